From an optimization exercise on the open Yosys and OpenROAD flow, aimed at small area, a short achievable clock period and few clock cycles; shortcuts taken in it are not production practice. Function was checked by simulation only, so behaviour that the tests miss may differ from the original. Runs are listed by start time; runs that overlapped did not see each other's results, and the first one shown may already differ from the original design. Not every run is shown, and edits may drop behaviour that the tests do not exercise. No activity file was given, so power comes from the tool's default toggle rates.

### run.sh
#!/bin/bash
# synth_recipe.tcl (not shown) runs the flow's synth.tcl, then flattens the netlist and writes it again
# the make line also repeats each setting of config.mk as NAME=value (left out here)
make -C /OpenROAD-flow-scripts/flow DESIGN_CONFIG=/design/flow/config.mk WORK_HOME=/design/flow/orfs CLKGATE_MAP_FILE= SYNTH_SCRIPT=/design/flow/synth_recipe.tcl finish
### config.mk
export PLATFORM = sky130hd
export DESIGN_NAME = limit_order_match_engine
export DESIGN_NICKNAME = limit_order_match_engine
export VERILOG_FILES = /design/flow/design.v
export SDC_FILE = /design/flow/constraint.sdc
export NUM_CORES = 4
export LEC_CHECK = 0
export CAP_MARGIN = 20
export CORE_MARGIN = 2
export CORE_UTILIZATION = 40
export SLEW_MARGIN = 20
### constraint.sdc
create_clock -name core_clock -period 8.0 [get_ports {clk_i}]
set_input_delay 1.6000 -clock core_clock [delete_from_list [all_inputs] [get_ports {clk_i}]]
set_output_delay 1.6000 -clock core_clock [all_outputs]
set_load 0.01 [all_outputs]
### design.v
`timescale 1ns / 1ps
`default_nettype none
module lome_front (
  input  wire        clk_i,
  input  wire        rst_ni,
  input  wire        in_valid_i,
  output wire        in_ready_o,
  input  wire [65:0] in_req_i,
  output wire        q_valid_o,
  input  wire        q_ready_i,
  output wire [65:0] q_req_o
);
  localparam int unsigned QDepth = 2;
  reg  [65:0] mem0_q, mem1_q;
  reg         wp_q, rp_q;
  reg  [1:0]  cnt_q;
  wire        push, pop;
  assign in_ready_o = (cnt_q != 2'd2);
  assign q_valid_o  = (cnt_q != 2'd0);
  assign q_req_o    = rp_q ? mem1_q : mem0_q;
  assign push       = in_valid_i && in_ready_o;
  assign pop        = q_valid_o && q_ready_i;
  always @(posedge clk_i or negedge rst_ni) begin
    if (!rst_ni) begin
      wp_q  <= 1'b0;
      rp_q  <= 1'b0;
      cnt_q <= 2'd0;
    end else begin
      wp_q  <= wp_q ^ push;
      rp_q  <= rp_q ^ pop;
      cnt_q <= cnt_q + {1'b0, push} - {1'b0, pop};
    end
  end
  always @(posedge clk_i) begin
    if (push && !wp_q) mem0_q <= in_req_i;
    if (push &&  wp_q) mem1_q <= in_req_i;
  end
endmodule
`default_nettype wire
`timescale 1ns / 1ps
`default_nettype none
module lome_book #(
  parameter int unsigned BOOK_DEPTH = 64
) (
  input  wire        clk_i,
  input  wire        rst_ni,
  input  wire        q_valid_i,
  output wire        q_ready_o,
  input  wire [65:0] q_req_i,
  output wire        out_valid_o,
  input  wire        out_ready_i,
  output reg  [2:0]  out_status_o,
  output reg  [31:0] out_buy_id_o,
  output reg  [31:0] out_sell_id_o,
  output reg  [31:0] out_price_o,
  output reg  [6:0]  out_buys_o,
  output reg  [6:0]  out_sells_o
);
  localparam int unsigned IdxW = (BOOK_DEPTH > 1) ? $clog2(BOOK_DEPTH) : 1;
  localparam int unsigned ArrW = 40;
  localparam int unsigned CntW = 7;
  localparam [IdxW:0]   Depth   = BOOK_DEPTH;
  localparam [IdxW-1:0] LastIdx = BOOK_DEPTH - 1;
  localparam CMD_SUBMIT = 1'b0;
  localparam CMD_CANCEL = 1'b1;
  localparam SIDE_BUY   = 1'b0;
  localparam SIDE_SELL  = 1'b1;
  localparam [2:0] ST_RESTED    = 3'd0;
  localparam [2:0] ST_MATCHED   = 3'd1;
  localparam [2:0] ST_CANCELLED = 3'd2;
  localparam [2:0] ST_NOT_FOUND = 3'd3;
  localparam [2:0] ST_FULL      = 3'd4;
  localparam [1:0] S_IDLE = 2'd0;
  localparam [1:0] S_SCAN = 2'd1;
  localparam [1:0] S_DONE = 2'd2;
  localparam [1:0] S_OUT  = 2'd3;
  reg  [BOOK_DEPTH-1:0] valid_q;
  reg                   side_m [0:BOOK_DEPTH-1];
  reg  [31:0]           id_m   [0:BOOK_DEPTH-1];
  reg  [31:0]           pr_m   [0:BOOK_DEPTH-1];
  reg  [ArrW-1:0]       arr_m  [0:BOOK_DEPTH-1];
  reg  [1:0]      st_q;
  reg             rq_cmd, rq_side;    
  reg  [31:0]     rq_id, rq_pr;
  reg  [IdxW:0]   ra_q;         
  reg             rv_q;         
  reg  [IdxW-1:0] rx_q;         
  reg             r_vld_q, r_side_q;
  reg  [31:0]     r_id_q, r_pr_q;
  reg  [ArrW-1:0] r_arr_q;
  reg             bf_q, bb_q;   
  reg  [IdxW-1:0] bi_q;
  reg  [31:0]     bid_q, bpr_q;
  reg  [ArrW-1:0] barr_q;
  reg             ff_q;
  reg  [IdxW-1:0] fi_q;
  reg  [ArrW-1:0] arrc_q;
  reg  [CntW-1:0] buys_q, sells_q;
  reg             ok, better;
  wire            take, last;
  wire [IdxW-1:0] ra_lo = ra_q[IdxW-1:0];
  assign q_ready_o   = (st_q == S_IDLE);
  assign take        = q_valid_i && q_ready_o;
  assign out_valid_o = (st_q == S_OUT);
  assign last        = rv_q && (rx_q == LastIdx);
  always @(*) begin
    ok     = 1'b0;
    better = 1'b0;
    if (rq_cmd == CMD_SUBMIT) begin
      ok = r_vld_q && (r_side_q != rq_side) &&
           ((rq_side == SIDE_SELL) ? (r_pr_q >= rq_pr) : (r_pr_q <= rq_pr));
      if (!bf_q) begin
        better = 1'b1;
      end else if (r_pr_q != bpr_q) begin
        better = (rq_side == SIDE_SELL) ? (r_pr_q > bpr_q) : (r_pr_q < bpr_q);
      end else begin
        better = r_arr_q < barr_q;
      end
    end else begin
      ok = r_vld_q && (r_id_q == rq_id) &&
           ((r_side_q == SIDE_BUY) || !bb_q);
      if (r_side_q == SIDE_BUY) begin
        better = !bb_q || (r_arr_q < barr_q);
      end else begin
        better = !bf_q || (r_arr_q > barr_q);
      end
    end
  end
  always @(posedge clk_i or negedge rst_ni) begin
    if (!rst_ni) begin
      st_q    <= S_IDLE;
      rv_q    <= 1'b0;
      ra_q    <= '0;
      bf_q    <= 1'b0;
      bb_q    <= 1'b0;
      ff_q    <= 1'b0;
      arrc_q  <= '0;
      buys_q  <= '0;
      sells_q <= '0;
      valid_q <= '0;
    end else begin
      case (st_q)
        S_IDLE: begin
          if (take) begin
            st_q <= S_SCAN;
            ra_q <= '0;
            rv_q <= 1'b0;
            bf_q <= 1'b0;
            bb_q <= 1'b0;
            ff_q <= 1'b0;
          end
        end
        S_SCAN: begin
          rv_q <= (ra_q < Depth);
          if (ra_q < Depth) begin
            ra_q <= ra_q + 1'b1;
          end
          if (rv_q) begin
            if (ok && better) begin
              bf_q <= 1'b1;
              if (rq_cmd == CMD_CANCEL) begin
                bb_q <= (r_side_q == SIDE_BUY);
              end
            end
            if (!r_vld_q && !ff_q) begin
              ff_q <= 1'b1;
            end
          end
          if (last) begin
            st_q <= S_DONE;
          end
        end
        S_DONE: begin
          st_q <= S_OUT;
          if (rq_cmd == CMD_CANCEL) begin
            if (bf_q) begin
              valid_q[bi_q] <= 1'b0;
              if (bb_q) buys_q  <= buys_q - 1'b1;
              else      sells_q <= sells_q - 1'b1;
            end
          end else if (bf_q) begin
            valid_q[bi_q] <= 1'b0;
            if (rq_side == SIDE_SELL) buys_q  <= buys_q - 1'b1;
            else                      sells_q <= sells_q - 1'b1;
          end else if (ff_q) begin
            valid_q[fi_q] <= 1'b1;
            arrc_q        <= arrc_q + 1'b1;
            if (rq_side == SIDE_SELL) sells_q <= sells_q + 1'b1;
            else                      buys_q  <= buys_q + 1'b1;
          end
        end
        S_OUT: begin
          if (out_ready_i) begin
            st_q <= S_IDLE;
          end
        end
        default: st_q <= S_IDLE;
      endcase
    end
  end
  always @(posedge clk_i) begin
    if (take) begin
      rq_cmd  <= q_req_i[0];
      rq_side <= q_req_i[1];
      rq_id   <= q_req_i[33:2];
      rq_pr   <= q_req_i[65:34];
    end
    if (st_q == S_SCAN) begin
      r_vld_q <= valid_q[ra_lo];
    end
    rx_q     <= ra_lo;
    r_side_q <= side_m[ra_lo];
    r_id_q   <= id_m[ra_lo];
    r_pr_q   <= pr_m[ra_lo];
    r_arr_q  <= arr_m[ra_lo];
    if (st_q == S_SCAN && rv_q && ok && better) begin
      bi_q   <= rx_q;
      bid_q  <= r_id_q;
      bpr_q  <= r_pr_q;
      barr_q <= r_arr_q;
    end
    if (st_q == S_SCAN && rv_q && !r_vld_q && !ff_q) begin
      fi_q <= rx_q;
    end
    if (st_q == S_DONE && rq_cmd == CMD_SUBMIT && !bf_q && ff_q) begin
      side_m[fi_q] <= rq_side;
      id_m[fi_q]   <= rq_id;
      pr_m[fi_q]   <= rq_pr;
      arr_m[fi_q]  <= arrc_q;
    end
    if (st_q == S_DONE) begin
      out_buy_id_o  <= '0;
      out_sell_id_o <= '0;
      out_price_o   <= '0;
      out_buys_o    <= buys_q;
      out_sells_o   <= sells_q;
      if (rq_cmd == CMD_CANCEL) begin
        if (bf_q) begin
          out_status_o <= ST_CANCELLED;
          if (bb_q) out_buys_o  <= buys_q - 1'b1;
          else      out_sells_o <= sells_q - 1'b1;
        end else begin
          out_status_o <= ST_NOT_FOUND;
        end
      end else if (bf_q) begin
        out_status_o <= ST_MATCHED;
        out_price_o  <= bpr_q;
        if (rq_side == SIDE_SELL) begin
          out_buy_id_o  <= bid_q;
          out_sell_id_o <= rq_id;
          out_buys_o    <= buys_q - 1'b1;
        end else begin
          out_buy_id_o  <= rq_id;
          out_sell_id_o <= bid_q;
          out_sells_o   <= sells_q - 1'b1;
        end
      end else if (ff_q) begin
        out_status_o <= ST_RESTED;
        if (rq_side == SIDE_SELL) out_sells_o <= sells_q + 1'b1;
        else                      out_buys_o  <= buys_q + 1'b1;
      end else begin
        out_status_o <= ST_FULL;
      end
    end
  end
endmodule
`default_nettype wire
`timescale 1ns / 1ps
`default_nettype none
module limit_order_match_engine #(
  parameter int unsigned BOOK_DEPTH = 64
) (
  input  wire          clk_i,
  input  wire          rst_ni,
  input  wire          s_axis_tvalid,
  output wire          s_axis_tready,
  input  wire [63:0]   s_axis_tdata,
  input  wire [1:0]    s_axis_tuser,
  output wire          m_axis_tvalid,
  input  wire          m_axis_tready,
  output wire [111:0]  m_axis_tdata,
  output wire [2:0]    m_axis_tuser
);
  wire [65:0] in_req, q_req;
  wire        q_valid, q_ready;
  wire [2:0]  st;
  wire [31:0] buy_id, sell_id, price;
  wire [6:0]  buys, sells;
  assign in_req = {s_axis_tdata[63:32], s_axis_tdata[31:0], s_axis_tuser[1], s_axis_tuser[0]};
  lome_front u_front (
    .clk_i      (clk_i),
    .rst_ni     (rst_ni),
    .in_valid_i (s_axis_tvalid),
    .in_ready_o (s_axis_tready),
    .in_req_i   (in_req),
    .q_valid_o  (q_valid),
    .q_ready_i  (q_ready),
    .q_req_o    (q_req)
  );
  lome_book #(.BOOK_DEPTH(BOOK_DEPTH)) u_book (
    .clk_i        (clk_i),
    .rst_ni       (rst_ni),
    .q_valid_i    (q_valid),
    .q_ready_o    (q_ready),
    .q_req_i      (q_req),
    .out_valid_o  (m_axis_tvalid),
    .out_ready_i  (m_axis_tready),
    .out_status_o (st),
    .out_buy_id_o (buy_id),
    .out_sell_id_o(sell_id),
    .out_price_o  (price),
    .out_buys_o   (buys),
    .out_sells_o  (sells)
  );
  assign m_axis_tuser = st;
  assign m_axis_tdata = {2'b00, sells, buys, price, sell_id, buy_id};
endmodule
`default_nettype wire
==> results of run 1 <==
==> cell type report <==
type	count	area, µm²
inverter	135	507
clock inverter	390	3550
timing repair buffer	584	6020
sequential	7394	220000
antenna	16	40.0
clock buffer	939	19400
tap	9300	11600
multi-input combinational	3447	59200
fill	57300	382000
==> logic make-up (layout without fill, tap and decap cells) <==
kind of cell / after synthesis / in the layout / share of synthesized area [%]
AND/OR/NAND/NOR: 552 / 552 / 0.987
other: 1 / 18 / 0.00133
multiplexers: 2366 / 2366 / 18.3
AO/OA/AOI/OAI: 303 / 303 / 0.613
buffers and inverters: 699 / 2048 / 1.01
XOR/XNOR: 94 / 94 / 0.292
adder cells (fa/ha/maj): 130 / 130 / 0.577
flip-flops: 7394 / 7394 / 78.2
==> cell usage after synthesis (all sizes together), types with 3 or more instances <==
cell type / count
mux4: 2226
o31a: 4
o21ai: 148
and4: 8
o31ai: 5
or3: 5
a211oi: 4
mux2i: 67
nand2b: 11
nand3: 45
o211ai: 13
and2: 40
dfrtp: 135
xor2: 41
clkbuf: 363
xnor2: 53
inv: 134
a21o: 9
a41oi: 6
a21oi: 87
nand2: 111
edfxtp: 7148
nand4: 43
ha: 130
nor2: 137
nor3: 30
dfxtp: 111
nor4: 10
buf: 201
nor2b: 78
nand3b: 3
mux2: 73
a221o: 3
a221oi: 4
and3: 22
==> routing by layer <==
layer / vias to the layer above / GRT usage, %
met1: 73600 / 31.4
li1: 51200 / -
met4: 8 / 4.32
met5: - / 0
met3: 939 / 3.33
met2: 6449 / 33.9
==> per-stage QoR <==
stage	setup TNS, ps	std cells	area (µm²)	util (%)
2_1_floorplan	-8727480	11500	282000	-
6_report	0	22200	321000	45.6
4_1_cts	0	22200	321000	45.6
3_3_place_gp	0	20900	298000	42.4
3_5_place_dp	0	20900	298000	42.4
5_1_grt	0	22200	321000	45.6
==> placed cells by master, fill, tap and decap left out, types with 13 or more instances in the layout <==
master,n
and2_1,39
buf_12,94
dfrtp_1,117
clkinv_2,116
nand2_1,111
clkdlybuf4s50_1,183
buf_4,306
edfxtp_1,7148
clkbuf_8,29
nor2_4,62
mux2i_1,67
inv_1,133
diode_2,16
xnor2_1,53
clkbuf_16,733
dfxtp_1,111
o211ai_1,13
ha_1,126
xor2_1,41
nor2_1,75
and3_1,21
inv_6,20
mux2_2,73
a21oi_1,87
clkinvlp_4,13
bufinv_16,44
mux4_2,2226
nand3_1,45
nand4_1,43
clkinv_1,161
o21ai_0,130
nor2b_1,76
nor3_1,28
clkbuf_1,177
o21ai_1,18
==> registers in the layout, indices dropped and copies added (netlist names), 32 cells and up <==
name,flops
u_book.rq_id,32
u_book.r_pr_q,32
u_front.mem1_q,66
u_front.mem0_q,66
u_book.valid_q,64
u_book.out_price_o,32
u_book.bpr_q,32
u_book.r_arr_q,40
u_book.id_m,2048
u_book.side_m,64
u_book.arrc_q,40
u_book.out_buy_id_o,32
u_book.r_id_q,32
u_book.bid_q,32
u_book.pr_m,2048
u_book.rq_pr,32
u_book.barr_q,40
u_book.out_sell_id_o,32
u_book.arr_m,2560
==> worst max path at each step <==
| stage | depth (start not counted) | start | slack, ps | end |
|---|---|---|---|---|
| 3_5_place_dp | 10 | u_book.rq_id[27]$_DFFE_PP_ | 2520 | u_book.bpr_q[25]$_DFFE_PP_ |
| 4_1_cts | 10 | u_book.rq_id[27]$_DFFE_PP_ | 2530 | u_book.bpr_q[25]$_DFFE_PP_ |
| 6_report | 9 | u_book.rq_id[7]$_DFFE_PP_ | 2460 | u_book.bpr_q[24]$_DFFE_PP_ |
| 3_3_place_gp | 10 | u_book.rq_id[27]$_DFFE_PP_ | 2480 | u_book.bpr_q[24]$_DFFE_PP_ |
| 5_1_grt | 10 | u_book.rq_id[27]$_DFFE_PP_ | 2430 | u_book.bpr_q[31]$_DFFE_PP_ |
| 2_1_floorplan | 8 | u_book.st_q[0]$_DFFE_PN0P_ | -1530 | u_book.arr_m[30][0]$_DFFE_PP_ |
==> summary.md, run 1 <==
| Metric | Value |
|---|---|
| Status | `timing/DRC/antenna clean` |
| Number of global-route vias before repair | `approximately 130k` |
| DIE AREA | `between 700,000 and 800,000 µm²` |
| DPL Wire Length | `around 400 mm` |
| Global-route wire length before repair | `around 1100 mm` |
| CTS Buffer Depth | `4` |
| Die X | `843 µm` |
| Number of synthesized flops with an enable pin | `around 7,000` |
| Area growth syn-to-layout | `13.8%` |
| WL/cell | `34.9 µm` |
| Crit path DAT | `6320 ps` |
| RSZ-0062 raised after global routing | `false` |
| Clk root buf | `clkbuf_16` |
| Reg-to-Reg Start | `u_book.rq_id[7]$_DFFE_PP_` |
| Largest net degree at the start of global routing | `around 140` |
| Clock Sinks | `around 7,400` |
| Fin worst setup slack | `about 2500 ps` |
| TritonRoute pass-1 iters | `8` |
| Least-Margin Pin Slew | `approximately 1200 ps` |
| Final WL | `between 700 and 800 mm` |
| Post-Syn Area per Cell | `24.4 µm²` |
| Antenna Violating Nets Remaining | `0` |
| Via total after detailed routing | `about 130k` |
| Max_cap viols | `0` |
| Total congestion overflow | `0` |
| Worst setup path class | `flop to flop` |
| Worst path cell trace | `buf_4 -> xor2_1 -> nor4_1 -> nand3_1 -> a311oi_1 -> o211ai_1 -> o31ai_1 -> nor2b_4 -> buf_4` |
| Top cell family by delay on the critical path | `simple AND/OR/NAND/NOR gates` |
| Tmin final | `5540 ps` |
| I/O Buffers | `between 150 and 200` |
| Initial antenna violation count | `36` |
| Place WS | `2520 ps` |
| Iteration-0 DRC Markers | `roughly 19,000` |
| Fmax | `around 0.18 GHz` |
| CP Launch Type | `flop` |
| WP data required | `between 8000 and 9000 ps` |
| Hold Crit Depth | `0` |
| Final Max Slew Viols | `0` |
| CTS resizes | `0` |
| Highest Signal Layer | `met5` |
| Post-synth top area share | `about three quarters` |
| Hold path endpoint | `u_book.barr_q[1]$_DFFE_PP_` |
| YS warnings | `2` |
| TritonCTS clock tree | `done` |
| Slew Limit Headroom | `around a fifth` |
| Unique cell type count in the Yosys netlist | `64` |
| R2R setup slack | `about 2500 ps` |
| I/O Pins | `187` |
| Final Hold Fails | `0` |
| Clock skew | `between 70 and 80 ps` |
| Overall die height | `approximately 840 µm` |
| Wire length on met1 | `about 320 mm` |
| Rows | `about 300` |
| Worst hold path class | `flop to flop` |
| H-tree depth | `6` |
| Sequential area share after synthesis | `between 70% and 80%` |
| Reg clk slew, reported paths | `approximately 60 ps` |
| Crit-path max FO | `67` |
| R2R depth | `9` |
| Worst path bufs/invs | `2` |
| Gr usage total | `a little over a fifth` |
| Fin crit share | `69.2%` |
| Synth top area cells | `edfxtp_1 76%, mux4_2 18%, dfrtp_1 1.2%` |
| # setup viols final | `0` |
| Nets | `~12,000` |
| Met3 WL post-DR | `about 65 mm` |
| Setup bufs post-CTS | `0` |
| RD Place Congestion | `about 0.8` |
| Met2 WL post-DR | `370 mm` |
| Crit-path slowest cell | `nor2b_4` |
| Clock buffer count from CTS | `729` |
| WHS | `~430 ps` |
| Most Frequent Cell on Critical Path | `buf_4` |
| Yosys reg bits | `7,394` |
| Worst r2r dst | `u_book.bpr_q[24]$_DFFE_PP_` |
| Hold Crit Start | `u_book.r_arr_q[1]$_DFF_P_` |
| Share of layout cells above drive strength 1 | `about 29%` |
| Commonest register cell after synthesis | `edfxtp_1` |
| Slowest Stage Delay on Critical Path | `about 780 ps` |
| Worst Setup End Kind | `flop` |
| Via density | `~6.0` |
| CTS Hold Bufs | `0` |
| Syn Inst Count | `between 10,000 and 15,000` |
| Async SR Flop Fraction | `1.83%` |
| Core area | `between 700,000 and 800,000 µm²` |
| DRC viols | `0` |
| Mapped cell area | `282,000 µm²` |
| Synth area leader | `edfxtp_1` |
| Initial Utilization | `40.1%` |
| Worst-Skew Late Latency | `1150 ps` |
Testbench counts, summed over its fixed seeds: cycles 217,608.
Power of run 1 is not shown: the default activity estimate is doubtful for this run.
==> inputs of run 2 (changes only) <==
==> design.v (replaced) <==
`timescale 1ns / 1ps
`default_nettype none
module lome_front (
  input  wire        clk_i,
  input  wire        rst_ni,
  input  wire        in_valid_i,
  output wire        in_ready_o,
  input  wire [65:0] in_req_i,
  output wire        q_valid_o,
  input  wire        q_ready_i,
  output wire [65:0] q_req_o
);
  localparam int unsigned QDepth = 2;
  reg  [65:0] mem0_q, mem1_q;
  reg         wp_q, rp_q;
  reg  [1:0]  cnt_q;
  wire        push, pop;
  assign in_ready_o = (cnt_q != 2'd2);
  assign q_valid_o  = (cnt_q != 2'd0);
  assign q_req_o    = rp_q ? mem1_q : mem0_q;
  assign push       = in_valid_i && in_ready_o;
  assign pop        = q_valid_o && q_ready_i;
  always @(posedge clk_i or negedge rst_ni) begin
    if (!rst_ni) begin
      wp_q  <= 1'b0;
      rp_q  <= 1'b0;
      cnt_q <= 2'd0;
    end else begin
      wp_q  <= wp_q ^ push;
      rp_q  <= rp_q ^ pop;
      cnt_q <= cnt_q + {1'b0, push} - {1'b0, pop};
    end
  end
  always @(posedge clk_i) begin
    if (push && !wp_q) mem0_q <= in_req_i;
    if (push &&  wp_q) mem1_q <= in_req_i;
  end
endmodule
`default_nettype wire
`timescale 1ns / 1ps
`default_nettype none
module lome_book #(
  parameter int unsigned BOOK_DEPTH = 64
) (
  input  wire        clk_i,
  input  wire        rst_ni,
  input  wire        q_valid_i,
  output wire        q_ready_o,
  input  wire [65:0] q_req_i,
  output wire        out_valid_o,
  input  wire        out_ready_i,
  output reg  [2:0]  out_status_o,
  output reg  [31:0] out_buy_id_o,
  output reg  [31:0] out_sell_id_o,
  output reg  [31:0] out_price_o,
  output reg  [6:0]  out_buys_o,
  output reg  [6:0]  out_sells_o
);
  localparam int N = 64;
  localparam [2:0] ST_RESTED    = 3'd0;
  localparam [2:0] ST_MATCHED   = 3'd1;
  localparam [2:0] ST_CANCELLED = 3'd2;
  localparam [2:0] ST_NOT_FOUND = 3'd3;
  localparam [2:0] ST_FULL      = 3'd4;
  function automatic ge32(input [31:0] a, input [31:0] b);
    reg [31:0] g0, l0;
    reg [15:0] g1, l1;
    reg [7:0]  g2, l2;
    reg [3:0]  g3, l3;
    reg [1:0]  g4, l4;
    integer i;
    begin
      g0 = a & ~b;
      l0 = ~a & b;
      for (i = 0; i < 16; i = i + 1) begin
        g1[i] = g0[2*i+1] | (~l0[2*i+1] & g0[2*i]);
        l1[i] = l0[2*i+1] | (~g0[2*i+1] & l0[2*i]);
      end
      for (i = 0; i < 8; i = i + 1) begin
        g2[i] = g1[2*i+1] | (~l1[2*i+1] & g1[2*i]);
        l2[i] = l1[2*i+1] | (~g1[2*i+1] & l1[2*i]);
      end
      for (i = 0; i < 4; i = i + 1) begin
        g3[i] = g2[2*i+1] | (~l2[2*i+1] & g2[2*i]);
        l3[i] = l2[2*i+1] | (~g2[2*i+1] & l2[2*i]);
      end
      for (i = 0; i < 2; i = i + 1) begin
        g4[i] = g3[2*i+1] | (~l3[2*i+1] & g3[2*i]);
        l4[i] = l3[2*i+1] | (~g3[2*i+1] & l3[2*i]);
      end
      ge32 = !(l4[1] | (~g4[1] & l4[0]));
    end
  endfunction
  function automatic [7:0] lowest8(input [7:0] a);
    lowest8 = a & ~{a[6:0], 1'b0} & ~{a[5:0], 2'b0} & ~{a[4:0], 3'b0} &
              ~{a[3:0], 4'b0} & ~{a[2:0], 5'b0} & ~{a[1:0], 6'b0} & ~{a[0], 7'b0};
  endfunction
  function automatic [7:0] highest8(input [7:0] a);
    highest8 = a & ~{1'b0, a[7:1]} & ~{2'b0, a[7:2]} & ~{3'b0, a[7:3]} &
               ~{4'b0, a[7:4]} & ~{5'b0, a[7:5]} & ~{6'b0, a[7:6]} & ~{7'b0, a[7]};
  endfunction
  function automatic [N-1:0] track(input [N-1:0] v, input nb,
                                   input [N-1:0] l, input [N-1:0] r,
                                   input [N-1:0] d);
    integer i;
    begin
      for (i = 0; i < N; i = i + 1) begin
        track[i] = v[i];
        if (d[i]) track[i] = nb;
        else if (l[i] && i > 0) track[i] = v[(i > 0) ? i - 1 : i];
        else if (r[i] && i < N - 1) track[i] = v[(i < N - 1) ? i + 1 : i];
      end
    end
  endfunction
  reg  [31:0]  id_q [0:N-1];
  reg  [31:0]  pr_q [0:N-1];    
  reg  [5:0]   ar_q [0:N-1];    
  reg  [N-1:0] isb_q, iss_q;    
  reg  [6:0]   nb_q, ns_q, tot_q;
  reg          pend_v_q;
  reg  [5:0]   pend_r_q;
  reg          a2_v_q, a2_cmd_q, a2_side_q;
  reg  [31:0]  a2_id_q, a2_pr_q, a2_prx_q;
  reg  [N-1:0] a2_idq_q;        
  reg          a3_v_q, a3_cmd_q, a3_side_q;
  reg  [31:0]  a3_id_q, a3_pr_q, a3_prx_q;
  reg  [N-1:0] a3_idq_q;
  reg  [N-1:0] a3_c1_q;         
  reg  [7:0]   a3_m_q;          
  reg          a3_fb_q;         
  reg          a3_found_q;      
  reg          a3_exact_q;      
  reg  [N-1:0] a3_g_q;          
  reg          rb_v_q, rb_cmd_q, rb_side_q;
  reg  [31:0]  rb_id_q, rb_pr_q, rb_prx_q;
  reg  [N-1:0] rb_idq_q;
  reg  [N-1:0] rb_tgt_q;        
  reg          rb_tbuy_q;       
  reg          rb_found_q;      
  reg          rb_lost_q;       
  reg  [N-1:0] rb_g_q;
  reg          rb_cross_q;      
  reg          rs_q;            
  reg          rc_q;            
  reg  [N-1:0] rc_c1_q;
  reg  [7:0]   rc_m_q;
  reg          rc_fb_q, rc_found_q;
  reg          out_v_q;
  wire recomp  = rb_v_q && rb_cmd_q && rb_lost_q;
  wire fire    = rb_v_q && !recomp && (!out_v_q || out_ready_i);
  wire b_free  = !rb_v_q || fire;
  wire a3_adv  = a3_v_q && b_free;
  wire a3_free = !a3_v_q || a3_adv;
  wire a2_adv  = a2_v_q && a3_free && !recomp;
  wire a2_free = !a2_v_q || a2_adv;
  wire pop     = q_valid_i && a2_free;
  assign q_ready_o   = a2_free;
  assign out_valid_o = out_v_q;
  wire [31:0] q_id = q_req_i[33:2];
  wire is_sub = !rb_cmd_q;
  wire is_can =  rb_cmd_q;
  wire S      =  rb_side_q;
  wire full   = tot_q[6];
  wire match  = is_sub && rb_cross_q;
  wire ins    = is_sub && !match && !full;
  wire [N-1:0] gb     = rb_g_q & (S ? iss_q : isb_q);
  wire [N-1:0] gb_dn  = {gb[N-2:0], 1'b1};        
  wire [N-1:0] gb_up  = {1'b1, gb[N-1:1]};        
  wire [N-1:0] isb_dn = {isb_q[N-2:0], 1'b0};
  wire [N-1:0] iss_up = {1'b0, iss_q[N-1:1]};
  wire [N-1:0] ldv    = ~gb & (S ? gb_up : gb_dn);
  wire [N-1:0] shv    = S ? (~gb_up & iss_up) : (~gb_dn & isb_dn);
  wire can    = is_can && rb_found_q;
  wire can_b  = can &&  rb_tbuy_q;
  wire can_s  = can && !rb_tbuy_q;
  wire del_hb = match &&  S;               
  wire del_hs = match && !S;               
  wire del_b  = del_hb || can_b;
  wire del_s  = del_hs || can_s;
  wire del    = del_b || del_s;
  reg [N-1:0] pre, suf;
  integer k, sw;
  always @(*) begin
    pre = rb_tgt_q;
    suf = rb_tgt_q;
    for (sw = 1; sw < N; sw = sw * 2) begin
      pre = pre | (pre << sw);
      suf = suf | (suf >> sw);
    end
  end
  wire [N-1:0] tl = {N{fire}} & (({N{ins && !S}} & shv) |
                                 ({N{del_hs}} & iss_q) | ({N{can_s}} & iss_q & suf));
  wire [N-1:0] tr = {N{fire}} & (({N{ins && S}} & shv) |
                                 ({N{del_hb}} & isb_q) | ({N{can_b}} & isb_q & pre));
  wire [N-1:0] ld = {N{fire && ins}} & ldv;
  reg [5:0] ar_e [0:N-1];
  always @(*) begin
    for (k = 0; k < N; k = k + 1)
      ar_e[k] = ar_q[k] - {5'd0, (pend_v_q && (ar_q[k] > pend_r_q))};
  end
  reg [5:0] r_tgt;
  always @(*) begin
    r_tgt = '0;
    for (k = 0; k < N; k = k + 1) r_tgt = r_tgt | (ar_q[k] & {6{rb_tgt_q[k]}});
  end
  wire [5:0] r_raw = del_hb ? ar_q[0] : del_hs ? ar_q[N-1] : r_tgt;
  wire [5:0] r_new = r_raw - {5'd0, (pend_v_q && (r_raw > pend_r_q))};
  genvar gi;
  generate
    for (gi = 0; gi < N; gi = gi + 1) begin : g_slot
      localparam int L = (gi > 0) ? gi - 1 : gi;
      localparam int R = (gi < N - 1) ? gi + 1 : gi;
      wire hold = !(ld[gi] || tl[gi] || tr[gi]);
      always @(posedge clk_i) begin
        id_q[gi] <= ({32{ld[gi]}} & rb_id_q) | ({32{tl[gi]}} & id_q[L]) |
                    ({32{tr[gi]}} & id_q[R]) | ({32{hold}} & id_q[gi]);
        pr_q[gi] <= ({32{ld[gi]}} & rb_prx_q) | ({32{tl[gi]}} & pr_q[L]) |
                    ({32{tr[gi]}} & pr_q[R]) | ({32{hold}} & pr_q[gi]);
        ar_q[gi] <= ({6{ld[gi]}} & tot_q[5:0]) | ({6{tl[gi]}} & ar_e[L]) |
                    ({6{tr[gi]}} & ar_e[R]) | ({6{hold}} & ar_e[gi]);
      end
    end
  endgenerate
  always @(posedge clk_i) begin
    pend_r_q <= r_new;
  end
  wire ins_b = fire && ins && !S;
  wire ins_s = fire && ins &&  S;
  wire dl_b  = fire && del_b;
  wire dl_s  = fire && del_s;
  always @(posedge clk_i or negedge rst_ni) begin
    if (!rst_ni) begin
      isb_q    <= '0;
      iss_q    <= '0;
      nb_q     <= '0;
      ns_q     <= '0;
      tot_q    <= '0;
      pend_v_q <= 1'b0;
    end else begin
      if (ins_b)     isb_q <= {isb_q[N-2:0], 1'b1};
      else if (dl_b) isb_q <= {1'b0, isb_q[N-1:1]};
      if (ins_s)     iss_q <= {1'b1, iss_q[N-1:1]};
      else if (dl_s) iss_q <= {iss_q[N-2:0], 1'b0};
      if (ins_b)     nb_q <= nb_q + 1'b1;
      else if (dl_b) nb_q <= nb_q - 1'b1;
      if (ins_s)     ns_q <= ns_q + 1'b1;
      else if (dl_s) ns_q <= ns_q - 1'b1;
      if (fire && ins)      tot_q <= tot_q + 1'b1;
      else if (fire && del) tot_q <= tot_q - 1'b1;
      pend_v_q <= fire && del;
    end
  end
  reg [N-1:0] idq_a;
  always @(*) begin
    for (k = 0; k < N; k = k + 1) idq_a[k] = (id_q[k] == q_id);
  end
  wire pair_q = (q_id == rb_id_q);
  reg [7:0] dh [0:N-1];
  reg [7:0] dl [0:N-1];
  always @(*) begin
    for (k = 0; k < N; k = k + 1) begin
      dh[k] = 8'd1 << ar_q[k][5:3];
      dl[k] = 8'd1 << ar_q[k][2:0];
    end
  end
  wire use_rb = rs_q;
  wire [N-1:0] sidq = use_rb ? rb_idq_q : a2_idq_q;
  wire [N-1:0] mb = sidq & isb_q;
  wire [N-1:0] ms = sidq & iss_q;
  wire fb = |mb;
  wire fs = |ms;
  reg [7:0]   an, ax;
  reg [N-1:0] c1n, c1x;
  always @(*) begin
    an = '0;
    ax = '0;
    for (k = 0; k < N; k = k + 1) begin
      an = an | (dh[k] & {8{mb[k]}});
      ax = ax | (dh[k] & {8{ms[k]}});
    end
  end
  wire [7:0] mn = lowest8(an);
  wire [7:0] mx = highest8(ax);
  always @(*) begin
    for (k = 0; k < N; k = k + 1) begin
      c1n[k] = mb[k] && |(dh[k] & mn);
      c1x[k] = ms[k] && |(dh[k] & mx);
    end
  end
  wire [N-1:0] c1_a = fb ? c1n : c1x;
  wire [7:0]   m_a  = fb ? mn : mx;
  reg [N-1:0] g_a;
  always @(*) begin
    for (k = 0; k < N; k = k + 1) g_a[k] = ge32(pr_q[k], a2_prx_q);
  end
  wire pair_a2 = (a2_id_q == rb_id_q);
  wire newg2   = ge32(rb_prx_q, a2_prx_q);
  wire newwin2 = fire && ins && pair_a2 && !fb;
  wire use_rc = rc_q;
  wire [N-1:0] c1     = use_rc ? rc_c1_q    : a3_c1_q;
  wire [7:0]   m      = use_rc ? rc_m_q     : a3_m_q;
  wire         fb3    = use_rc ? rc_fb_q    : a3_fb_q;
  wire         found3 = use_rc ? rc_found_q : a3_found_q;
  wire         exact3 = !use_rc && a3_exact_q;
  wire [7:0]   mdn    = {1'b0, m[7:1]};
  reg [N-1:0] sh, sl, thn, tln, thx, tlx;
  reg [7:0]   ah, al;
  always @(*) begin
    ah = '0;
    al = '0;
    for (k = 0; k < N; k = k + 1) begin
      sh[k] = c1[k] && |(dh[k] & m);
      sl[k] = c1[k] && |(dh[k] & mdn);
      ah = ah | (dl[k] & {8{sh[k]}});
      al = al | (dl[k] & {8{sl[k]}});
    end
  end
  wire [7:0] ahn = lowest8(ah);
  wire [7:0] aln = lowest8(al);
  wire [7:0] ahx = highest8(ah);
  wire [7:0] alx = highest8(al);
  always @(*) begin
    for (k = 0; k < N; k = k + 1) begin
      thn[k] = sh[k] && |(dl[k] & ahn);
      tln[k] = sl[k] && |(dl[k] & aln);
      thx[k] = sh[k] && |(dl[k] & ahx);
      tlx[k] = sl[k] && |(dl[k] & alx);
    end
  end
  wire [N-1:0] t3 = exact3 ? c1 :
                    fb3 ? ((|al) ? tln : thn) : ((|ah) ? thx : tlx);
  wire [31:0] s63 = ~pr_q[N-1];
  wire [31:0] s62 = ~pr_q[N-2];
  wire cr0 = a3_side_q ? (isb_q[0] && ge32(pr_q[0], a3_pr_q))
                       : (iss_q[N-1] && ge32(a3_pr_q, s63));
  wire cr1 = a3_side_q ? (isb_q[1] && ge32(pr_q[1], a3_pr_q))
                       : (iss_q[N-2] && ge32(a3_pr_q, s62));
  wire cr2 = a3_side_q ? ge32(rb_pr_q, a3_pr_q) : ge32(a3_pr_q, rb_pr_q);
  wire hd  = a3_side_q ? (fire && (del_hb || (can_b && rb_tgt_q[0])))
                       : (fire && (del_hs || (can_s && rb_tgt_q[N-1])));
  wire hi  = a3_side_q ? (ld[0] && !S) : (ld[N-1] && S);
  wire cross_n = hd ? cr1 : hi ? cr2 : cr0;
  wire pair_a3 = (a3_id_q == rb_id_q);
  wire newg3   = ge32(rb_prx_q, a3_prx_q);
  wire newwin3 = fire && ins && pair_a3 && !fb3;
  wire lost3   = found3 && !newwin3 &&
                 (!(|c1) || (fire && del_hb && t3[0]) || (fire && del_hs && t3[N-1]) ||
                  (fire && can && |(c1 & rb_tgt_q)));
  always @(posedge clk_i or negedge rst_ni) begin
    if (!rst_ni) begin
      a2_v_q  <= 1'b0;
      a3_v_q  <= 1'b0;
      rb_v_q  <= 1'b0;
      rs_q    <= 1'b0;
      rc_q    <= 1'b0;
      out_v_q <= 1'b0;
    end else begin
      if (pop)         a2_v_q <= 1'b1;
      else if (a2_adv) a2_v_q <= 1'b0;
      if (a2_adv)      a3_v_q <= 1'b1;
      else if (a3_adv) a3_v_q <= 1'b0;
      if (a3_adv)    rb_v_q <= 1'b1;
      else if (fire) rb_v_q <= 1'b0;
      rs_q <= a3_adv && a3_cmd_q && lost3;
      rc_q <= rs_q;
      if (fire)             out_v_q <= 1'b1;
      else if (out_ready_i) out_v_q <= 1'b0;
    end
  end
  always @(posedge clk_i) begin
    if (pop) begin
      a2_cmd_q  <= q_req_i[0];
      a2_side_q <= q_req_i[1];
      a2_id_q   <= q_id;
      a2_pr_q   <= q_req_i[65:34];
      a2_prx_q  <= q_req_i[65:34] ^ {32{q_req_i[1]}};
      a2_idq_q  <= track(idq_a, pair_q, tl, tr, ld);
    end
    if (a2_adv) begin
      a3_cmd_q   <= a2_cmd_q;
      a3_side_q  <= a2_side_q;
      a3_id_q    <= a2_id_q;
      a3_pr_q    <= a2_pr_q;
      a3_prx_q   <= a2_prx_q;
      a3_idq_q   <= track(a2_idq_q, pair_a2, tl, tr, ld);
      a3_c1_q    <= newwin2 ? ld : track(c1_a, 1'b0, tl, tr, ld);
      a3_m_q     <= m_a;
      a3_fb_q    <= newwin2 ? !S : fb;
      a3_found_q <= fb || fs || newwin2;
      a3_exact_q <= newwin2;
      a3_g_q     <= track(g_a, newg2, tl, tr, ld);
    end
    if (use_rb) begin
      rc_c1_q    <= c1_a;
      rc_m_q     <= m_a;
      rc_fb_q    <= fb;
      rc_found_q <= fb || fs;
    end
    if (a3_adv) begin
      rb_cmd_q   <= a3_cmd_q;
      rb_side_q  <= a3_side_q;
      rb_id_q    <= a3_id_q;
      rb_pr_q    <= a3_pr_q;
      rb_prx_q   <= a3_prx_q;
      rb_idq_q   <= track(a3_idq_q, pair_a3, tl, tr, ld);
      rb_tgt_q   <= newwin3 ? ld : track(t3, 1'b0, tl, tr, ld);
      rb_tbuy_q  <= newwin3 ? !S : fb3;
      rb_found_q <= found3 || newwin3;
      rb_lost_q  <= lost3;
      rb_g_q     <= track(a3_g_q, newg3, tl, tr, ld);
      rb_cross_q <= cross_n;
    end else if (use_rc) begin
      rb_tgt_q   <= t3;
      rb_tbuy_q  <= fb3;
      rb_found_q <= found3;
      rb_lost_q  <= 1'b0;
    end
  end
  always @(posedge clk_i) begin
    if (fire) begin
      out_buy_id_o  <= '0;
      out_sell_id_o <= '0;
      out_price_o   <= '0;
      out_buys_o    <= nb_q;
      out_sells_o   <= ns_q;
      if (is_can) begin
        if (rb_found_q) begin
          out_status_o <= ST_CANCELLED;
          if (rb_tbuy_q) out_buys_o  <= nb_q - 1'b1;
          else           out_sells_o <= ns_q - 1'b1;
        end else begin
          out_status_o <= ST_NOT_FOUND;
        end
      end else if (match) begin
        out_status_o <= ST_MATCHED;
        if (S) begin
          out_buy_id_o  <= id_q[0];
          out_sell_id_o <= rb_id_q;
          out_price_o   <= pr_q[0];
          out_buys_o    <= nb_q - 1'b1;
        end else begin
          out_buy_id_o  <= rb_id_q;
          out_sell_id_o <= id_q[N-1];
          out_price_o   <= s63;
          out_sells_o   <= ns_q - 1'b1;
        end
      end else if (!full) begin
        out_status_o <= ST_RESTED;
        if (S) out_sells_o <= ns_q + 1'b1;
        else   out_buys_o  <= nb_q + 1'b1;
      end else begin
        out_status_o <= ST_FULL;
      end
    end
  end
endmodule
`default_nettype wire
`timescale 1ns / 1ps
`default_nettype none
module limit_order_match_engine #(
  parameter int unsigned BOOK_DEPTH = 64
) (
  input  wire          clk_i,
  input  wire          rst_ni,
  input  wire          s_axis_tvalid,
  output wire          s_axis_tready,
  input  wire [63:0]   s_axis_tdata,
  input  wire [1:0]    s_axis_tuser,
  output wire          m_axis_tvalid,
  input  wire          m_axis_tready,
  output wire [111:0]  m_axis_tdata,
  output wire [2:0]    m_axis_tuser
);
  wire [65:0] in_req, q_req;
  wire        q_valid, q_ready;
  wire [2:0]  st;
  wire [31:0] buy_id, sell_id, price;
  wire [6:0]  buys, sells;
  assign in_req = {s_axis_tdata[63:32], s_axis_tdata[31:0], s_axis_tuser[1], s_axis_tuser[0]};
  lome_front u_front (
    .clk_i      (clk_i),
    .rst_ni     (rst_ni),
    .in_valid_i (s_axis_tvalid),
    .in_ready_o (s_axis_tready),
    .in_req_i   (in_req),
    .q_valid_o  (q_valid),
    .q_ready_i  (q_ready),
    .q_req_o    (q_req)
  );
  lome_book #(.BOOK_DEPTH(BOOK_DEPTH)) u_book (
    .clk_i        (clk_i),
    .rst_ni       (rst_ni),
    .q_valid_i    (q_valid),
    .q_ready_o    (q_ready),
    .q_req_i      (q_req),
    .out_valid_o  (m_axis_tvalid),
    .out_ready_i  (m_axis_tready),
    .out_status_o (st),
    .out_buy_id_o (buy_id),
    .out_sell_id_o(sell_id),
    .out_price_o  (price),
    .out_buys_o   (buys),
    .out_sells_o  (sells)
  );
  assign m_axis_tuser = st;
  assign m_axis_tdata = {2'b00, sells, buys, price, sell_id, buy_id};
endmodule
`default_nettype wire
==> run 2 against run 1 <==
  * The run now fails in global routing (5_1_grt)
  * Synthesized cell count rose to 4.1 times the previous value
  * Synthesized area up 35%
==> summary.md, run 2 <==
| Metric | Value |
|---|---|
| Log Error | `[ERROR GRT-0116] Global routing finished with congestion. Check the congestion regions in the DRC Viewer.` |
| Post-synth top area share | `23.7% (-53 points)` |
| Die X | `978 µm (+16%)` |
| Number of global-route vias before repair | `approximately 590k` |
| Clock Sinks | `5,722 (-23%)` |
| Status | `did not finish` |
| YS warnings | `8 (+6)` |
| Async SR Flop Fraction | `2.80% (+0.97 points)` |
| Last step reached | `global routing (5_1_grt)` |
| Largest net degree at the start of global routing | `98` |
| Clock buffer count from CTS | `647 (-11%)` |
| CTS Buffer Depth | `5 (+1)` |
| Initial Utilization | `40.2% (+0.055 points)` |
| Top-count cell post-synth | `nand2_1` |
| Most common library cells after synthesis | `9,990 x nand2_1, 4,486 x dfxtp_1, 4,289 x clkbuf_1` |
| Clk root buf | `clkbuf_16` |
| Rows | `357 (+16%)` |
| RD Place Congestion | `1.43 (+84%)` |
| Placed insts | `61,800 (+200%)` |
| Yosys reg bits | `5,722 (-23%)` |
| Synth top area cells | `dfxtp_1 24%, a222oi_1 11%, nand2_1 9.9%` |
| CTS Hold Bufs | `0 (unchanged)` |
| I/O Pins | `187 (unchanged)` |
| Number of synthesized flops with an enable pin | `1,076 (-85%)` |
| Post-Syn Area per Cell | `7.97 µm² (-67%)` |
| DPL Wire Length | `2980 mm (+650%)` |
| Overall die height | `978 µm (+16%)` |
| Sequential area share after synthesis | `33.2% (-45 points)` |
| H-tree depth | `6 (unchanged)` |
| Commonest register cell after synthesis | `dfxtp_1` |
| Global-route wire length before repair | `about 6300 mm` |
| Mapped cell area | `379,000 µm² (+35%)` |
| Syn Inst Count | `47,600 (+310%)` |
| Gr usage total | `approximately 90%` |
| I/O Buffers | `184 (unchanged)` |
| Synth area leader | `dfxtp_1` |
| Total congestion overflow | `26,300` |
| Unique cell type count in the Yosys netlist | `128 (+100%)` |
## run 2: cell types whose count changed after synthesis, moves of 2145 or more
cell      previous run  this run
xnor2_1             53      2249
o21ai_0            130      2532
clkbuf_1           363      4289
nor2_1             137      2282
nand2_1            111      9990
edfxtp_1          7148      1076
dfxtp_1            111      4486
a222oi_1             0      4277
## run 2: how the worst max path moves through the flow
stage,from,to,slack [ps],cells past startpoint
floorplan,m_axis_tready,u_front.cnt_q[1]$_DFF_PN0_,-650,11
global placement,u_book.rc_q$_DFF_PN0_,u_book.rb_tgt_q[49]$_DFFE_PP_,-3210,31
detailed placement,u_book.rc_q$_DFF_PN0_,u_book.rb_tgt_q[49]$_DFFE_PP_,-1380,28
CTS,u_book.rc_q$_DFF_PN0_,u_book.rb_tgt_q[16]$_DFFE_PP_,5,28
## run 2: metal layers
metal	overflow	track usage, %
met4	7534	90.7
met3	874	79.1
met5	107	56.9
met2	17200	104
met1	637	88.8
## run 2: cell families after synthesis
group                      share of synthesized area, %
buffers and inverters                              6.15
other                                          0.000988
and+or+nand+nor                                    19.1
muxes                                              2.33
adders and majority gates                          4.18
AOI/OAI and AO/OA                                  29.3
xor gates and xnor gates                           5.69
DFF                                                33.2
## run 2: power by group through the flow
stage	Clock (mW)	Combinational (mW)	Sequential, mW
after floorplan	0	82.3	52.8
after global placement	0	207	65.0
after detailed placement	0	209	65.4
after CTS	30.8	210	64.9
## run 2: per-stage QoR
| step | power [mW] | setup slack, ps | util [%] | area (µm²) | hold WS (ps) |
|---|---|---|---|---|---|
| after floorplan | 135 | -645 | - | 380000 | 400 |
| after global placement | 272 | -3210 | 46.6 | 440000 | 400 |
| after detailed placement | 274 | -1380 | 46.6 | 441000 | 405 |
| after CTS | 306 | 5.15 | 49.0 | 463000 | 383 |
## run 2: repair_timing
action / in CTS
endpoints found under the setup margin: 156
setup buffers: 14
pin swaps: 24
endpoints found under the hold margin: 0
resized for setup: 111
Testbench counts for the RTL of run 2, summed over its fixed seeds: cycles 3,270.
==> inputs of run 3 (changes only) <==
--- a/design.v
+++ b/design.v
@@ -122,36 +122,26 @@
   reg          a2_v_q, a2_cmd_q, a2_side_q;
   reg  [31:0]  a2_id_q, a2_pr_q, a2_prx_q;
   reg  [N-1:0] a2_idq_q;        
-  reg          a3_v_q, a3_cmd_q, a3_side_q;
-  reg  [31:0]  a3_id_q, a3_pr_q, a3_prx_q;
-  reg  [N-1:0] a3_idq_q;
-  reg  [N-1:0] a3_c1_q;         
-  reg  [7:0]   a3_m_q;          
-  reg          a3_fb_q;         
-  reg          a3_found_q;      
-  reg          a3_exact_q;      
-  reg  [N-1:0] a3_g_q;          
   reg          rb_v_q, rb_cmd_q, rb_side_q;
   reg  [31:0]  rb_id_q, rb_pr_q, rb_prx_q;
-  reg  [N-1:0] rb_idq_q;
+  reg  [N-1:0] rb_idq_q;        
   reg  [N-1:0] rb_tgt_q;        
+  reg  [N-1:0] rb_th_q;         
   reg          rb_tbuy_q;       
   reg          rb_found_q;      
-  reg          rb_lost_q;       
-  reg  [N-1:0] rb_g_q;
+  reg          rb_multi_q;      
+  reg          rb_thbad_q;      
+  reg  [N-1:0] rb_g_q;          
   reg          rb_cross_q;      
-  reg          rs_q;            
-  reg          rc_q;            
+  reg          sp_q;            
   reg  [N-1:0] rc_c1_q;
   reg  [7:0]   rc_m_q;
   reg          rc_fb_q, rc_found_q;
-  reg          out_v_q;
-  wire recomp  = rb_v_q && rb_cmd_q && rb_lost_q;
-  wire fire    = rb_v_q && !recomp && (!out_v_q || out_ready_i);
+  reg          out_v_q, sk_v_q;
+  wire slow    = rb_v_q && rb_cmd_q && (rb_multi_q || rb_thbad_q);
+  wire fire    = rb_v_q && !slow && !sk_v_q;
   wire b_free  = !rb_v_q || fire;
-  wire a3_adv  = a3_v_q && b_free;
-  wire a3_free = !a3_v_q || a3_adv;
-  wire a2_adv  = a2_v_q && a3_free && !recomp;
+  wire a2_adv  = a2_v_q && b_free;
   wire a2_free = !a2_v_q || a2_adv;
   wire pop     = q_valid_i && a2_free;
   assign q_ready_o   = a2_free;
@@ -178,21 +168,27 @@
   wire del_b  = del_hb || can_b;
   wire del_s  = del_hs || can_s;
   wire del    = del_b || del_s;
-  reg [N-1:0] pre, suf;
-  integer k, sw;
-  always @(*) begin
-    pre = rb_tgt_q;
-    suf = rb_tgt_q;
-    for (sw = 1; sw < N; sw = sw * 2) begin
-      pre = pre | (pre << sw);
-      suf = suf | (suf >> sw);
-    end
-  end
   wire [N-1:0] tl = {N{fire}} & (({N{ins && !S}} & shv) |
-                                 ({N{del_hs}} & iss_q) | ({N{can_s}} & iss_q & suf));
+                                 ({N{del_hs}} & iss_q) | ({N{can_s}} & iss_q & rb_th_q));
   wire [N-1:0] tr = {N{fire}} & (({N{ins && S}} & shv) |
-                                 ({N{del_hb}} & isb_q) | ({N{can_b}} & isb_q & pre));
+                                 ({N{del_hb}} & isb_q) | ({N{can_b}} & isb_q & rb_th_q));
   wire [N-1:0] ld = {N{fire && ins}} & ldv;
+  function automatic [N-1:0] track_th(input [N-1:0] v, input lb, input rb,
+                                      input side, input [N-1:0] l,
+                                      input [N-1:0] r, input [N-1:0] d);
+    reg [N+1:0] x;
+    integer i;
+    begin
+      x = {rb, v, lb};
+      for (i = 0; i < N; i = i + 1) begin
+        track_th[i] = v[i];
+        if (d[i]) track_th[i] = side ? x[i+2] : x[i];
+        else if (l[i] && i > 0) track_th[i] = x[i];
+        else if (r[i] && i < N - 1) track_th[i] = x[i+2];
+      end
+    end
+  endfunction
+  integer k, sw;
   reg [5:0] ar_e [0:N-1];
   always @(*) begin
     for (k = 0; k < N; k = k + 1)
@@ -255,6 +251,58 @@
     for (k = 0; k < N; k = k + 1) idq_a[k] = (id_q[k] == q_id);
   end
   wire pair_q = (q_id == rb_id_q);
+  wire [N-1:0] mb = a2_idq_q & isb_q;
+  wire [N-1:0] ms = a2_idq_q & iss_q;
+  wire fb = |mb;
+  wire fs = |ms;
+  reg [N-1:0] m_any, m_two;
+  integer lv;
+  always @(*) begin
+    m_any = mb | ms;
+    m_two = '0;
+    for (lv = 1; lv < N; lv = lv * 2) begin
+      for (k = 0; k < N; k = k + 2 * lv) begin
+        m_two[k] = m_two[k] | m_two[k+lv] | (m_any[k] & m_any[k+lv]);
+        m_any[k] = m_any[k] | m_any[k+lv];
+      end
+    end
+  end
+  wire multi = m_two[0];
+  reg [N-1:0] pre_a, suf_a;
+  always @(*) begin
+    pre_a = mb;
+    suf_a = ms;
+    for (sw = 1; sw < N; sw = sw * 2) begin
+      pre_a = pre_a | (pre_a << sw);
+      suf_a = suf_a | (suf_a >> sw);
+    end
+  end
+  wire [N-1:0] tgt_a = fb ? mb : ms;
+  wire [N-1:0] th_a  = fb ? pre_a : suf_a;
+  reg [N-1:0] g_a;
+  always @(*) begin
+    for (k = 0; k < N; k = k + 1) g_a[k] = ge32(pr_q[k], a2_prx_q);
+  end
+  wire [31:0] s63 = ~pr_q[N-1];
+  wire [31:0] s62 = ~pr_q[N-2];
+  wire cr0 = a2_side_q ? (isb_q[0] && ge32(pr_q[0], a2_pr_q))
+                       : (iss_q[N-1] && ge32(a2_pr_q, s63));
+  wire cr1 = a2_side_q ? (isb_q[1] && ge32(pr_q[1], a2_pr_q))
+                       : (iss_q[N-2] && ge32(a2_pr_q, s62));
+  wire cr2 = a2_side_q ? ge32(rb_pr_q, a2_pr_q) : ge32(a2_pr_q, rb_pr_q);
+  wire hd  = a2_side_q ? (fire && (del_hb || (can_b && rb_tgt_q[0])))
+                       : (fire && (del_hs || (can_s && rb_tgt_q[N-1])));
+  wire hi  = a2_side_q ? (ld[0] && !S) : (ld[N-1] && S);
+  wire cross_n = hd ? cr1 : hi ? cr2 : cr0;
+  wire pair_a2 = (a2_id_q == rb_id_q);
+  wire newg2   = ge32(rb_prx_q, a2_prx_q);
+  wire newwin  = fire && ins && pair_a2 && !fb;
+  wire gone    = (fire && del_hb && tgt_a[0]) || (fire && del_hs && tgt_a[N-1]) ||
+                 (fire && can && |(tgt_a & rb_tgt_q));
+  wire [N-1:0] smb = rb_idq_q & isb_q;
+  wire [N-1:0] sms = rb_idq_q & iss_q;
+  wire sfb = |smb;
+  wire sfs = |sms;
   reg [7:0] dh [0:N-1];
   reg [7:0] dl [0:N-1];
   always @(*) begin
@@ -263,54 +311,33 @@
       dl[k] = 8'd1 << ar_q[k][2:0];
     end
   end
-  wire use_rb = rs_q;
-  wire [N-1:0] sidq = use_rb ? rb_idq_q : a2_idq_q;
-  wire [N-1:0] mb = sidq & isb_q;
-  wire [N-1:0] ms = sidq & iss_q;
-  wire fb = |mb;
-  wire fs = |ms;
   reg [7:0]   an, ax;
   reg [N-1:0] c1n, c1x;
   always @(*) begin
     an = '0;
     ax = '0;
     for (k = 0; k < N; k = k + 1) begin
-      an = an | (dh[k] & {8{mb[k]}});
-      ax = ax | (dh[k] & {8{ms[k]}});
+      an = an | (dh[k] & {8{smb[k]}});
+      ax = ax | (dh[k] & {8{sms[k]}});
     end
   end
   wire [7:0] mn = lowest8(an);
   wire [7:0] mx = highest8(ax);
   always @(*) begin
     for (k = 0; k < N; k = k + 1) begin
-      c1n[k] = mb[k] && |(dh[k] & mn);
-      c1x[k] = ms[k] && |(dh[k] & mx);
+      c1n[k] = smb[k] && |(dh[k] & mn);
+      c1x[k] = sms[k] && |(dh[k] & mx);
     end
   end
-  wire [N-1:0] c1_a = fb ? c1n : c1x;
-  wire [7:0]   m_a  = fb ? mn : mx;
-  reg [N-1:0] g_a;
-  always @(*) begin
-    for (k = 0; k < N; k = k + 1) g_a[k] = ge32(pr_q[k], a2_prx_q);
-  end
-  wire pair_a2 = (a2_id_q == rb_id_q);
-  wire newg2   = ge32(rb_prx_q, a2_prx_q);
-  wire newwin2 = fire && ins && pair_a2 && !fb;
-  wire use_rc = rc_q;
-  wire [N-1:0] c1     = use_rc ? rc_c1_q    : a3_c1_q;
-  wire [7:0]   m      = use_rc ? rc_m_q     : a3_m_q;
-  wire         fb3    = use_rc ? rc_fb_q    : a3_fb_q;
-  wire         found3 = use_rc ? rc_found_q : a3_found_q;
-  wire         exact3 = !use_rc && a3_exact_q;
-  wire [7:0]   mdn    = {1'b0, m[7:1]};
+  wire [7:0] mdn = {1'b0, rc_m_q[7:1]};
   reg [N-1:0] sh, sl, thn, tln, thx, tlx;
   reg [7:0]   ah, al;
   always @(*) begin
     ah = '0;
     al = '0;
     for (k = 0; k < N; k = k + 1) begin
-      sh[k] = c1[k] && |(dh[k] & m);
-      sl[k] = c1[k] && |(dh[k] & mdn);
+      sh[k] = rc_c1_q[k] && |(dh[k] & rc_m_q);
+      sl[k] = rc_c1_q[k] && |(dh[k] & mdn);
       ah = ah | (dl[k] & {8{sh[k]}});
       al = al | (dl[k] & {8{sl[k]}});
     end
@@ -327,44 +354,27 @@
       tlx[k] = sl[k] && |(dl[k] & alx);
     end
   end
-  wire [N-1:0] t3 = exact3 ? c1 :
-                    fb3 ? ((|al) ? tln : thn) : ((|ah) ? thx : tlx);
-  wire [31:0] s63 = ~pr_q[N-1];
-  wire [31:0] s62 = ~pr_q[N-2];
-  wire cr0 = a3_side_q ? (isb_q[0] && ge32(pr_q[0], a3_pr_q))
-                       : (iss_q[N-1] && ge32(a3_pr_q, s63));
-  wire cr1 = a3_side_q ? (isb_q[1] && ge32(pr_q[1], a3_pr_q))
-                       : (iss_q[N-2] && ge32(a3_pr_q, s62));
-  wire cr2 = a3_side_q ? ge32(rb_pr_q, a3_pr_q) : ge32(a3_pr_q, rb_pr_q);
-  wire hd  = a3_side_q ? (fire && (del_hb || (can_b && rb_tgt_q[0])))
-                       : (fire && (del_hs || (can_s && rb_tgt_q[N-1])));
-  wire hi  = a3_side_q ? (ld[0] && !S) : (ld[N-1] && S);
-  wire cross_n = hd ? cr1 : hi ? cr2 : cr0;
-  wire pair_a3 = (a3_id_q == rb_id_q);
-  wire newg3   = ge32(rb_prx_q, a3_prx_q);
-  wire newwin3 = fire && ins && pair_a3 && !fb3;
-  wire lost3   = found3 && !newwin3 &&
-                 (!(|c1) || (fire && del_hb && t3[0]) || (fire && del_hs && t3[N-1]) ||
-                  (fire && can && |(c1 & rb_tgt_q)));
+  wire [N-1:0] t2 = rc_fb_q ? ((|al) ? tln : thn) : ((|ah) ? thx : tlx);
+  reg [N-1:0] pre_b, suf_b;
+  always @(*) begin
+    pre_b = rb_tgt_q;
+    suf_b = rb_tgt_q;
+    for (sw = 1; sw < N; sw = sw * 2) begin
+      pre_b = pre_b | (pre_b << sw);
+      suf_b = suf_b | (suf_b >> sw);
+    end
+  end
   always @(posedge clk_i or negedge rst_ni) begin
     if (!rst_ni) begin
       a2_v_q  <= 1'b0;
-      a3_v_q  <= 1'b0;
       rb_v_q  <= 1'b0;
-      rs_q    <= 1'b0;
-      rc_q    <= 1'b0;
-      out_v_q <= 1'b0;
+      sp_q    <= 1'b0;
     end else begin
       if (pop)         a2_v_q <= 1'b1;
       else if (a2_adv) a2_v_q <= 1'b0;
-      if (a2_adv)      a3_v_q <= 1'b1;
-      else if (a3_adv) a3_v_q <= 1'b0;
-      if (a3_adv)    rb_v_q <= 1'b1;
+      if (a2_adv)    rb_v_q <= 1'b1;
       else if (fire) rb_v_q <= 1'b0;
-      rs_q <= a3_adv && a3_cmd_q && lost3;
-      rc_q <= rs_q;
-      if (fire)             out_v_q <= 1'b1;
-      else if (out_ready_i) out_v_q <= 1'b0;
+      sp_q <= rb_v_q && rb_cmd_q && rb_multi_q && !sp_q;
     end
   end
   always @(posedge clk_i) begin
@@ -377,81 +387,115 @@
       a2_idq_q  <= track(idq_a, pair_q, tl, tr, ld);
     end
     if (a2_adv) begin
-      a3_cmd_q   <= a2_cmd_q;
-      a3_side_q  <= a2_side_q;
-      a3_id_q    <= a2_id_q;
-      a3_pr_q    <= a2_pr_q;
-      a3_prx_q   <= a2_prx_q;
-      a3_idq_q   <= track(a2_idq_q, pair_a2, tl, tr, ld);
-      a3_c1_q    <= newwin2 ? ld : track(c1_a, 1'b0, tl, tr, ld);
-      a3_m_q     <= m_a;
-      a3_fb_q    <= newwin2 ? !S : fb;
-      a3_found_q <= fb || fs || newwin2;
-      a3_exact_q <= newwin2;
-      a3_g_q     <= track(g_a, newg2, tl, tr, ld);
-    end
-    if (use_rb) begin
-      rc_c1_q    <= c1_a;
-      rc_m_q     <= m_a;
-      rc_fb_q    <= fb;
-      rc_found_q <= fb || fs;
-    end
-    if (a3_adv) begin
-      rb_cmd_q   <= a3_cmd_q;
-      rb_side_q  <= a3_side_q;
-      rb_id_q    <= a3_id_q;
-      rb_pr_q    <= a3_pr_q;
-      rb_prx_q   <= a3_prx_q;
-      rb_idq_q   <= track(a3_idq_q, pair_a3, tl, tr, ld);
-      rb_tgt_q   <= newwin3 ? ld : track(t3, 1'b0, tl, tr, ld);
-      rb_tbuy_q  <= newwin3 ? !S : fb3;
-      rb_found_q <= found3 || newwin3;
-      rb_lost_q  <= lost3;
-      rb_g_q     <= track(a3_g_q, newg3, tl, tr, ld);
+      rb_cmd_q   <= a2_cmd_q;
+      rb_side_q  <= a2_side_q;
+      rb_id_q    <= a2_id_q;
+      rb_pr_q    <= a2_pr_q;
+      rb_prx_q   <= a2_prx_q;
+      rb_idq_q   <= track(a2_idq_q, pair_a2, tl, tr, ld);
+      rb_tgt_q   <= newwin ? ld : track(tgt_a, 1'b0, tl, tr, ld);
+      rb_th_q    <= track_th(th_a, !fb, fb, S, tl, tr, ld);
+      rb_tbuy_q  <= newwin ? !S : fb;
+      rb_found_q <= newwin || ((fb || fs) && !gone);
+      rb_multi_q <= multi;
+      rb_thbad_q <= newwin;
+      rb_g_q     <= track(g_a, newg2, tl, tr, ld);
       rb_cross_q <= cross_n;
-    end else if (use_rc) begin
-      rb_tgt_q   <= t3;
-      rb_tbuy_q  <= fb3;
-      rb_found_q <= found3;
-      rb_lost_q  <= 1'b0;
+    end else if (rb_multi_q && sp_q) begin
+      rb_tgt_q   <= t2;
+      rb_tbuy_q  <= rc_fb_q;
+      rb_found_q <= rc_found_q;
+      rb_multi_q <= 1'b0;
+      rb_thbad_q <= 1'b1;
+    end else if (rb_thbad_q && !rb_multi_q) begin
+      rb_th_q    <= rb_tbuy_q ? pre_b : suf_b;
+      rb_thbad_q <= 1'b0;
+    end
+    if (!sp_q) begin
+      rc_c1_q    <= sfb ? c1n : c1x;
+      rc_m_q     <= sfb ? mn : mx;
+      rc_fb_q    <= sfb;
+      rc_found_q <= sfb || sfs;
+    end
+  end
+  reg [2:0]  r_st;
+  reg [31:0] r_bid, r_sid, r_px;
+  reg [6:0]  r_nb, r_ns;
+  always @(*) begin
+    r_bid = '0;
+    r_sid = '0;
+    r_px  = '0;
+    r_nb  = nb_q;
+    r_ns  = ns_q;
+    if (is_can) begin
+      if (rb_found_q) begin
+        r_st = ST_CANCELLED;
+        if (rb_tbuy_q) r_nb = nb_q - 1'b1;
+        else           r_ns = ns_q - 1'b1;
+      end else begin
+        r_st = ST_NOT_FOUND;
+      end
+    end else if (match) begin
+      r_st = ST_MATCHED;
+      if (S) begin
+        r_bid = id_q[0];
+        r_sid = rb_id_q;
+        r_px  = pr_q[0];
+        r_nb  = nb_q - 1'b1;
+      end else begin
+        r_bid = rb_id_q;
+        r_sid = id_q[N-1];
+        r_px  = s63;
+        r_ns  = ns_q - 1'b1;
+      end
+    end else if (!full) begin
+      r_st = ST_RESTED;
+      if (S) r_ns = ns_q + 1'b1;
+      else   r_nb = nb_q + 1'b1;
+    end else begin
+      r_st = ST_FULL;
+    end
+  end
+  reg [2:0]  sk_st;
+  reg [31:0] sk_bid, sk_sid, sk_px;
+  reg [6:0]  sk_nb, sk_ns;
+  wire out_ld = !out_v_q || out_ready_i;
+  always @(posedge clk_i or negedge rst_ni) begin
+    if (!rst_ni) begin
+      out_v_q <= 1'b0;
+      sk_v_q  <= 1'b0;
+    end else begin
+      if (out_ld) out_v_q <= sk_v_q || fire;
+      if (out_ld)    sk_v_q <= 1'b0;
+      else if (fire) sk_v_q <= 1'b1;
     end
   end
   always @(posedge clk_i) begin
-    if (fire) begin
-      out_buy_id_o  <= '0;
-      out_sell_id_o <= '0;
-      out_price_o   <= '0;
-      out_buys_o    <= nb_q;
-      out_sells_o   <= ns_q;
-      if (is_can) begin
-        if (rb_found_q) begin
-          out_status_o <= ST_CANCELLED;
-          if (rb_tbuy_q) out_buys_o  <= nb_q - 1'b1;
-          else           out_sells_o <= ns_q - 1'b1;
-        end else begin
-          out_status_o <= ST_NOT_FOUND;
-        end
-      end else if (match) begin
-        out_status_o <= ST_MATCHED;
-        if (S) begin
-          out_buy_id_o  <= id_q[0];
-          out_sell_id_o <= rb_id_q;
-          out_price_o   <= pr_q[0];
-          out_buys_o    <= nb_q - 1'b1;
-        end else begin
-          out_buy_id_o  <= rb_id_q;
-          out_sell_id_o <= id_q[N-1];
-          out_price_o   <= s63;
-          out_sells_o   <= ns_q - 1'b1;
-        end
-      end else if (!full) begin
-        out_status_o <= ST_RESTED;
-        if (S) out_sells_o <= ns_q + 1'b1;
-        else   out_buys_o  <= nb_q + 1'b1;
-      end else begin
-        out_status_o <= ST_FULL;
+    if (out_ld) begin
+      if (sk_v_q) begin
+        out_status_o  <= sk_st;
+        out_buy_id_o  <= sk_bid;
+        out_sell_id_o <= sk_sid;
+        out_price_o   <= sk_px;
+        out_buys_o    <= sk_nb;
+        out_sells_o   <= sk_ns;
+      end else if (fire) begin
+        out_status_o  <= r_st;
+        out_buy_id_o  <= r_bid;
+        out_sell_id_o <= r_sid;
+        out_price_o   <= r_px;
+        out_buys_o    <= r_nb;
+        out_sells_o   <= r_ns;
       end
     end
+    if (fire && !out_ld) begin
+      sk_st  <= r_st;
+      sk_bid <= r_bid;
+      sk_sid <= r_sid;
+      sk_px  <= r_px;
+      sk_nb  <= r_nb;
+      sk_ns  <= r_ns;
+    end
   end
 endmodule
 `default_nettype wire
--- a/config.mk
+++ b/config.mk
@@ -7,5 +7,6 @@
 export LEC_CHECK = 0
 export CAP_MARGIN = 20
 export CORE_MARGIN = 2
-export CORE_UTILIZATION = 40
+export CORE_UTILIZATION = 30
+export PLACE_DENSITY = 0.42
 export SLEW_MARGIN = 20
==> run 3 against run 2 <==
  * The run again fails in global routing (5_1_grt)
  * Synthesized area decreased by 0.94%
  * Synthesized cell count is 0.51% higher
==> summary.md, run 3 <==
| Metric | Value |
|---|---|
| Status | `did not finish` |
| Last step reached | `global routing (5_1_grt)` |
| Log Error | `[ERROR GRT-0116] Global routing finished with congestion. Check the congestion regions in the DRC Viewer.` |
| DP Area | `433,000 µm² (-1.7%)` |
| Clock buffer count from CTS | `682 (+5.4%)` |
| Total congestion overflow | `2,581` |
| Initial Utilization | `30.1% (-10 points)` |
| Yosys reg bits | `5,598 (-2.2%)` |
| Gr usage total | `73.0%` |
| Top-count cell post-synth | `nand2_1` |
| Die X | `1.12 mm (+15%)` |
| Placed insts | `64,700 (+4.8%)` |
| Number of synthesized flops with an enable pin | `953 (-11%)` |
| CTS Buffer Depth | `5 (unchanged)` |
| I/O Pins | `187 (unchanged)` |
| Rows | `411 (+15%)` |
| Global-route wire length before repair | `6170 mm` |
| Largest net degree at the start of global routing | `between 150 and 200` |
| Commonest register cell after synthesis | `dfxtp_1` |
| Place WS | `-80.7 ps (+1300 ps)` |
| Number of global-route vias before repair | `approximately 520k` |
| Clock Sinks | `5,598 (-2.2%)` |
| H-tree depth | `6 (unchanged)` |
| Syn Inst Count | `47,900 (+0.51%)` |
| Unique cell type count in the Yosys netlist | `110 (-14%)` |
| Sequential area share after synthesis | `32.6% (-0.68 points)` |
| I/O Buffers | `184 (unchanged)` |
| Clk root buf | `clkbuf_16` |
| Async SR Flop Fraction | `2.84% (+0.044 points)` |
| Synth area leader | `dfxtp_1` |
| RD Place Congestion | `1.32 (-8.2%)` |
| YS warnings | `8 (unchanged)` |
| Post-Syn Area per Cell | `7.85 µm² (-1.4%)` |
| Most common library cells after synthesis | `9,658 x nand2_1, 4,486 x dfxtp_1, 4,252 x a222oi_1` |
| DPL Wire Length | `3290 mm (+11%)` |
| Setup bufs post-CTS | `0 (-14)` |
| Overall die height | `1.12 mm (+15%)` |
| Synth top area cells | `dfxtp_1 24%, a222oi_1 11%, nand2_1 9.6%` |
| Mapped cell area | `376,000 µm² (-0.94%)` |
| Post-synth top area share | `23.9% (+0.22 points)` |
| CTS Hold Bufs | `0 (unchanged)` |
## run 3: cell types whose count changed after synthesis, sizes merged, moves of 200 or more
cell    delta
o21ai    +251
mux2i    +232
nand3    +274
buf      +219
nand2b   +204
a211oi   -200
nor3     +211
nand2    -335
## run 3: worst max-delay path by stage
stage                               start                               end  depth (start not counted)
2_1_floorplan               m_axis_tready  u_book.out_buy_id_o[0]$_DFFE_PP_                          2
4_1_cts        u_book.ar_q[21][3]$_DFF_P_      u_book.rc_c1_q[24]$_DFFE_PN_                         16
3_3_place_gp   u_book.ar_q[48][0]$_DFF_P_     u_book.rb_tgt_q[59]$_DFFE_PP_                         22
3_5_place_dp   u_book.rc_m_q[5]$_DFFE_PN_     u_book.rb_tgt_q[18]$_DFFE_PP_                         26
## run 3: power groups by stage
stage	clock [mW]	sequential, mW	combinational, mW
after CTS	33.2	54.4	159
after detailed placement	0	54.9	158
after global placement	0	54.8	159
after floorplan	0	44.5	61.8
## run 3: timing repair
action | CTS
hold endpoints to repair | 0
setup endpoints to repair | 2
resized for setup | 2
pin swaps | 1
## run 3: cells by family after synthesis
group | after synthesis | share of synthesized area (%)
compound gates | 14700 | 29.4
mux | 812 | 2.65
flops | 5598 | 32.6
buf+inv | 6368 | 6.43
simple gates | 16500 | 19.1
xor+xnor | 2433 | 5.67
other cells | 1 | 0.000997
fa+ha+maj | 1421 | 4.14
## run 3: per-layer routing
metal | GRT overflow | global-route usage [%]
met2 | 1680 | 90.2
met1 | 22 | 72.8
met5 | 2 | 26.3
met4 | 850 | 76.0
met3 | 27 | 55.1
## run 3: metrics by stage
stage                     hold WS [ps]  util (%)  setup TNS, ps
after floorplan                    400         -              0
after global placement             446      34.5         -24600
after detailed placement           446      34.6           -110
after CTS                          454      36.5              0
Testbench counts for the RTL of run 3, summed over its fixed seeds: cycles 3,325.

==> what the ideal ports hide <==
The flow's constraints put no driver on any port. The routed layout listed below was extracted and timed again, unchanged, in two steps. Step 1 sets driving cells, clkbuf_16 on the clock port and buf_2 on the other inputs (assumed; they add their load-dependent delay and slew). Step 2 also shifts input and output timing later by t, the mid clock arrival at the registers, as if the neighbouring blocks saw the same clock. Three values: no drivers, after step 1, after step 2; two values: the first two.
run: run 1
t, ns: 1.252
setup slack, ns: 2.461 / 2.461 / 2.461
worst setup path at the end: register to register
worst slew at a driven data input, ns: 0.18
After both steps setup and hold are still met in run 1. For run 1, drivers alone change the setup slack by 0.000 ns; drivers and shift together by 0.000 ns.
